Source: an optimization exercise on an open RTL-to-GDS flow (aim: small area). Production flows keep margins and buffers that such runs may drop.
The RTL was checked by simulation tests, not by an equivalence proof against the original design.
Order is by start time. A run may have started before the one above it ended, and the first run may already hold edits.
Not every run is shown, and edits may drop behaviour that the tests do not exercise.
No activity file was given, so power comes from the tool's default toggle rates. No driver is modelled on the clock port, so clocking that relies on it looks cheaper here than on a real chip.

[design/flow/config.mk]
export PLATFORM = sky130hd
export DESIGN_NAME = reg_file
export DESIGN_NICKNAME = reg_file
export VERILOG_FILES = /design/flow/design.v
export SDC_FILE = /design/flow/constraint.sdc
export NUM_CORES = 4
export LEC_CHECK = 0
export CAP_MARGIN = 20
export CORE_MARGIN = 2
export CORE_UTILIZATION = 30
export SLEW_MARGIN = 20
[design/flow/constraint.sdc]
create_clock -name core_clock -period 7.5 [get_ports {clk}]
set_input_delay 1.5000 -clock core_clock [delete_from_list [all_inputs] [get_ports {clk}]]
set_output_delay 1.5000 -clock core_clock [all_outputs]
set_load 0.01 [all_outputs]
[design/flow/design.v]
package regfile_pkg;
  localparam int DATA_W   = 32;
  localparam int ADDR_W   = 5;
  localparam int NUM_REGS = 32;
  localparam logic [4:0] ZERO_REG = 5'd31;
  typedef logic [ADDR_W-1:0] reg_addr_t;
  typedef logic [DATA_W-1:0] word_t;
endpackage
module reg_row
#(
  parameter int W = regfile_pkg::DATA_W
) (
  input  logic         clk,
  input  logic         rst,
  input  logic         en,
  input  logic [W-1:0] d,
  output logic [W-1:0] q
);
  always_ff @(posedge clk or posedge rst) begin
    if (rst) begin
      q <= '0;
    end else if (en) begin
      q <= d;
    end
  end
endmodule
module reg_file
#(
  parameter int DATA_W   = regfile_pkg::DATA_W,
  parameter int ADDR_W   = regfile_pkg::ADDR_W,
  parameter int NUM_REGS = regfile_pkg::NUM_REGS
) (
  input  logic              clk,
  input  logic              rst,
  input  logic [ADDR_W-1:0] rd_addr1,
  input  logic [ADDR_W-1:0] rd_addr2,
  output logic [DATA_W-1:0] rd_data1,
  output logic [DATA_W-1:0] rd_data2,
  input  logic              wr_en,
  input  logic [ADDR_W-1:0] wr_addr,
  input  logic [DATA_W-1:0] wr_data
);
  localparam logic [ADDR_W-1:0] ZR = ADDR_W'(regfile_pkg::ZERO_REG);
  logic [DATA_W-1:0] rows [NUM_REGS];
  assign rows[NUM_REGS-1] = '0;
  for (genvar i = 0; i < NUM_REGS - 1; i++) begin : g_row
    logic ld;
    assign ld = wr_en && (wr_addr == ADDR_W'(i));
    reg_row #(
      .W (DATA_W)
    ) u_row (
      .clk (clk),
      .rst (rst),
      .en  (ld),
      .d   (wr_data),
      .q   (rows[i])
    );
  end
  assign rd_data1 = rows[rd_addr1];
  assign rd_data2 = rows[rd_addr2];
endmodule
[design/flow/run.sh]
#!/bin/bash
# synth_recipe.tcl (not shown) runs the flow's synth.tcl, then flattens the netlist and writes it again
# the make line also repeats each setting of config.mk as NAME=value (left out here)
make -C /OpenROAD-flow-scripts/flow DESIGN_CONFIG=/design/flow/config.mk WORK_HOME=/design/flow/orfs CLKGATE_MAP_FILE= SYNTH_SCRIPT=/design/flow/synth_recipe.tcl finish
==> results.json, run 1 <==
{
  "status": "complete, no violations",
  "worst_ir_drop_vdd_mv": 0.199,
  "yosys.cell_count.top_type": "sky130_fd_sc_hd__mux2_2",
  "clk_pin_slew_worst_paths_ns": 0.06,
  "hold_path_class": "flip-flop to flip-flop",
  "setup_ws_ns": 0.250,
  "ios": 114,
  "yosys.cell_types.count": 72,
  "grt_remaining_overflow": 0,
  "largest_reg_flops": 992,
  "timing.critical_path.slowest_cell_delay_ns": 1.21,
  "synth-async-reset-ratio_pct": 100,
  "number_of_hold_repair_buffers_added_at_the_cts_stage": 0,
  "clock-sinks": 992,
  "detailedRoute.firstPassIterationCount": 11,
  "ff2ff_setup_slack_ns": 6.60,
  "leading_register_cell_type_out_of_synthesis": "sky130_fd_sc_hd__dfrtp_1",
  "place_congestion": 1.04,
  "sequential_area_share_after_synthesis_pct": 49.7,
  "floorplan.die.height_um": 412,
  "synth_xor_area_share_pct": 0,
  "placed_cell_area_sq_um": 54500,
  "routed-via-count": 44300,
  "leakage_nw": 24.7,
  "finalWorstPathRequiredPeriod_ns": 7.25,
  "synth.yosys.warnings": 4,
  "worstHoldPathCells": 1,
  "critical_path_fanout_max": 13,
  "synth.cell_area_sq_um": 49900,
  "dpl.cell_count": 6317,
  "final-hold-violation-count": 0,
  "grt_setup_unrepaired": "false",
  "timing.final.max_slew_violations": 0,
  "pre_cts_slack_ns": 0.448,
  "route.detailed.vias_per_inst": 6.78,
  "biggestRegsByFlops": "g_row.u_row.q: 992 flops",
  "die_x_um": 412,
  "synth_comb_area_leader": "multiplexers",
  "synth_top_cell_by_area": "sky130_fd_sc_hd__dfrtp_1",
  "area_share_of_and_or_nand_nor_cells_after_synthesis_pct": 7.34,
  "largest-register": "g_row.u_row.q",
  "dp_hpwl_um": 156000,
  "synth-seq-cells": 992,
  "tightestPinTransition_ns": 1.32,
  "ys_top_cells_by_count": "sky130_fd_sc_hd__mux2_2 (1,003), sky130_fd_sc_hd__dfrtp_1 (992), sky130_fd_sc_hd__a22oi_1 (710), sky130_fd_sc_hd__nand2_1 (177), sky130_fd_sc_hd__clkbuf_1 (173)",
  "timing.hold.ws_ns": 0.527,
  "worstSetupStartpoint": "rd_addr2[0]",
  "fmax_mhz": 138,
  "synth.area.top_cells": "sky130_fd_sc_hd__dfrtp_1 (50%), sky130_fd_sc_hd__mux2_2 (23%), sky130_fd_sc_hd__a22oi_1 (11%)",
  "worst_setup_path_end_kind": "output pin",
  "clock-root-buffer": "sky130_fd_sc_hd__clkbuf_16",
  "antenna_found_initial": 15,
  "global_route.usage.total_pct": 29.4,
  "finalClockSkew_ns": 0,
  "numPortBuffers": 113,
  "post_synth_inst_count": 4198,
  "clk-insertion-delay-late_ns": 0.74,
  "register_area_sq_um": 24800,
  "final_cell_area_sq_um": 58400,
  "initial_core_util_pct": 30.2,
  "setup.worst_path.start_class": "input port",
  "clockBufferDepth": 3,
  "synthesis.area_per_instance_sq_um": 11.9,
  "wl_per_cell_um": 39.4,
  "synth_edf_count": 0,
  "fp-row-count": 149,
  "finalPower_mw": 15.6,
  "maxCapViolCount": 0,
  "nNetsFinal": 4291,
  "r2r_cells": 1,
  "cts_tree": "done",
  "first_global_vias": 42400,
  "postRouteWirelength_um": 257000,
  "cts.repair.resized": 0,
  "cp.required_ns": 6.00,
  "cts_inserted_buffers": 109,
  "area_growth_syn_to_layout_pct": 17.0,
  "startpoint_of_the_worst_register_to_register_path": "g_row[19].u_row.q[23]$_DFFE_PP0P_",
  "final_antenna_net_count": 0,
  "grt_start_max_net_pins": 186,
  "yosys.area.top_type_share_pct": 49.7,
  "total_of_fill_cells_in_the_finished_design": 16300,
  "multiInputGateArea_sq_um": 23700,
  "global_route_wire_length_before_repair_um": 351000,
  "holdCritStartpoint": "g_row[2].u_row.q[29]$_DFFE_PP0P_",
  "crit_path_cell_trace": "buf_2, nand2b_1, nor3_4, buf_4, a22oi_1, nand2_1, nor4_1, a31oi_1, clkdlybuf4s50_1",
  "setup_viol": 0,
  "power_density_nw_per_um2": 267,
  "slowest_stage_cell_crit_path": "sky130_fd_sc_hd__nor3_4",
  "layout_worst_path_cycle_share_pct": 96.7,
  "worstSetupPathType": "input port to output pin",
  "finalNonFillerCells": 6538,
  "post-cts-setup-buffer-count": 0,
  "yosys-mux-area-fraction_pct": 23.2,
  "drive_gt1_share_pct": 35.6,
  "mappedNetlistNets": 4248,
  "placeableCoreArea_sq_um": 165000,
  "yosys.area_share.adder_pct": 0,
  "crit_arrival_ns": 5.75,
  "die_area_sq_um": 170000,
  "remaining_drc_errors": 0,
  "htree_levels": 3,
  "synth_compound_area_share_pct": 15.9,
  "drt_iter0_markers": 8439,
  "max-slew-margin-rel_pct": 11.8
}
## worst max-delay path, delay by kind of cell
kind                   cells  cell delay (ns)
AOI/OAI and AO/OA          2             0.60
buffers and inverters      3             1.54
and+or+nand+nor            4             2.05
## metal layers
metal	part of all wire [%]	global-route usage, %	vias up
li1	-	-	16300
met1	36	37.0	22200
met2	39	40.2	4436
met3	17	14.2	1429
met4	8.3	18.0	24
met5	0.098	0	-
## per-stage QoR
stage,utilization [%],setup TNS (ns)
2_1_floorplan,-,-7605.00
3_3_place_gp,32.9,0
3_5_place_dp,33.0,0
4_1_cts,35.3,0
5_1_grt,35.3,0
6_report,35.3,0
## report_power, final
group,switching [mW],internal [mW]
logic,1.13,1.18
clock network,2.38,3.44
registers,1.07,6.40
## cell families (layout without fill, tap and decap cells)
group / Yosys count / in the layout
compound gates: 1048 / 1048
mux: 1028 / 1028
flops: 992 / 992
simple gates: 708 / 708
buf+inv: 422 / 557
other cells: 0 / 16
## cells in the final DEF, fill, tap and decap left out, types with 19 or more instances in the layout
cell type | netlist | routed
sky130_fd_sc_hd__mux2_2 | 1003 | 1003
sky130_fd_sc_hd__dfrtp_1 | 992 | 992
sky130_fd_sc_hd__a22oi_1 | 710 | 710
sky130_fd_sc_hd__buf_4 | 28 | 205
sky130_fd_sc_hd__nand2_1 | 177 | 166
sky130_fd_sc_hd__clkbuf_16 | 0 | 113
sky130_fd_sc_hd__clkdlybuf4s50_1 | 0 | 100
sky130_fd_sc_hd__nor2_1 | 147 | 99
sky130_fd_sc_hd__nand4_1 | 97 | 97
sky130_fd_sc_hd__a21oi_1 | 74 | 74
sky130_fd_sc_hd__nand3_1 | 63 | 63
sky130_fd_sc_hd__nor2_4 | 8 | 62
sky130_fd_sc_hd__a22o_1 | 56 | 56
sky130_fd_sc_hd__nor3_1 | 54 | 49
sky130_fd_sc_hd__a221oi_1 | 47 | 47
sky130_fd_sc_hd__buf_12 | 0 | 29
sky130_fd_sc_hd__clkbuf_8 | 0 | 28
sky130_fd_sc_hd__a222oi_1 | 26 | 26
sky130_fd_sc_hd__mux2i_1 | 24 | 24
sky130_fd_sc_hd__a31oi_1 | 22 | 22
sky130_fd_sc_hd__and3_1 | 22 | 21
sky130_fd_sc_hd__clkinv_2 | 0 | 21
sky130_fd_sc_hd__nor2b_1 | 21 | 20
sky130_fd_sc_hd__nor4_1 | 20 | 20
sky130_fd_sc_hd__o21ai_0 | 19 | 19
sky130_fd_sc_hd__clkbuf_1 | 173 | 19
## layout make-up
type	count	area share, %
Inverter	5	0.0386
Clock inverter	43	0.954
Multi-Input combinational cell	2784	40.5
Antenna cell	16	0.0686
Tap cell	2189	4.69
Timing Repair Buffer	349	5.55
Sequential cell	992	42.5
Clock buffer	160	5.63
## final timing paths
path                                                endpoint
min                         g_row[2].u_row.q[29]$_DFFE_PP0P_
min in group asynchronous   g_row[7].u_row.q[13]$_DFFE_PP0P_
max in group asynchronous   g_row[24].u_row.q[7]$_DFFE_PP0P_
min reg2reg                 g_row[2].u_row.q[29]$_DFFE_PP0P_
max                                              rd_data2[5]
max reg2reg                g_row[19].u_row.q[23]$_DFFE_PP0P_
==> run 2, diff against run 1 <==
==> design/flow/design.v (replaced) <==
package regfile_pkg;
  localparam int DATA_W   = 32;
  localparam int ADDR_W   = 5;
  localparam int NUM_REGS = 32;
  localparam logic [4:0] ZERO_REG = 5'd31;
  typedef logic [ADDR_W-1:0] reg_addr_t;
  typedef logic [DATA_W-1:0] word_t;
endpackage
module reg_row
#(
  parameter int W = regfile_pkg::DATA_W
) (
  input  logic         clk,
  input  logic         en,
  input  logic [W-1:0] d,
  output logic [W-1:0] q
);
  logic         en_n;
  logic [W-1:0] nxt;
  assign en_n = ~en;
  for (genvar b = 0; b < W; b++) begin : g_bit
    rf_ao22 u_ld (
      .a1 (en),
      .a2 (d[b]),
      .b1 (en_n),
      .b2 (q[b]),
      .y  (nxt[b])
    );
  end
  always_ff @(posedge clk) begin
    q <= nxt;
  end
endmodule
module rf_ao22 (
  input  logic a1,
  input  logic a2,
  input  logic b1,
  input  logic b2,
  output logic y
);
  assign y = (a1 & a2) | (b1 & b2);
endmodule
module rf_aoi222 (
  input  logic a1,
  input  logic a2,
  input  logic b1,
  input  logic b2,
  input  logic c1,
  input  logic c2,
  output logic y
);
  assign y = ~((a1 & a2) | (b1 & b2) | (c1 & c2));
endmodule
module rf_nand2 (
  input  logic a,
  input  logic b,
  output logic y
);
  assign y = ~(a & b);
endmodule
module rf_nand3 (
  input  logic a,
  input  logic b,
  input  logic c,
  output logic y
);
  assign y = ~(a & b & c);
endmodule
module rf_nand4 (
  input  logic a,
  input  logic b,
  input  logic c,
  input  logic d,
  output logic y
);
  assign y = ~(a & b & c & d);
endmodule
module rf_or3 (
  input  logic a,
  input  logic b,
  input  logic c,
  output logic y
);
  assign y = a | b | c;
endmodule
module rd_bit (
  input  logic [30:0] sel,
  input  logic [30:0] d,
  output logic        y
);
  logic [10:0] t_n;
  logic [2:0]  g;
  for (genvar k = 0; k < 10; k++) begin : g_aoi
    rf_aoi222 u_aoi (
      .a1 (sel[3*k]),   .a2 (d[3*k]),
      .b1 (sel[3*k+1]), .b2 (d[3*k+1]),
      .c1 (sel[3*k+2]), .c2 (d[3*k+2]),
      .y  (t_n[k])
    );
  end
  rf_nand2 u_last (.a (sel[30]), .b (d[30]), .y (t_n[10]));
  rf_nand4 u_g0 (.a (t_n[0]), .b (t_n[1]), .c (t_n[2]),  .d (t_n[3]), .y (g[0]));
  rf_nand4 u_g1 (.a (t_n[4]), .b (t_n[5]), .c (t_n[6]),  .d (t_n[7]), .y (g[1]));
  rf_nand3 u_g2 (.a (t_n[8]), .b (t_n[9]), .c (t_n[10]),              .y (g[2]));
  rf_or3 u_or (.a (g[0]), .b (g[1]), .c (g[2]), .y (y));
endmodule
module reg_file
#(
  parameter int DATA_W   = regfile_pkg::DATA_W,
  parameter int ADDR_W   = regfile_pkg::ADDR_W,
  parameter int NUM_REGS = regfile_pkg::NUM_REGS
) (
  input  logic              clk,
  input  logic              rst,
  input  logic [ADDR_W-1:0] rd_addr1,
  input  logic [ADDR_W-1:0] rd_addr2,
  output logic [DATA_W-1:0] rd_data1,
  output logic [DATA_W-1:0] rd_data2,
  input  logic              wr_en,
  input  logic [ADDR_W-1:0] wr_addr,
  input  logic [DATA_W-1:0] wr_data
);
  localparam int NR = NUM_REGS - 1;   
  logic [DATA_W-1:0] rows [NR];
  logic [NR-1:0]     vld;
  logic [NR-1:0]     sel1;
  logic [NR-1:0]     sel2;
  for (genvar i = 0; i < NR; i++) begin : g_row
    logic ld;
    assign ld = wr_en && (wr_addr == ADDR_W'(i));
    reg_row #(
      .W (DATA_W)
    ) u_row (
      .clk (clk),
      .en  (ld),
      .d   (wr_data),
      .q   (rows[i])
    );
    always_ff @(posedge clk or posedge rst) begin
      if (rst) begin
        vld[i] <= 1'b0;
      end else if (ld) begin
        vld[i] <= 1'b1;
      end
    end
    assign sel1[i] = vld[i] && (rd_addr1 == ADDR_W'(i));
    assign sel2[i] = vld[i] && (rd_addr2 == ADDR_W'(i));
  end
  for (genvar b = 0; b < DATA_W; b++) begin : g_col
    logic [NR-1:0] col;
    for (genvar i = 0; i < NR; i++) begin : g_c
      assign col[i] = rows[i][b];
    end
    rd_bit u_rd1 (.sel (sel1), .d (col), .y (rd_data1[b]));
    rd_bit u_rd2 (.sel (sel2), .d (col), .y (rd_data2[b]));
  end
endmodule
--- a/design/flow/config.mk
+++ b/design/flow/config.mk
@@ -9,3 +9,5 @@
 export CORE_MARGIN = 2
 export CORE_UTILIZATION = 30
 export SLEW_MARGIN = 20
+export SYNTH_HIERARCHICAL = 1
+export SYNTH_MINIMUM_KEEP_SIZE = 0
==> run 2 against run 1 <==
Compared with the run above: critical path depth decreased by 2; first-iteration DRC count increased by 10%; critical endpoint is now rd_data1[6]; largest cell class unchanged; total power decreased by 6.6%; highest routed layer unchanged; critical path type unchanged.
==> results.json, run 2 <==
{
  "holdCritStartpoint": "vld[12]$_DFFE_PP0P_",
  "critical_path_fanout_max": 32,
  "fp-row-count": 131,
  "synth-async-reset-ratio_pct": 3.03,
  "power.share.switching_pct": 27.0,
  "setup.worst_path.start_class": "input port",
  "numPortBuffers": 113,
  "yosys.area.top_type_share_pct": 51.3,
  "totalNegativeSetupSlack_ns": 0,
  "placeableCoreArea_sq_um": 128000,
  "setup_viol": 0,
  "startpoint_of_the_worst_register_to_register_path": "vld[4]$_DFFE_PP0P_",
  "htree_levels": 3,
  "cp.required_ns": 6.00,
  "clock-root-buffer": "sky130_fd_sc_hd__clkbuf_16",
  "whs_endpoint": "vld[12]$_DFFE_PP0P_",
  "final_antenna_net_count": 0,
  "dp_hpwl_um": 110000,
  "register_area_sq_um": 20600,
  "global_route.usage.total_pct": 26.7,
  "synthesis.area_per_instance_sq_um": 12.2,
  "tightestPinTransition_ns": 1.25,
  "mappedNetlistNets": 3238,
  "worst_setup_path_end_kind": "output pin",
  "detailedRoute.firstPassIterationCount": 14,
  "fmax_mhz": 147,
  "ys_top_cells_by_count": "sky130_fd_sc_hd__a22o_1 (992), sky130_fd_sc_hd__dfxtp_1 (992), sky130_fd_sc_hd__a222oi_1 (640), sky130_fd_sc_hd__nand4_1 (129), sky130_fd_sc_hd__nand2_1 (65)",
  "worstHoldPathCells": 1,
  "cts.repair.resized": 0,
  "cts_tree": "done",
  "post_synth_inst_count": 3188,
  "final-hold-violation-count": 0,
  "route.detailed.vias_per_inst": 7.26,
  "synth.yosys.warnings": 9,
  "cell_internal_pwr_mw": 10.7,
  "grt_start_max_net_pins": 34,
  "finalClockSkew_ns": 0,
  "largest-register": "g_row.u_row.q",
  "leakage_nw": 18.6,
  "ff2ff_setup_slack_ns": 6.75,
  "crit_arrival_ns": 5.28,
  "cts_inserted_buffers": 105,
  "layout_worst_path_cycle_share_pct": 90.4,
  "seq_power_share_pct": 50.8,
  "antenna_found_initial": 3,
  "most-common-layout-cells": "sky130_fd_sc_hd__a22o_1 (992), sky130_fd_sc_hd__dfxtp_1 (992), sky130_fd_sc_hd__a222oi_1 (640), sky130_fd_sc_hd__buf_4 (144), sky130_fd_sc_hd__nand4_1 (129)",
  "power.share.combinational_pct": 11.7,
  "p_switching_mw": 3.93,
  "multiInputGateArea_sq_um": 18200,
  "synth_edf_count": 0,
  "wl_per_cell_um": 35.3,
  "r2r_cells": 1,
  "maxUsedRoutingLayer": "met5",
  "total_of_fill_cells_in_the_finished_design": 12500,
  "area_growth_syn_to_layout_pct": 20.9,
  "routed-wl-met2_um": 74700,
  "die_x_um": 363,
  "clk_pin_slew_worst_paths_ns": 0.06,
  "ios": 114,
  "drt_iter0_markers": 9282,
  "nNetsFinal": 3584,
  "timing.final.max_slew_violations": 0,
  "synth.cell_area_sq_um": 38700,
  "largest_reg_flops": 992,
  "initial_core_util_pct": 30.3,
  "synth-seq-cells": 1023,
  "postLayoutCoreUtil_pct": 36.6,
  "synth_top_cell_by_area": "sky130_fd_sc_hd__dfxtp_1",
  "first_global_vias": 36500,
  "clk-insertion-delay-late_ns": 0.67,
  "leading_register_cell_type_out_of_synthesis": "sky130_fd_sc_hd__dfxtp_1",
  "maxCapViolCount": 0,
  "clock-sinks": 1023,
  "met1_length_um": 70900,
  "met3WireLength_um": 28000,
  "worstSetupPathType": "input port to output pin",
  "number_of_hold_repair_buffers_added_at_the_cts_stage": 0,
  "sequential_area_share_after_synthesis_pct": 53.3,
  "grt_remaining_overflow": 0,
  "post-cts-setup-buffer-count": 0,
  "global_route_wire_length_before_repair_um": 262000,
  "postRouteWirelength_um": 186000,
  "worst_ir_drop_vdd_mv": 0.211,
  "finalWorstPathRequiredPeriod_ns": 6.78,
  "hold_path_class": "flip-flop to flip-flop",
  "crit-reg2reg-capture": "vld[4]$_DFFE_PP0P_",
  "drive_gt1_share_pct": 11.4,
  "yosys.cell_types.count": 30,
  "synth.area.top_cells": "sky130_fd_sc_hd__dfxtp_1 (51%), sky130_fd_sc_hd__a22o_1 (22%), sky130_fd_sc_hd__a222oi_1 (17%)",
  "biggestRegsByFlops": "g_row.u_row.q: 992 flops, vld: 31 flops",
  "power_density_nw_per_um2": 311,
  "remaining_drc_errors": 0,
  "status": "complete, no violations",
  "floorplan.die.height_um": 363,
  "grt_setup_unrepaired": "false",
  "max-slew-margin-rel_pct": 16.7,
  "clockBufferDepth": 3,
  "pwr-share-clk_pct": 37.5,
  "die_area_sq_um": 132000,
  "routed-via-count": 38400,
  "place_congestion": 0.923
}
## run 2: final cells by class
cell class,count,share of cell area [%]
Clock buffer,155,6.70
Timing Repair Buffer,257,4.72
Clock inverter,38,0.956
Sequential cell,1023,44.0
Inverter,32,0.256
Antenna cell,1,0.00534
Tap cell,1662,4.44
Multi-Input combinational cell,2115,38.9
## run 2: metal layers
| metal | GRT usage [%] | up-vias |
|---|---|---|
| met5 | 0.254 | - |
| met4 | 16.3 | 4 |
| met3 | 8.99 | 658 |
| met2 | 37.1 | 3442 |
| met1 | 35.2 | 18800 |
| li1 | - | 15500 |
## run 2: cells by family (layout without fill, tap and decap cells)
family	after synthesis	in the layout	synth area share, %
buffers and inverters	50	482	0.526
AO/OA/AOI/OAI	1663	1663	39.6
other	0	1	0
AND/OR/NAND/NOR	452	452	6.60
flip-flops	1023	1023	53.3
## run 2: how the worst max path moves through the flow
| stage | startpoint | endpoint |
|---|---|---|
| 2_1_floorplan | rd_addr1[4] | rd_data1[0] |
| 3_3_place_gp | rd_addr2[3] | rd_data2[31] |
| 3_5_place_dp | rd_addr2[3] | rd_data2[31] |
| 4_1_cts | rd_addr2[3] | rd_data2[31] |
| 5_1_grt | rd_addr1[4] | rd_data1[10] |
| 6_report | rd_addr1[1] | rd_data1[6] |
## run 2: power by group through the flow
stage	clock network, mW	registers (mW)	logic, mW
finish	5.47	7.41	1.70
global route	5.71	7.52	1.80
CTS	5.48	7.36	1.67
detailed placement	0	7.45	1.67
global placement	0	7.43	1.62
floorplan	0	7.22	1.07
## run 2: modules after synthesis, one instance, submodules excluded, a selection
module	times used	cells
rf_nand3	64	1
rf_or3	64	1
reg_file	1	213
rf_nand4	128	1
rf_ao22	992	1
rf_aoi222	640	1
rf_nand2	64	1
## run 2: per-stage QoR
| stage | cells | instance area, sq um | hold slack [ns] | setup slack, ns | total power [mW] |
|---|---|---|---|---|---|
| CTS | 5282 | 46800 | 0.486 | 0.942 | 14.5 |
| floorplan | 3188 | 38700 | 0.448 | 2.72 | 8.29 |
| global route | 5282 | 46800 | 0.499 | 0.844 | 15.0 |
| global placement | 5089 | 43300 | 0.464 | 0.955 | 9.05 |
| finish | 5283 | 46900 | 0.488 | 0.718 | 14.6 |
| detailed placement | 5089 | 43300 | 0.467 | 0.954 | 9.12 |
## run 2: worst max-delay path: stages
cell and delay (ns):
sky130_fd_sc_hd__clkdlybuf4s50_1 0.60, sky130_fd_sc_hd__nor2b_1 0.64, sky130_fd_sc_hd__and3_2 1.05, sky130_fd_sc_hd__a222oi_1 0.23
sky130_fd_sc_hd__nand4_1 0.50, sky130_fd_sc_hd__or3_1 0.20, sky130_fd_sc_hd__clkdlybuf4s50_1 0.53
==> run 3, diff against run 2 <==
--- a/design/flow/config.mk
+++ b/design/flow/config.mk
@@ -7,7 +7,10 @@
 export LEC_CHECK = 0
 export CAP_MARGIN = 20
 export CORE_MARGIN = 2
-export CORE_UTILIZATION = 30
+export CORE_UTILIZATION = 60
+export CTS_CLUSTER_DIAMETER = 100
+export CTS_CLUSTER_SIZE = 20
+export PLACE_DENSITY = 0.72
 export SLEW_MARGIN = 20
 export SYNTH_HIERARCHICAL = 1
 export SYNTH_MINIMUM_KEEP_SIZE = 0
==> run 3 against run 2 <==
Compared with the run above: global-route usage up 24 points; still clean on timing, DRC and antenna; flip-flop and latch count unchanged; critical path type unchanged; final cell count down 17%; total power down 15%; highest routed layer unchanged.
==> results.json, run 3 <==
{
  "slowest_stage_cell_crit_path": "sky130_fd_sc_hd__clkdlybuf4s50_1",
  "biggestRegsByFlops": "g_row.u_row.q: 992 flops, vld: 31 flops",
  "finalClockSkew_ns": 0,
  "detailedRoute.firstPassIterationCount": 14,
  "final_antenna_net_count": 0,
  "setup_viol": 0,
  "cts_tree": "done",
  "max-slew-margin-rel_pct": 18.4,
  "timing.critical_path.slowest_cell_delay_ns": 0.66,
  "power_density_nw_per_um2": 282,
  "numPortBuffers": 113,
  "power.share.combinational_pct": 13.9,
  "crit_arrival_ns": 5.26,
  "route.detailed.vias_per_inst": 9.09,
  "cts_inserted_buffers": 57,
  "clock-sinks": 1023,
  "synth-seq-cells": 1023,
  "global_route.usage.total_pct": 51.1,
  "ios": 114,
  "first_global_vias": 38600,
  "synth.yosys.warnings": 9,
  "critical_path_fanout_max": 26,
  "worst_setup_path_end_kind": "output pin",
  "routed-via-count": 39800,
  "worstPathBufferInverterCount": 3,
  "cp_common_cell": "sky130_fd_sc_hd__clkdlybuf4s50_1",
  "die_area_sq_um": 66600,
  "timing.hold.ws_ns": 0.503,
  "status": "complete, no violations",
  "grt_remaining_overflow": 0,
  "worstSetupPathType": "input port to output pin",
  "place_congestion": 1.06,
  "synth_edf_count": 0,
  "largest-register": "g_row.u_row.q",
  "setup_ws_ns": 0.741,
  "die_x_um": 258,
  "htree_levels": 2,
  "synth.area.top_cells": "sky130_fd_sc_hd__dfxtp_1 (51%), sky130_fd_sc_hd__a22o_1 (22%), sky130_fd_sc_hd__a222oi_1 (17%)",
  "synthesis.area_per_instance_sq_um": 12.2,
  "maxCapViolCount": 0,
  "finalNonFillerCells": 4378,
  "hold_path_class": "flip-flop to flip-flop",
  "sequential_area_share_after_synthesis_pct": 53.3,
  "global_route_wire_length_before_repair_um": 254000,
  "initial_core_util_pct": 60.4,
  "most-common-layout-cells": "sky130_fd_sc_hd__a22o_1 (992), sky130_fd_sc_hd__dfxtp_1 (992), sky130_fd_sc_hd__a222oi_1 (640), sky130_fd_sc_hd__buf_4 (160), sky130_fd_sc_hd__nand4_1 (129)",
  "seq_power_share_pct": 59.8,
  "crit_path_cell_trace": "clkdlybuf4s50_1, and3b_1, and3_1, buf_4, a222oi_1, nand4_1, or3_1, clkdlybuf4s50_1",
  "wl_per_cell_um": 41.2,
  "cts.repair.resized": 0,
  "yosys.cell_types.count": 30,
  "totalNegativeSetupSlack_ns": 0,
  "mappedNetlistNets": 3238,
  "cell_internal_pwr_mw": 8.88,
  "floorplan.die.height_um": 258,
  "leading_register_cell_type_out_of_synthesis": "sky130_fd_sc_hd__dfxtp_1",
  "synth_top_cell_by_area": "sky130_fd_sc_hd__dfxtp_1",
  "clk-insertion-delay-late_ns": 0.68,
  "fp-row-count": 93,
  "remaining_drc_errors": 0,
  "postRouteWirelength_um": 180000,
  "post-cts-setup-buffer-count": 0,
  "drt_iter0_markers": 10400,
  "p_switching_mw": 3.51,
  "largest_reg_flops": 992,
  "critPathTopFamily": "simple AND/OR/NAND/NOR gates",
  "area_growth_syn_to_layout_pct": 13.5,
  "dpl.cell_count": 4305,
  "drive_gt1_share_pct": 8.24,
  "finalWorstPathRequiredPeriod_ns": 6.76,
  "clock-root-buffer": "sky130_fd_sc_hd__clkbuf_16",
  "power.share.switching_pct": 28.3,
  "cp.required_ns": 6.00,
  "placeableCoreArea_sq_um": 64100,
  "dp_hpwl_um": 104000,
  "grt_start_max_net_pins": 34,
  "synth.cell_area_sq_um": 38700,
  "worst_ir_drop_vdd_mv": 0.280,
  "ys_top_cells_by_count": "sky130_fd_sc_hd__a22o_1 (992), sky130_fd_sc_hd__dfxtp_1 (992), sky130_fd_sc_hd__a222oi_1 (640), sky130_fd_sc_hd__nand4_1 (129), sky130_fd_sc_hd__nand2_1 (65)",
  "grt_setup_unrepaired": "false",
  "number_of_hold_repair_buffers_added_at_the_cts_stage": 0,
  "nNetsFinal": 3560,
  "postLayoutCoreUtil_pct": 68.6,
  "final-hold-violation-count": 0,
  "yosys.area.top_type_share_pct": 51.3,
  "fmax_mhz": 148,
  "setup.worst_path.start_class": "input port",
  "layout_worst_path_cycle_share_pct": 90.1,
  "pre_cts_slack_ns": 0.884,
  "pwr-share-clk_pct": 26.3,
  "tightestPinTransition_ns": 1.22,
  "timing.final.max_slew_violations": 0,
  "synth-async-reset-ratio_pct": 3.03,
  "post_synth_inst_count": 3188,
  "clk_pin_slew_worst_paths_ns": 0.08,
  "antenna_found_initial": 4,
  "leakage_nw": 17.8,
  "clockBufferDepth": 3
}
## run 3: power groups by stage
stage               sequential (mW)  clock, mW  combinational (mW)
finish                         7.41       3.25                1.72
global route                   7.50       3.39                1.79
CTS                            7.35       3.22                1.66
detailed placement             7.46          0                1.65
global placement               7.37          0                1.58
floorplan                      7.22          0                1.07
## run 3: logic make-up after synthesis
group	share of synthesized area, %
AO/OA/AOI/OAI	39.6
flip-flops	53.3
AND/OR/NAND/NOR	6.60
buffers and inverters	0.526
## run 3: layout make-up
type                    count  area, sq um
inverters                  32          120
diodes                      5         12.5
clock buffers              65         1500
repair buffers            281         2440
fillers                  4701        20200
clock inverters             2         28.8
flip-flops and latches   1023        20600
multi-input cells        2115        18100
well taps                 855         1070
## run 3: layer usage
layer  routed length (um)  track usage, %  up-vias
met5                   71           0.926        -
met4                16400            38.5        4
met3                32700            20.0      993
met2                71100            70.2     4515
met1                60200            64.4    19000
li1                     -               -    15300
## run 3: per-stage QoR
stage	power, mW	cell area (sq um)
after floorplan	8.29	38700
after global placement	8.95	42400
after detailed placement	9.11	42400
after CTS	12.2	44000
after global routing	12.7	43900
final	12.4	44000
## run 3: path summary, 6_finish.rpt
path	endpoint	cells past startpoint	from	slack, ns
max	rd_data1[16]	8	rd_addr1[3]	0.74
min	g_row[19].u_row.q[3]$_DFF_P_	1	g_row[19].u_row.q[3]$_DFF_P_	0.50
max reg2reg	vld[23]$_DFFE_PP0P_	1	vld[23]$_DFFE_PP0P_	6.70
min reg2reg	g_row[19].u_row.q[3]$_DFF_P_	1	g_row[19].u_row.q[3]$_DFF_P_	0.50
max in group asynchronous	vld[18]$_DFFE_PP0P_	3	rst	5.83
min in group asynchronous	vld[3]$_DFFE_PP0P_	3	rst	1.33
## run 3: modules after synthesis (local to each module, per instance), excerpt
module | cells inside | cell area (sq um) | flip-flops and latches | copies in the design
rf_nand4 | 1 | 6.26 | 0 | 128
reg_file | 213 | 1910 | 31 | 1
rf_aoi222 | 1 | 10.0 | 0 | 640
rf_or3 | 1 | 6.26 | 0 | 64
rf_nand2 | 1 | 3.75 | 0 | 64
rf_nand3 | 1 | 5.00 | 0 | 64
rf_ao22 | 1 | 8.76 | 0 | 992
==> run 4, diff against run 3 <==
==> design/flow/flow/run.sh (new file) <==
#!/bin/bash
# The standard layout, with the port buffers made from the smallest buffer
# (sky130_fd_sc_hd__buf_1) instead of the flow's default pick.
set -euo pipefail
export BUFFER_PORTS_ARGS="-buffer_cell sky130_fd_sc_hd__buf_1"
bash standard.sh > flow_standard.log 2>&1
==> design/flow/standard.sh (new file) <==
#!/bin/bash
# synth_recipe.tcl (not shown) runs the flow's synth.tcl, then flattens the netlist and writes it again
# the make line also repeats each setting of config.mk as NAME=value (left out here)
make -C /OpenROAD-flow-scripts/flow DESIGN_CONFIG=/design/flow/config.mk WORK_HOME=/design/flow/orfs CLKGATE_MAP_FILE= SYNTH_SCRIPT=/design/flow/synth_recipe.tcl "${@:-finish}"
removed: design/flow/run.sh
==> run 4 against run 3 <==
Compared with the run above: via count down 0.11%; die area is the same; worst setup slack improved by 0.49 ns; design area shrank 2.0%; still clean on timing, DRC and antenna.
==> results.json, run 4 <==
{
  "initial_core_util_pct": 60.4,
  "timing.final.max_slew_violations": 0,
  "layout_worst_path_cycle_share_pct": 83.7,
  "worstSetupPathType": "input port to output pin",
  "power.share.combinational_pct": 13.2,
  "wl_per_cell_um": 41.1,
  "largest-register": "g_row.u_row.q",
  "pwr-share-clk_pct": 26.3,
  "power_density_nw_per_um2": 284,
  "finalWorstPathRequiredPeriod_ns": 6.27,
  "drt_iter0_markers": 10500,
  "synth.area.top_cells": "sky130_fd_sc_hd__dfxtp_1 (51%), sky130_fd_sc_hd__a22o_1 (22%), sky130_fd_sc_hd__a222oi_1 (17%)",
  "seq_power_share_pct": 60.6,
  "htree_levels": 2,
  "leading_register_cell_type_out_of_synthesis": "sky130_fd_sc_hd__dfxtp_1",
  "synth-async-reset-ratio_pct": 3.03,
  "setup_viol": 0,
  "setup_ws_ns": 1.23,
  "final_antenna_net_count": 0,
  "grt.busiest_layer": "met2",
  "synth_comb_area_leader": "compound AO/OA/AOI/OAI gates",
  "critical_path_fanout_max": 17,
  "area_growth_syn_to_layout_pct": 11.2,
  "die_x_um": 258,
  "most-common-layout-cells": "sky130_fd_sc_hd__a22o_1 (992), sky130_fd_sc_hd__dfxtp_1 (992), sky130_fd_sc_hd__a222oi_1 (640), sky130_fd_sc_hd__buf_4 (158), sky130_fd_sc_hd__nand4_1 (129)",
  "area_share_of_and_or_nand_nor_cells_after_synthesis_pct": 6.60,
  "crit_path_cell_trace": "buf_1, nor2b_1, and4b_1, buf_4, a222oi_1, nand4_1, or3_1, buf_1",
  "use_met1_pct": 63.8,
  "clk-insertion-delay-late_ns": 0.66,
  "cp_common_cell": "sky130_fd_sc_hd__buf_1",
  "global_route_wire_length_before_repair_um": 255000,
  "maxCapViolCount": 0,
  "synth-seq-cells": 1023,
  "drive_gt1_share_pct": 7.56,
  "yosys.area.top_type_share_pct": 51.3,
  "totalNegativeSetupSlack_ns": 0,
  "die_area_sq_um": 66600,
  "max-slew-margin-rel_pct": 12.7,
  "setup.worst_path.start_class": "input port",
  "clk_pin_slew_worst_paths_ns": 0.09,
  "timing.critical_path.slowest_cell_delay_ns": 1.05,
  "critPathTopFamily": "simple AND/OR/NAND/NOR gates",
  "cts_tree": "done",
  "synth_compound_area_share_pct": 39.6,
  "grtUsageMet2_pct": 70.3,
  "floorplan.die.height_um": 258,
  "routed-via-count": 39800,
  "slowest_stage_cell_crit_path": "sky130_fd_sc_hd__and4b_1",
  "synth_edf_count": 0,
  "fmax_mhz": 159,
  "biggestRegsByFlops": "g_row.u_row.q: 992 flops, vld: 31 flops",
  "status": "complete, no violations",
  "fp-row-count": 93,
  "p_switching_mw": 3.50,
  "mappedNetlistNets": 3238,
  "post_synth_inst_count": 3188,
  "number_of_hold_repair_buffers_added_at_the_cts_stage": 0,
  "synth_xor_area_share_pct": 0,
  "worstPathBufferInverterCount": 3,
  "tightestPinTransition_ns": 1.31,
  "worst_setup_path_end_kind": "output pin",
  "remaining_drc_errors": 0,
  "clock-sinks": 1023,
  "nNetsFinal": 3550,
  "worst_ir_drop_vdd_mv": 0.226,
  "yosys.area_share.adder_pct": 0,
  "numPortBuffers": 113,
  "synth.cell_area_sq_um": 38700,
  "placeableCoreArea_sq_um": 64100,
  "place_congestion": 0.943,
  "power.share.switching_pct": 28.5,
  "leakage_nw": 17.4,
  "detailedRoute.firstPassIterationCount": 14,
  "antenna_found_initial": 7,
  "grt_setup_unrepaired": "false",
  "dp_hpwl_um": 99900,
  "hold_path_class": "flip-flop to flip-flop",
  "post-cts-setup-buffer-count": 0,
  "clockBufferDepth": 3,
  "clock-root-buffer": "sky130_fd_sc_hd__clkbuf_16",
  "synthesis.area_per_instance_sq_um": 12.2,
  "pre_cts_slack_ns": 1.61,
  "postRouteWirelength_um": 179000,
  "cts_inserted_buffers": 57,
  "yosys.cell_types.count": 30,
  "crit_arrival_ns": 4.77,
  "timing.hold.ws_ns": 0.489,
  "ios": 114,
  "cts.repair.resized": 0,
  "synth_top_cell_by_area": "sky130_fd_sc_hd__dfxtp_1",
  "global_route.usage.total_pct": 51.0,
  "ys_top_cells_by_count": "sky130_fd_sc_hd__a22o_1 (992), sky130_fd_sc_hd__dfxtp_1 (992), sky130_fd_sc_hd__a222oi_1 (640), sky130_fd_sc_hd__nand4_1 (129), sky130_fd_sc_hd__nand2_1 (65)",
  "synth.yosys.warnings": 9,
  "final-hold-violation-count": 0,
  "sequential_area_share_after_synthesis_pct": 53.3,
  "first_global_vias": 38700,
  "global_route.usage.met3_pct": 21.0,
  "route.detailed.vias_per_inst": 9.12,
  "finalClockSkew_ns": 0,
  "cell_internal_pwr_mw": 8.76,
  "largest_reg_flops": 992,
  "cp.required_ns": 6.00,
  "grt_start_max_net_pins": 34,
  "yosys-mux-area-fraction_pct": 0,
  "grt_remaining_overflow": 0
}
==> run 4: Yosys stat by module (local to each module, per instance), a selection <==
module,cells,copies in the design,area (sq um),flip-flops and latches
rf_nand4,1,128,6.26,0
rf_or3,1,64,6.26,0
reg_file,213,1,1910,31
rf_aoi222,1,640,10.0,0
rf_ao22,1,992,8.76,0
rf_nand3,1,64,5.00,0
rf_nand2,1,64,3.75,0
==> run 4: path summary, 6_finish.rpt <==
path	from	endpoint	slack, ns	depth (start not counted)
max	rd_addr1[0]	rd_data1[29]	1.23	8
min	vld[12]$_DFFE_PP0P_	vld[12]$_DFFE_PP0P_	0.49	1
max reg2reg	vld[3]$_DFFE_PP0P_	vld[3]$_DFFE_PP0P_	6.75	1
min reg2reg	vld[12]$_DFFE_PP0P_	vld[12]$_DFFE_PP0P_	0.49	1
max in group asynchronous	rst	vld[10]$_DFFE_PP0P_	6.19	3
min in group asynchronous	rst	vld[0]$_DFFE_PP0P_	1.01	3
==> run 4: area by class of cell <==
type / instances / area (sq um)
clock inverter: 2 / 36.3
sequential: 1023 / 20600
fill: 4824 / 21000
inverter: 32 / 120
antenna: 3 / 7.51
multi-input combinational: 2115 / 18100
clock buffer: 61 / 1460
tap: 855 / 1070
timing repair buffer: 271 / 1610
==> run 4: metal layers <==
metal	vias to the layer above	share of wire, %	routed length [um]
li1	15300	-	-
met1	18900	33	59700
met2	4461	39	70100
met3	1133	18	33000
met4	2	9.2	16400
met5	-	0.0084	15
==> run 4: kinds of logic (layout without fill, tap and decap cells) <==
group / Yosys count / after routing
other: 0 / 3
AO/OA/AOI/OAI: 1663 / 1663
AND/OR/NAND/NOR: 452 / 452
buffers and inverters: 50 / 366
flip-flops: 1023 / 1023
==> run 4: stage by stage <==
| step | area (sq um) | utilization [%] | cells | total power, mW |
|---|---|---|---|---|
| 2_1_floorplan | 38700 | - | 3188 | 8.29 |
| 3_3_place_gp | 41600 | 64.8 | 4296 | 8.87 |
| 3_5_place_dp | 41600 | 64.9 | 4296 | 9.02 |
| 4_1_cts | 43100 | 67.2 | 4359 | 12.1 |
| 5_1_grt | 43100 | 67.2 | 4359 | 12.6 |
| 6_report | 43100 | 67.2 | 4362 | 12.3 |
==> run 4: power by group through the flow <==
| stage | Sequential [mW] | Combinational [mW] | Clock [mW] |
|---|---|---|---|
| final | 7.42 | 1.62 | 3.22 |
| after global routing | 7.52 | 1.69 | 3.37 |
| after CTS | 7.36 | 1.56 | 3.19 |
| after detailed placement | 7.46 | 1.55 | 0 |
| after global placement | 7.38 | 1.48 | 0 |
| after floorplan | 7.22 | 1.07 | 0 |
==> run 5, diff against run 4 <==
==> design/flow/flow/run.sh (replaced) <==
#!/bin/bash
# The standard layout, with two changes:
# - the port buffers are made from the smallest buffer (sky130_fd_sc_hd__buf_1)
#   instead of the flow's default pick;
# - clock tree synthesis clusters up to 30 flops per leaf buffer and inserts
#   no dummy loads.
set -euo pipefail
export BUFFER_PORTS_ARGS="-buffer_cell sky130_fd_sc_hd__buf_1"
export CTS_ARGS="-sink_clustering_enable -repair_clock_nets -sink_clustering_size 30 -sink_clustering_max_diameter 100 -dont_use_dummy_load"
bash standard.sh > flow_standard.log 2>&1
==> run 5 against run 4 <==
Compared with the run above: still clean on timing, DRC and antenna; sequential share of layout area grew 0.55 points; design area shrank 1.1%; critical path depth is the same; worst hold slack improved by 0.0088 ns; worst setup slack improved by 0.12 ns; maximum frequency up 2.0%; first-iteration DRC count is 4.4% higher; utilization decreased by 0.76 points; synthesized cell count did not move; wire length about the same; clock-buffer cell count shrank 21; critical path type unchanged; critical endpoint unchanged; highest routed layer unchanged.
==> results.json, run 5 <==
{
  "antenna_found_initial": 15,
  "dp_hpwl_um": 99900,
  "wl_per_cell_um": 41.2,
  "crit_arrival_ns": 4.65,
  "die_area_sq_um": 66600,
  "worst_ir_drop_vdd_mv": 0.184,
  "holdCritStartpoint": "vld[12]$_DFFE_PP0P_",
  "cp.required_ns": 6.00,
  "die_x_um": 258,
  "synth-async-reset-ratio_pct": 3.03,
  "leading_register_cell_type_out_of_synthesis": "sky130_fd_sc_hd__dfxtp_1",
  "worst_setup_path_end_kind": "output pin",
  "status": "complete, no violations",
  "post_synth_inst_count": 3188,
  "timing.critical_path.depth": 8,
  "area_growth_syn_to_layout_pct": 9.97,
  "clock-root-buffer": "sky130_fd_sc_hd__clkbuf_16",
  "grtUsageMet2_pct": 70.5,
  "cp_common_cell": "sky130_fd_sc_hd__buf_1",
  "layout_worst_path_cycle_share_pct": 82.0,
  "synth_comb_area_leader": "compound AO/OA/AOI/OAI gates",
  "synth.yosys.warnings": 9,
  "htree_levels": 2,
  "initial_core_util_pct": 60.4,
  "routed-via-count": 39600,
  "totalNegativeSetupSlack_ns": 0,
  "postLayoutCoreUtil_pct": 66.4,
  "power.share.switching_pct": 28.9,
  "crit_path_cell_trace": "buf_1, nor2b_1, and4b_1, buf_4, a222oi_1, nand4_1, or3_1, buf_1",
  "fmax_mhz": 163,
  "most-common-layout-cells": "sky130_fd_sc_hd__a22o_1 (992), sky130_fd_sc_hd__dfxtp_1 (992), sky130_fd_sc_hd__a222oi_1 (640), sky130_fd_sc_hd__buf_4 (158), sky130_fd_sc_hd__nand4_1 (129)",
  "route.detailed.vias_per_inst": 9.11,
  "cts_tree": "done",
  "ff2ff_setup_slack_ns": 6.76,
  "synth_edf_count": 0,
  "finalPower_mw": 11.7,
  "postRouteWirelength_um": 179000,
  "seq_power_share_pct": 63.3,
  "synth_top_cell_by_area": "sky130_fd_sc_hd__dfxtp_1",
  "startpoint_of_the_worst_register_to_register_path": "vld[7]$_DFFE_PP0P_",
  "p_switching_mw": 3.38,
  "critical_path_fanout_max": 17,
  "mappedNetlistNets": 3238,
  "worstSetupPathType": "input port to output pin",
  "max-slew-margin-rel_pct": 11.4,
  "power.share.combinational_pct": 13.8,
  "global_route_wire_length_before_repair_um": 254000,
  "largest_reg_flops": 992,
  "placed_cell_area_sq_um": 41600,
  "synth.area.top_cells": "sky130_fd_sc_hd__dfxtp_1 (51%), sky130_fd_sc_hd__a22o_1 (22%), sky130_fd_sc_hd__a222oi_1 (17%)",
  "cts.repair.resized": 0,
  "clockBufferDepth": 3,
  "tightestPinTransition_ns": 1.33,
  "largest-register": "g_row.u_row.q",
  "first_global_vias": 38500,
  "fp-row-count": 93,
  "place_congestion": 0.943,
  "drive_gt1_share_pct": 7.04,
  "yosys.area.top_type_share_pct": 51.3,
  "grt_setup_unrepaired": "false",
  "synth_compound_area_share_pct": 39.6,
  "yosys-mux-area-fraction_pct": 0,
  "numPortBuffers": 113,
  "final_cell_area_sq_um": 42600,
  "timing.hold.ws_ns": 0.498,
  "clk_pin_slew_worst_paths_ns": 0.12,
  "cell_internal_pwr_mw": 8.34,
  "area_share_of_and_or_nand_nor_cells_after_synthesis_pct": 6.60,
  "pre_cts_slack_ns": 1.61,
  "placeableCoreArea_sq_um": 64100,
  "ys_top_cells_by_count": "sky130_fd_sc_hd__a22o_1 (992), sky130_fd_sc_hd__dfxtp_1 (992), sky130_fd_sc_hd__a222oi_1 (640), sky130_fd_sc_hd__nand4_1 (129), sky130_fd_sc_hd__nand2_1 (65)",
  "worstSetupStartpoint": "rd_addr1[0]",
  "multiInputGateArea_sq_um": 18100,
  "maxCapViolCount": 0,
  "synth-seq-cells": 1023,
  "floorplan.die.height_um": 258,
  "setup.worst_path.start_class": "input port",
  "clk-insertion-delay-late_ns": 0.60,
  "biggestRegsByFlops": "g_row.u_row.q: 992 flops, vld: 31 flops",
  "setup_ws_ns": 1.35,
  "finalNonFillerCells": 4344,
  "synthesis.area_per_instance_sq_um": 12.2,
  "nNetsFinal": 3533,
  "ios": 114,
  "remaining_drc_errors": 0,
  "global_route.usage.met3_pct": 20.7,
  "worstPathBufferInverterCount": 3,
  "number_of_hold_repair_buffers_added_at_the_cts_stage": 0,
  "timing.final.max_slew_violations": 0,
  "hold_path_class": "flip-flop to flip-flop",
  "sequential_area_share_after_synthesis_pct": 53.3,
  "slowest_stage_cell_crit_path": "sky130_fd_sc_hd__and4b_1",
  "final-hold-violation-count": 0,
  "cts_inserted_buffers": 40,
  "finalWorstPathRequiredPeriod_ns": 6.15,
  "yosys.cell_types.count": 30,
  "worstHoldPathCells": 1,
  "grt_remaining_overflow": 0,
  "drt_iter0_markers": 11000,
  "synth.cell_area_sq_um": 38700,
  "final_antenna_net_count": 0,
  "timing.critical_path.slowest_cell_delay_ns": 1.01,
  "use_met1_pct": 63.9,
  "global_route.usage.total_pct": 51.0,
  "leakage_nw": 17.2,
  "dpl.cell_count": 4296,
  "post-cts-setup-buffer-count": 0,
  "register_area_sq_um": 20600,
  "total_of_fill_cells_in_the_finished_design": 4876,
  "setup_viol": 0,
  "r2r_cells": 1,
  "grt_start_max_net_pins": 34,
  "pwr-share-clk_pct": 22.9,
  "yosys.area_share.adder_pct": 0,
  "clock-sinks": 1023,
  "synth_xor_area_share_pct": 0,
  "critPathTopFamily": "simple AND/OR/NAND/NOR gates",
  "finalClockSkew_ns": 0,
  "grt.busiest_layer": "met2",
  "power_density_nw_per_um2": 275,
  "detailedRoute.firstPassIterationCount": 17
}
-- run 5: changes by cell type in the layout (fill, tap and decap cells not counted), sizes merged --
cell    change
clkbuf     -21
diode       +5
clkinv      -1
inv         -1
-- run 5: kinds of logic after synthesis --
logic type	after synthesis
buffers and inverters	50
DFF	1023
and+or+nand+nor	452
AOI/OAI and AO/OA	1663
-- run 5: modules after synthesis (local to each module, per instance), excerpt --
module | cell area (sq um) | flip-flops and latches | cells | times used
rf_nand2 | 3.75 | 0 | 1 | 64
rf_nand4 | 6.26 | 0 | 1 | 128
rf_or3 | 6.26 | 0 | 1 | 64
rf_ao22 | 8.76 | 0 | 1 | 992
rf_aoi222 | 10.0 | 0 | 1 | 640
reg_file | 1910 | 31 | 213 | 1
rf_nand3 | 5.00 | 0 | 1 | 64
-- run 5: metal layers --
metal	vias to the layer above	wire length, um
li1	15200	-
met1	18800	59800
met2	4445	70700
met3	1086	32800
met4	8	15800
met5	-	145
-- run 5: layout make-up --
class                      instances  share of cell area (%)
sequential                      1023                    48.4
tap                              855                    2.51
timing repair buffer             271                    3.78
clock buffer                      40                    2.35
multi-input combinational       2115                    42.6
inverter                          32                   0.282
antenna                            8                  0.0470
-- run 5: power by group through the flow --
stage / Combinational (mW) / Sequential, mW / Clock [mW]
floorplan: 1.07 / 7.22 / 0
global placement: 1.48 / 7.38 / 0
detailed placement: 1.55 / 7.46 / 0
CTS: 1.56 / 7.36 / 2.65
global route: 1.69 / 7.52 / 2.82
finish: 1.62 / 7.42 / 2.69
-- run 5: path summary, 6_finish.rpt --
path                                  endpoint
max                               rd_data1[29]
min                        vld[12]$_DFFE_PP0P_
max reg2reg                 vld[7]$_DFFE_PP0P_
min reg2reg                vld[12]$_DFFE_PP0P_
max in group asynchronous   vld[6]$_DFFE_PP0P_
min in group asynchronous  vld[27]$_DFFE_PP0P_
==> run 6, diff against run 5 <==
==> design/flow/flow/run.sh (replaced) <==
#!/bin/bash
# The standard layout, with two changes:
# - the port buffers are made from the smallest buffer (sky130_fd_sc_hd__buf_1)
#   instead of the flow's default pick;
# - clock tree synthesis clusters up to 25 flops per leaf buffer and inserts
#   no dummy loads.
set -euo pipefail
export BUFFER_PORTS_ARGS="-buffer_cell sky130_fd_sc_hd__buf_1"
export CTS_ARGS="-sink_clustering_enable -repair_clock_nets -sink_clustering_size 25 -sink_clustering_max_diameter 100 -dont_use_dummy_load"
bash standard.sh > flow_standard.log 2>&1
==> run 6 against run 5 <==
Compared with the run above: flip-flop and latch count did not move; clock power increased by 5%; die area did not move; via count rose by 0.60%; sequential share of layout area is 0.16 points lower; critical endpoint is now rd_data1[22]; utilization up 0.23 points; clock-buffer cell count is 6 higher; critical path depth is the same; first-iteration DRC count grew 1.9%; total power rose by 1.3%; global-route usage up 0.061 points.
==> results.json, run 6 <==
{
  "synth-async-reset-ratio_pct": 3.03,
  "biggestRegsByFlops": "g_row.u_row.q: 992 flops, vld: 31 flops",
  "layout_worst_path_cycle_share_pct": 83.0,
  "area_growth_syn_to_layout_pct": 10.3,
  "cell_internal_pwr_mw": 8.48,
  "yosys.area.top_type_share_pct": 51.3,
  "routed-via-count": 39800,
  "most-common-layout-cells": "sky130_fd_sc_hd__a22o_1 (992), sky130_fd_sc_hd__dfxtp_1 (992), sky130_fd_sc_hd__a222oi_1 (640), sky130_fd_sc_hd__buf_4 (158), sky130_fd_sc_hd__nand4_1 (129)",
  "synth.area.top_cells": "sky130_fd_sc_hd__dfxtp_1 (51%), sky130_fd_sc_hd__a22o_1 (22%), sky130_fd_sc_hd__a222oi_1 (17%)",
  "die_x_um": 258,
  "leading_register_cell_type_out_of_synthesis": "sky130_fd_sc_hd__dfxtp_1",
  "pre_cts_slack_ns": 1.61,
  "clk-insertion-delay-late_ns": 0.63,
  "worst_setup_path_end_kind": "output pin",
  "drive_gt1_share_pct": 7.20,
  "synthesis.area_per_instance_sq_um": 12.2,
  "clk_pin_slew_worst_paths_ns": 0.10,
  "final-hold-violation-count": 0,
  "worstSetupPathType": "input port to output pin",
  "placed_cell_area_sq_um": 41600,
  "clock-root-buffer": "sky130_fd_sc_hd__clkbuf_16",
  "synth_edf_count": 0,
  "post_synth_inst_count": 3188,
  "cts.repair.resized": 0,
  "grt_start_max_net_pins": 34,
  "fmax_mhz": 161,
  "post-cts-setup-buffer-count": 0,
  "antenna_found_initial": 12,
  "grt_remaining_overflow": 0,
  "grt_setup_unrepaired": "false",
  "setup.worst_path.start_class": "input port",
  "synth.cell_area_sq_um": 38700,
  "drt_iter0_markers": 11200,
  "floorplan.die.height_um": 258,
  "yosys.cell_types.count": 30,
  "finalPower_mw": 11.9,
  "place_congestion": 0.943,
  "max-slew-margin-rel_pct": 12.5,
  "htree_levels": 2,
  "power_density_nw_per_um2": 278,
  "finalClockSkew_ns": 0,
  "remaining_drc_errors": 0,
  "crit_arrival_ns": 4.73,
  "p_switching_mw": 3.40,
  "power.share.combinational_pct": 13.6,
  "total_of_fill_cells_in_the_finished_design": 4867,
  "postLayoutCoreUtil_pct": 66.7,
  "cp.required_ns": 6.00,
  "first_global_vias": 38700,
  "cts_inserted_buffers": 46,
  "timing.final.max_slew_violations": 0,
  "status": "complete, no violations",
  "seq_power_share_pct": 62.5,
  "final_cell_area_sq_um": 42700,
  "maxCapViolCount": 0,
  "cts_tree": "done",
  "dp_hpwl_um": 99900,
  "tightestPinTransition_ns": 1.31,
  "worst_ir_drop_vdd_mv": 0.204,
  "global_route_wire_length_before_repair_um": 254000,
  "synth-seq-cells": 1023,
  "final_antenna_net_count": 0,
  "detailedRoute.firstPassIterationCount": 17,
  "totalNegativeSetupSlack_ns": 0,
  "finalWorstPathRequiredPeriod_ns": 6.23,
  "placeableCoreArea_sq_um": 64100,
  "hold_path_class": "flip-flop to flip-flop",
  "route.detailed.vias_per_inst": 9.16,
  "leakage_nw": 17.2,
  "mappedNetlistNets": 3238,
  "pwr-share-clk_pct": 23.9,
  "timing.hold.ws_ns": 0.493,
  "critical_path_fanout_max": 17,
  "largest_reg_flops": 992,
  "nNetsFinal": 3539,
  "ios": 114,
  "power.share.switching_pct": 28.6,
  "synth_top_cell_by_area": "sky130_fd_sc_hd__dfxtp_1",
  "largest-register": "g_row.u_row.q",
  "wl_per_cell_um": 41.2,
  "clock-sinks": 1023,
  "dpl.cell_count": 4296,
  "sequential_area_share_after_synthesis_pct": 53.3,
  "numPortBuffers": 113,
  "finalNonFillerCells": 4348,
  "setup_ws_ns": 1.27,
  "ys_top_cells_by_count": "sky130_fd_sc_hd__a22o_1 (992), sky130_fd_sc_hd__dfxtp_1 (992), sky130_fd_sc_hd__a222oi_1 (640), sky130_fd_sc_hd__nand4_1 (129), sky130_fd_sc_hd__nand2_1 (65)",
  "die_area_sq_um": 66600,
  "global_route.usage.total_pct": 51.0,
  "fp-row-count": 93,
  "setup_viol": 0,
  "clockBufferDepth": 3,
  "initial_core_util_pct": 60.4,
  "number_of_hold_repair_buffers_added_at_the_cts_stage": 0,
  "synth.yosys.warnings": 9,
  "postRouteWirelength_um": 179000
}
run 6: cell counts after synthesis:
Identical to the previous run, type by type.
run 6: power by group through the flow:
stage	logic (mW)	registers, mW	clock network, mW
floorplan	1.07	7.22	0
global placement	1.48	7.38	0
detailed placement	1.55	7.46	0
CTS	1.56	7.36	2.81
global route	1.69	7.52	2.98
finish	1.62	7.42	2.83
run 6: routing by layer:
layer	wire [um]	share of wire (%)	global-route usage [%]
met1	60100	34	63.6
met3	32400	18	21.3
met2	70700	39	70.4
met5	163	0.091	1.50
met4	15900	8.9	37.2
run 6: modules after synthesis (local to each module, per instance), excerpt:
module | cell area (sq um) | copies in the design | flip-flops and latches
rf_aoi222 | 10.0 | 640 | 0
rf_or3 | 6.26 | 64 | 0
rf_nand2 | 3.75 | 64 | 0
reg_file | 1910 | 1 | 31
rf_nand4 | 6.26 | 128 | 0
rf_nand3 | 5.00 | 64 | 0
run 6: cell families after synthesis:
family | share of synthesized area, %
simple gates | 6.60
flops | 53.3
buf+inv | 0.526
compound gates | 39.6
run 6: area by class of cell:
class	instances	area, sq um	area share [%]
diodes	6	15.0	0.0351
multi-input cells	2115	18100	42.5
flip-flops and latches	1023	20600	48.3
inverters	32	120	0.281
well taps	855	1070	2.50
clock buffers	46	1150	2.69
repair buffers	271	1610	3.77
run 6: worst max-delay path, stage by stage:
cell and delay [ns]:
sky130_fd_sc_hd__buf_1 0.16, sky130_fd_sc_hd__nor2b_1 0.60, sky130_fd_sc_hd__and4b_1 1.04, sky130_fd_sc_hd__buf_4 0.46, sky130_fd_sc_hd__a222oi_1 0.12, sky130_fd_sc_hd__nand4_1 0.46, sky130_fd_sc_hd__or3_1 0.21, sky130_fd_sc_hd__buf_1 0.17
run 6: worst paths after layout:
kind                                startpoint             endpoint  slack, ns  depth (start not counted)
setup / recovery                   rd_addr1[0]         rd_data1[22]       1.27                          8
hold / removal             vld[12]$_DFFE_PP0P_  vld[12]$_DFFE_PP0P_       0.49                          1
setup reg to reg            vld[3]$_DFFE_PP0P_   vld[3]$_DFFE_PP0P_       6.76                          1
hold reg to reg            vld[12]$_DFFE_PP0P_  vld[12]$_DFFE_PP0P_       0.49                          1
max in group asynchronous                  rst   vld[5]$_DFFE_PP0P_       6.15                          3
min in group asynchronous                  rst   vld[0]$_DFFE_PP0P_       1.03                          3
==> run 7, diff against run 6 <==
==> design/flow/flow/run.sh (replaced) <==
#!/bin/bash
# The standard layout, with three changes:
# - the port buffers are made from the smallest buffer (sky130_fd_sc_hd__buf_1)
#   instead of the flow's default pick;
# - before the resize step, flow/pre_resize.tcl replaces the buffers that
#   timing-driven global placement put on large-fanout nets by upsized
#   drivers (see that file);
# - clock tree synthesis clusters up to 25 flops per leaf buffer and inserts
#   no dummy loads.
set -euo pipefail
export BUFFER_PORTS_ARGS="-buffer_cell sky130_fd_sc_hd__buf_1"
export PRE_RESIZE_TCL="$PWD/flow/pre_resize.tcl"
export UPSIZE_KEEP="*nor2*"
export UPSIZE_TO=2
export UPSIZE_MIN_LOADS=12
export CTS_ARGS="-sink_clustering_enable -repair_clock_nets -sink_clustering_size 25 -sink_clustering_max_diameter 100 -dont_use_dummy_load"
bash standard.sh > flow_standard.log 2>&1
==> design/flow/flow/pre_resize.tcl (new file) <==
# Hook run before the resize step (repair_design), after timing-driven global
# placement. Global placement buffers the large-fanout nets (read selects,
# write data, row enables) with buf_4 cells. Here those buffers are taken out
# again, except where the driver is a NOR gate (the row write enables, whose
# NOR drivers stay buffered), and every driver of a net with
# UPSIZE_MIN_LOADS or more loads is given its _UPSIZE_TO size instead.
# repair_design then runs as usual, with the flow's slew and cap margins, and
# fixes whatever is still short. Port buffers (input*/output*) are untouched
# here apart from being resized like any other driver.
set block [ord::get_db_block]
set n_rm 0
foreach inst [$block getInsts] {
  set m [[$inst getMaster] getName]
  if {![string match sky130_fd_sc_hd__buf_* $m] || ![string match place* [$inst getName]]} continue
  set in_net [[$inst findITerm A] getNet]
  set out_net [[$inst findITerm X] getNet]
  if {[llength [$out_net getBTerms]] > 0} continue
  set keep 0
  foreach t [$in_net getITerms] {
    if {[$t isOutputSignal] && [string match $::env(UPSIZE_KEEP) [[[$t getInst] getMaster] getName]]} { set keep 1 }
  }
  if {$keep} continue
  foreach it [$out_net getITerms] {
    if {[$it getInst] eq $inst} continue
    $it disconnect
    $it connect $in_net
  }
  odb::dbInst_destroy $inst
  odb::dbNet_destroy $out_net
  incr n_rm
}
puts "hook: removed $n_rm placement buffers"
set n_up 0
foreach net [$block getNets] {
  if {[$net getSigType] ne "SIGNAL"} continue
  set drv ""; set nload 0
  foreach it [$net getITerms] {
    if {[$it isOutputSignal]} { set drv [$it getInst] } elseif {[$it isInputSignal]} { incr nload }
  }
  if {$drv eq "" || $nload < $::env(UPSIZE_MIN_LOADS)} continue
  set m [[$drv getMaster] getName]
  if {![regexp {^(.*)_([0-9]+)$} $m -> base sz]} continue
  if {$sz >= $::env(UPSIZE_TO)} continue
  set cand [get_lib_cells -quiet sky130_fd_sc_hd__tt_025C_1v80/${base}_$::env(UPSIZE_TO)]
  if {$cand eq ""} continue
  replace_cell [get_cells [$drv getName]] $cand
  incr n_up
}
puts "hook: upsized $n_up drivers"
==> run 7 against run 6 <==
Compared with the run above: non-clock buffer count is 126 lower; global-route usage is 0.36 points lower; die area unchanged; sequential share of layout area rose by 0.93 points; via count shrank 1.1%; largest power group unchanged.
==> results.json, run 7 <==
{
  "status": "complete, no violations",
  "leakage_nw": 16.7,
  "biggestRegsByFlops": "g_row.u_row.q: 992 flops, vld: 31 flops",
  "sequential_area_share_after_synthesis_pct": 53.3,
  "post_synth_inst_count": 3188,
  "synth-seq-cells": 1023,
  "die_area_sq_um": 66600,
  "number_of_hold_repair_buffers_added_at_the_cts_stage": 0,
  "routed-via-count": 39400,
  "maxCapViolCount": 0,
  "synth-async-reset-ratio_pct": 3.03,
  "wl_per_cell_um": 42.2,
  "detailedRoute.firstPassIterationCount": 14,
  "finalWorstPathRequiredPeriod_ns": 6.02,
  "floorplan.die.height_um": 258,
  "cp.required_ns": 6.00,
  "htree_levels": 2,
  "area_growth_syn_to_layout_pct": 8.25,
  "power.share.switching_pct": 28.8,
  "grt.busiest_layer": "met2",
  "remaining_drc_errors": 0,
  "placeableCoreArea_sq_um": 64100,
  "setup.worst_path.start_class": "input port",
  "synth.yosys.warnings": 9,
  "fmax_mhz": 166,
  "seq_power_share_pct": 62.4,
  "nNetsFinal": 3413,
  "multiInputGateArea_sq_um": 18200,
  "dp_hpwl_um": 95100,
  "clock-sinks": 1023,
  "final_cell_area_sq_um": 41900,
  "numPortBuffers": 113,
  "synth_top_cell_by_area": "sky130_fd_sc_hd__dfxtp_1",
  "grt_setup_unrepaired": "false",
  "global_route.usage.total_pct": 50.6,
  "pwr-share-clk_pct": 24.1,
  "power.share.combinational_pct": 13.5,
  "synth_edf_count": 0,
  "ios": 114,
  "cts.repair.resized": 0,
  "postRouteWirelength_um": 178000,
  "ys_top_cells_by_count": "sky130_fd_sc_hd__a22o_1 (992), sky130_fd_sc_hd__dfxtp_1 (992), sky130_fd_sc_hd__a222oi_1 (640), sky130_fd_sc_hd__nand4_1 (129), sky130_fd_sc_hd__nand2_1 (65)",
  "crit_arrival_ns": 4.52,
  "route.detailed.vias_per_inst": 9.33,
  "synth.area.top_cells": "sky130_fd_sc_hd__dfxtp_1 (51%), sky130_fd_sc_hd__a22o_1 (22%), sky130_fd_sc_hd__a222oi_1 (17%)",
  "worst_ir_drop_vdd_mv": 0.256,
  "clk-insertion-delay-late_ns": 0.64,
  "cts_inserted_buffers": 46,
  "synthesis.area_per_instance_sq_um": 12.2,
  "layout_worst_path_cycle_share_pct": 80.3,
  "place_congestion": 0.943,
  "max-slew-margin-rel_pct": 11.6,
  "clk_pin_slew_worst_paths_ns": 0.11,
  "clockBufferDepth": 3,
  "first_global_vias": 38100,
  "power_density_nw_per_um2": 283,
  "worst_setup_path_end_kind": "output pin",
  "use_met1_pct": 63.9,
  "critical_path_fanout_max": 32,
  "post-cts-setup-buffer-count": 0,
  "p_switching_mw": 3.43,
  "placed_cell_area_sq_um": 40700,
  "leading_register_cell_type_out_of_synthesis": "sky130_fd_sc_hd__dfxtp_1",
  "yosys.cell_types.count": 30,
  "synth.cell_area_sq_um": 38700,
  "mappedNetlistNets": 3238,
  "final_antenna_net_count": 0,
  "total_of_fill_cells_in_the_finished_design": 4932,
  "grtUsageMet2_pct": 70.0,
  "finalPower_mw": 11.9,
  "most-common-layout-cells": "sky130_fd_sc_hd__a22o_1 (992), sky130_fd_sc_hd__dfxtp_1 (992), sky130_fd_sc_hd__a222oi_1 (640), sky130_fd_sc_hd__nand4_1 (129), sky130_fd_sc_hd__buf_1 (81)",
  "worstSetupPathType": "input port to output pin",
  "totalNegativeSetupSlack_ns": 0,
  "yosys.area.top_type_share_pct": 51.3,
  "global_route_wire_length_before_repair_um": 252000,
  "final-hold-violation-count": 0,
  "cts_tree": "done",
  "grt_remaining_overflow": 0,
  "register_area_sq_um": 20600,
  "global_route.usage.met3_pct": 20.4,
  "tightestPinTransition_ns": 1.33,
  "die_x_um": 258,
  "grt_start_max_net_pins": 34,
  "drt_iter0_markers": 11000,
  "drive_gt1_share_pct": 7.23,
  "largest_reg_flops": 992,
  "timing.final.max_slew_violations": 0,
  "largest-register": "g_row.u_row.q",
  "clock-root-buffer": "sky130_fd_sc_hd__clkbuf_16",
  "cell_internal_pwr_mw": 8.46,
  "hold_path_class": "flip-flop to flip-flop",
  "finalClockSkew_ns": 0,
  "initial_core_util_pct": 60.4,
  "setup_viol": 0,
  "antenna_found_initial": 7,
  "fp-row-count": 93
}
[run 7: cell counts after synthesis]
Identical to the previous run, type by type.
[run 7: modules after synthesis (local to each module, per instance), a selection]
| module | cell area, sq um | cells | flops+latches | times used |
|---|---|---|---|---|
| reg_file | 1910 | 213 | 31 | 1 |
| rf_aoi222 | 10.0 | 1 | 0 | 640 |
| rf_ao22 | 8.76 | 1 | 0 | 992 |
| rf_nand4 | 6.26 | 1 | 0 | 128 |
| rf_or3 | 6.26 | 1 | 0 | 64 |
| rf_nand3 | 5.00 | 1 | 0 | 64 |
| rf_nand2 | 3.75 | 1 | 0 | 64 |
[run 7: cells by family after synthesis]
| group | count (synthesis) | share of synthesized area (%) |
|---|---|---|
| simple gates | 452 | 6.60 |
| compound gates | 1663 | 39.6 |
| flops | 1023 | 53.3 |
| buf+inv | 50 | 0.526 |
[run 7: final timing paths]
| kind | endpoint | from | slack [ns] | depth (start not counted) |
|---|---|---|---|---|
| max | rd_data1[19] | rd_addr1[0] | 1.48 | 7 |
| min | vld[12]$_DFFE_PP0P_ | vld[12]$_DFFE_PP0P_ | 0.50 | 1 |
| max reg2reg | vld[0]$_DFFE_PP0P_ | vld[0]$_DFFE_PP0P_ | 6.76 | 1 |
| min reg2reg | vld[12]$_DFFE_PP0P_ | vld[12]$_DFFE_PP0P_ | 0.50 | 1 |
| max in group asynchronous | vld[30]$_DFFE_PP0P_ | rst | 5.98 | 2 |
| min in group asynchronous | vld[0]$_DFFE_PP0P_ | rst | 1.03 | 2 |
[run 7: critical path: stages]
cell                       delay (ns)
sky130_fd_sc_hd__buf_1           0.16
sky130_fd_sc_hd__nor2b_1         0.63
sky130_fd_sc_hd__and4b_2         1.08
sky130_fd_sc_hd__a222oi_1        0.22
sky130_fd_sc_hd__nand4_1         0.53
sky130_fd_sc_hd__or3_1           0.22
sky130_fd_sc_hd__buf_1           0.16
[run 7: area by class of cell]
cell class	instances	area share, %
diodes	7	0.0418
clock buffers	46	2.74
inverters	32	0.304
multi-input cells	2115	43.4
flip-flops and latches	1023	49.2
well taps	855	2.55
repair buffers	145	1.71
[run 7: through the flow]
| step | utilization, % | hold slack [ns] | std cells | setup slack [ns] |
|---|---|---|---|---|
| 6_report | 65.4 | 0.500 | 4223 | 1.48 |
| 2_1_floorplan | - | 0.448 | 3188 | 2.72 |
| 3_5_place_dp | 63.6 | 0.471 | 4169 | 1.77 |
| 4_1_cts | 65.3 | 0.499 | 4215 | 1.77 |
| 5_1_grt | 65.4 | 0.518 | 4217 | 1.51 |
| 3_3_place_gp | 64.8 | 0.471 | 4296 | 1.62 |
[run 7: routing by layer]
| layer | routed length [um] | vias to the layer above |
|---|---|---|
| met5 | 151 | - |
| met4 | 15400 | 8 |
| met3 | 32100 | 1068 |
| met2 | 70500 | 4389 |
| met1 | 59900 | 18900 |
| li1 | - | 15000 |
[run 7: power by group through the flow]
stage               sequential [mW]  combinational (mW)  clock, mW
global placement               7.38                1.48          0
detailed placement             7.46                1.53          0
floorplan                      7.22                1.07          0
global route                   7.51                1.67       3.00
finish                         7.42                1.61       2.86
CTS                            7.35                1.54       2.82
==> run 8, diff against run 7 <==
--- a/design/flow/design.v
+++ b/design/flow/design.v
@@ -50,6 +50,21 @@
   output logic y
 );
   assign y = ~((a1 & a2) | (b1 & b2) | (c1 & c2));
+endmodule
+module rf_and2 (
+  input  logic a,
+  input  logic b,
+  output logic y
+);
+  assign y = a & b;
+endmodule
+module rf_and3 (
+  input  logic a,
+  input  logic b,
+  input  logic c,
+  output logic y
+);
+  assign y = a & b & c;
 endmodule
 module rf_nand2 (
   input  logic a,
@@ -125,9 +140,29 @@
   logic [NR-1:0]     vld;
   logic [NR-1:0]     sel1;
   logic [NR-1:0]     sel2;
+  logic [7:0] wa_hi;
+  logic [3:0] wa_lo;
+  for (genvar j = 0; j < 8; j++) begin : g_wa_hi
+    assign wa_hi[j] = wr_en && (wr_addr[4:2] == 3'(j));
+  end
+  for (genvar k = 0; k < 4; k++) begin : g_wa_lo
+    assign wa_lo[k] = (wr_addr[1:0] == 2'(k));
+  end
+  logic [7:0] ra1_hi;
+  logic [3:0] ra1_lo;
+  logic [7:0] ra2_hi;
+  logic [3:0] ra2_lo;
+  for (genvar j = 0; j < 8; j++) begin : g_ra_hi
+    assign ra1_hi[j] = (rd_addr1[4:2] == 3'(j));
+    assign ra2_hi[j] = (rd_addr2[4:2] == 3'(j));
+  end
+  for (genvar k = 0; k < 4; k++) begin : g_ra_lo
+    assign ra1_lo[k] = (rd_addr1[1:0] == 2'(k));
+    assign ra2_lo[k] = (rd_addr2[1:0] == 2'(k));
+  end
   for (genvar i = 0; i < NR; i++) begin : g_row
     logic ld;
-    assign ld = wr_en && (wr_addr == ADDR_W'(i));
+    rf_and2 u_ld (.a (wa_hi[i/4]), .b (wa_lo[i%4]), .y (ld));
     reg_row #(
       .W (DATA_W)
     ) u_row (
@@ -143,8 +178,8 @@
         vld[i] <= 1'b1;
       end
     end
-    assign sel1[i] = vld[i] && (rd_addr1 == ADDR_W'(i));
-    assign sel2[i] = vld[i] && (rd_addr2 == ADDR_W'(i));
+    rf_and3 u_sel1 (.a (vld[i]), .b (ra1_hi[i/4]), .c (ra1_lo[i%4]), .y (sel1[i]));
+    rf_and3 u_sel2 (.a (vld[i]), .b (ra2_hi[i/4]), .c (ra2_lo[i%4]), .y (sel2[i]));
   end
   for (genvar b = 0; b < DATA_W; b++) begin : g_col
     logic [NR-1:0] col;
==> run 8 against run 7 <==
Compared with the run above: clock-buffer cell count did not move; worst setup slack got worse by 0.22 ns; sequential share of layout area increased by 0.47 points; critical path type unchanged; largest power group unchanged.
==> results.json, run 8 <==
{
  "postRouteWirelength_um": 179000,
  "synth.yosys.warnings": 9,
  "floorplan.die.height_um": 258,
  "dp_hpwl_um": 96300,
  "met1_length_um": 59400,
  "cp.required_ns": 6.00,
  "synth_top_cell_by_area": "sky130_fd_sc_hd__dfxtp_1",
  "yosys.area_share.adder_pct": 0,
  "synth.cell_area_sq_um": 38700,
  "area_share_of_and_or_nand_nor_cells_after_synthesis_pct": 7.30,
  "ios": 114,
  "nNetsFinal": 3380,
  "setup.worst_path.start_class": "input port",
  "fp-row-count": 93,
  "area_growth_syn_to_layout_pct": 7.42,
  "leading_register_cell_type_out_of_synthesis": "sky130_fd_sc_hd__dfxtp_1",
  "finalClockSkew_ns": 0,
  "placeableCoreArea_sq_um": 64100,
  "crit_path_cell_trace": "buf_1, nor2b_1, and3_2, a222oi_1, nand4_1, or3_1, buf_1",
  "grt_remaining_overflow": 0,
  "final-hold-violation-count": 0,
  "layout_worst_path_cycle_share_pct": 83.3,
  "worstSetupPathType": "input port to output pin",
  "setup_viol": 0,
  "wl_per_cell_um": 42.8,
  "ff2ff_setup_slack_ns": 6.65,
  "clk_pin_slew_worst_paths_ns": 0.09,
  "post_synth_inst_count": 3167,
  "first_global_vias": 37900,
  "cp_common_cell": "sky130_fd_sc_hd__buf_1",
  "largest-register": "g_row.u_row.q",
  "ys_top_cells_by_count": "sky130_fd_sc_hd__a22o_1 (992), sky130_fd_sc_hd__dfxtp_1 (992), sky130_fd_sc_hd__a222oi_1 (640), sky130_fd_sc_hd__nand4_1 (128)",
  "cts_tree": "done",
  "maxUsedRoutingLayer": "met5",
  "yosys.area.top_type_share_pct": 51.4,
  "die_x_um": 258,
  "hold_path_class": "flip-flop to flip-flop",
  "drive_gt1_share_pct": 7.33,
  "final_antenna_net_count": 0,
  "synthesis.area_per_instance_sq_um": 12.2,
  "synth_edf_count": 0,
  "clk-insertion-delay-late_ns": 0.64,
  "slowest_stage_cell_crit_path": "sky130_fd_sc_hd__and3_2",
  "power_density_nw_per_um2": 285,
  "synth-seq-cells": 1023,
  "cts.repair.resized": 0,
  "yosys.cell_types.count": 21,
  "clock-root-buffer": "sky130_fd_sc_hd__clkbuf_16",
  "post-cts-setup-buffer-count": 0,
  "mappedNetlistNets": 3217,
  "global_route.usage.total_pct": 51.0,
  "clockBufferDepth": 3,
  "remaining_drc_errors": 0,
  "antenna_found_initial": 15,
  "finalPower_mw": 11.9,
  "worst_ir_drop_vdd_mv": 0.181,
  "synth-async-reset-ratio_pct": 3.03,
  "totalNegativeSetupSlack_ns": 0,
  "synth_xor_area_share_pct": 0,
  "initial_core_util_pct": 60.3,
  "biggestRegsByFlops": "g_row.u_row.q: 992 flops, vld: 31 flops",
  "synth_compound_area_share_pct": 39.0,
  "grt_setup_unrepaired": "false",
  "largest_reg_flops": 992,
  "most-common-layout-cells": "sky130_fd_sc_hd__a22o_1 (992), sky130_fd_sc_hd__dfxtp_1 (992), sky130_fd_sc_hd__a222oi_1 (640), sky130_fd_sc_hd__nand4_1 (128), sky130_fd_sc_hd__buf_1 (81)",
  "routed-wl-met2_um": 70700,
  "maxCapViolCount": 0,
  "drt_iter0_markers": 11100,
  "sequential_area_share_after_synthesis_pct": 53.4,
  "routed-via-count": 39400,
  "leakage_nw": 16.7,
  "route.detailed.vias_per_inst": 9.41,
  "max-slew-margin-rel_pct": 11.5,
  "synth.area.top_cells": "sky130_fd_sc_hd__dfxtp_1 (51%), sky130_fd_sc_hd__a22o_1 (22%), sky130_fd_sc_hd__a222oi_1 (17%)",
  "numPortBuffers": 113,
  "synth_comb_area_leader": "compound AO/OA/AOI/OAI gates",
  "clock-sinks": 1023,
  "finalWorstPathRequiredPeriod_ns": 6.25,
  "die_area_sq_um": 66500,
  "place_congestion": 1.03,
  "status": "complete, no violations",
  "fmax_mhz": 160,
  "cts_inserted_buffers": 46,
  "crit_arrival_ns": 4.75,
  "grt_start_max_net_pins": 35,
  "global_route_wire_length_before_repair_um": 254000,
  "worst_setup_path_end_kind": "output pin",
  "met3WireLength_um": 31700,
  "yosys-mux-area-fraction_pct": 0,
  "detailedRoute.firstPassIterationCount": 15,
  "timing.final.max_slew_violations": 0,
  "critical_path_fanout_max": 32,
  "htree_levels": 2,
  "tightestPinTransition_ns": 1.33,
  "timing.critical_path.slowest_cell_delay_ns": 1.03,
  "number_of_hold_repair_buffers_added_at_the_cts_stage": 0
}
==> run 8: changes by cell type in the layout (fill, tap and decap cells not counted), moves of 4 or more <==
cell	change
sky130_fd_sc_hd__nor2_4	-31
sky130_fd_sc_hd__buf_4	-31
sky130_fd_sc_hd__and2_4	+5
sky130_fd_sc_hd__or2_2	+30
sky130_fd_sc_hd__clkinv_2	-4
sky130_fd_sc_hd__and2_2	+26
sky130_fd_sc_hd__inv_2	+4
sky130_fd_sc_hd__o21bai_2	-4
sky130_fd_sc_hd__o21bai_1	-27
==> run 8: cell type report <==
type | count | area, sq um
fillers | 4923 | 22600
flip-flops and latches | 1023 | 20600
multi-input cells | 2112 | 18000
clock buffers | 46 | 1150
well taps | 855 | 1070
repair buffers | 115 | 504
inverters | 32 | 123
diodes | 7 | 17.5
==> run 8: final timing paths <==
check,startpoint,end,depth (start not counted)
max in group asynchronous,rst,vld[8]$_DFFE_PP0P_,2
min in group asynchronous,rst,vld[11]$_DFFE_PP0P_,2
setup / recovery,rd_addr1[0],rd_data1[10],7
setup reg to reg,vld[3]$_DFFE_PP0P_,vld[3]$_DFFE_PP0P_,1
hold reg to reg,vld[10]$_DFFE_PP0P_,vld[10]$_DFFE_PP0P_,1
hold / removal,vld[10]$_DFFE_PP0P_,vld[10]$_DFFE_PP0P_,1
==> run 8: per-module statistics from Yosys (local to each module, per instance), a selection <==
module	copies in the design	flops+latches	area, sq um	cells
rf_nand4	128	0	6.26	1
rf_aoi222	640	0	10.0	1
rf_nand2	64	0	3.75	1
rf_nand3	64	0	5.00	1
rf_and3	62	0	6.26	1
rf_ao22	992	0	8.76	1
rf_and2	31	0	6.26	1
reg_file	1	31	1260	99
rf_or3	64	0	6.26	1
==> run 8: logic make-up after synthesis <==
group                  Yosys count
AO/OA/AOI/OAI                 1632
flip-flops                    1023
AND/OR/NAND/NOR                480
buffers and inverters           32
==> run 8: through the flow <==
step / instances / utilization (%) / area (sq um) / hold slack, ns / worst slack (ns)
final: 4190 / 64.8 / 41500 / 0.492 / 1.25
after detailed placement: 4135 / 62.9 / 40300 / 0.464 / 1.78
after global placement: 4272 / 64.4 / 41300 / 0.460 / 1.56
after global routing: 4185 / 64.8 / 41500 / 0.505 / 1.44
after CTS: 4181 / 64.7 / 41500 / 0.489 / 1.75
after floorplan: 3167 / - / 38700 / 0.447 / 2.98
==> run 8: layer usage <==
metal / global-route usage, % / up-vias
met4: 40.1 / 18
met5: 2.14 / -
met2: 70.0 / 4338
li1: - / 14900
met3: 21.8 / 1213
met1: 62.5 / 18900
==> run 8: worst max-delay path, delay by kind of cell <==
kind            cells  cell delay, ns
simple gates        4            2.56
buf+inv             2            0.46
compound gates      1            0.18
==> run 8: report_power, final <==
group	internal [mW]	total [mW]	switching [mW]
clock network	1.10	2.83	1.73
registers	6.52	7.43	0.909
logic	0.834	1.59	0.759

-- re-timing with driven ports --
How much do the figures lean on ideal ports? The routed layouts below were timed once more, with nothing changed but the port constraints. Step 1 assumes that a clkbuf_16 drives the clock port and a buf_2 every other input. Step 2 adds t to the input delays and takes it off the output delays; t is the mean of the earliest and latest rising clock arrival at the registers after step 1. Input paths then give back, and output paths get back, about the clock's delay inside the block. a / b / c = ideal ports / drivers / drivers and shift; a / b = the first two.
| run | t (ns) | setup slack, ns | pins driven straight from the clock port |
|---|---|---|---|
| run 1 | 0.807 | 0.250 / 0.156 / 0.156 | 1 |
| run 2 | 0.746 | 0.718 / 0.691 / 0.691 | 1 |
| run 3 | 0.738 | 0.741 / 0.602 / 0.602 | 1 |
| run 4 | 0.726 | 1.226 / 1.102 / 1.102 | 1 |
| run 5 | 0.686 | 1.351 / 1.230 / 1.230 | 1 |
| run 6 | 0.706 | 1.274 / 1.153 / 1.153 | 1 |
| run 7 | 0.720 | 1.478 / 1.350 / 1.350 | 1 |
| run 8 | 0.704 | 1.254 / 1.216 / 1.216 | 1 |
After both steps every run listed still meets setup and hold. The setup slack of run 3, which loses most, moves by -0.139 ns with the drivers and by -0.139 ns with both steps.
